Context: an optimization exercise on an open-source flow, tuned for small area, a short achievable clock period and few clock cycles per item. The choices shown serve that exercise and are no tape-out recipe. Function was checked by simulation only, so behaviour that the tests miss may differ from the original. The runs stand in the order in which they began. Some may have run side by side, so a run need not build on the results above it, and the first need not be the original design. Some runs may be left out. An edit can pass the tests and still lose a function that they never use. Power figures rest on the tool's default switching activity, not on a simulated workload.

==> flow/run.sh <==
#!/bin/bash
# synth_recipe.tcl (not shown) runs the flow's synth.tcl, then flattens the netlist and writes it again
# the make line also repeats each setting of config.mk as NAME=value (left out here)
make -C /OpenROAD-flow-scripts/flow DESIGN_CONFIG=/design/flow/config.mk WORK_HOME=/design/flow/orfs CLKGATE_MAP_FILE= SYNTH_SCRIPT=/design/flow/synth_recipe.tcl finish
==> flow/config.mk <==
export PLATFORM = sky130hd
export DESIGN_NAME = word_frequency_table
export DESIGN_NICKNAME = word_frequency_table
export VERILOG_FILES = /design/flow/design.v
export SDC_FILE = /design/flow/constraint.sdc
export NUM_CORES = 4
export LEC_CHECK = 0
export CAP_MARGIN = 20
export CORE_MARGIN = 2
export CORE_UTILIZATION = 40
export SLEW_MARGIN = 20
==> flow/constraint.sdc <==
create_clock -name core_clock -period 6.5 [get_ports {clk}]
set_input_delay 1.3000 -clock core_clock [delete_from_list [all_inputs] [get_ports {clk}]]
set_output_delay 1.3000 -clock core_clock [all_outputs]
set_load 0.01 [all_outputs]
==> flow/design.v <==
package wft_pkg;
  localparam int ENTRIES  = 16;
  localparam int WORD_LEN = 32;
  localparam int CHAR_W  = 8;
  localparam int CODE_W  = 5;
  localparam int SLOT_W  = 4;
  localparam int FREQ_W  = 16;
  localparam int ENTRY_W = (ENTRIES > 1) ? $clog2(ENTRIES) : 1;
  localparam int USED_W  = $clog2(ENTRIES + 1);
  localparam int POS_W   = $clog2(WORD_LEN + 2);
  localparam int ADDR_W  = $clog2(WORD_LEN);
  localparam int LEN_W   = $clog2(WORD_LEN + 1);
  localparam logic [FREQ_W-1:0] FREQ_MAX = '1;
  localparam logic KIND_LETTER = 1'b0;
  localparam logic KIND_FINISH = 1'b1;
  typedef struct packed {
    logic              valid;
    logic              kind;
    logic [CODE_W-1:0] code;
    logic [ADDR_W-1:0] addr;
    logic [LEN_W-1:0]  len;
    logic              trunc;
  } stage_t;
  typedef struct packed {
    logic              en;
    logic [ADDR_W-1:0] addr;
  } rd_req_t;
endpackage
module wft_ram #(
  parameter int WIDTH = 8,
  parameter int DEPTH = 32
) (
  input  logic                     clk,
  input  logic                     wr_en,
  input  logic [$clog2(DEPTH)-1:0] wr_addr,
  input  logic [WIDTH-1:0]         wr_data,
  input  logic                     rd_en,
  input  logic [$clog2(DEPTH)-1:0] rd_addr,
  output logic [WIDTH-1:0]         rd_data
);
  logic [WIDTH-1:0] mem [DEPTH];
  always_ff @(posedge clk) begin
    if (wr_en) begin
      mem[wr_addr] <= wr_data;
    end
    if (rd_en) begin
      rd_data <= mem[rd_addr];
    end
  end
endmodule
module wft_front (
  input  logic             clk,
  input  logic             rst,
  input  logic                       chars_valid,
  output logic                       chars_ready,
  input  logic [wft_pkg::CHAR_W-1:0] chars_char_in,
  input  logic             advance,
  output wft_pkg::stage_t  stage,
  output wft_pkg::rd_req_t rd_req
);
  localparam logic [wft_pkg::CHAR_W-1:0] UPPER_A = 8'h41;
  localparam logic [wft_pkg::CHAR_W-1:0] UPPER_Z = 8'h5A;
  localparam logic [wft_pkg::CHAR_W-1:0] LOWER_A = 8'h61;
  localparam logic [wft_pkg::CHAR_W-1:0] LOWER_Z = 8'h7A;
  logic                       accept;
  logic                       is_upper;
  logic                       is_lower;
  logic                       is_letter;
  logic                       room;
  logic                       trunc;
  logic [wft_pkg::CHAR_W-1:0] diff;
  logic [wft_pkg::POS_W-1:0]  pos;
  logic [wft_pkg::POS_W-1:0]  pos_next;
  wft_pkg::stage_t            item_next;
  assign chars_ready = advance;
  assign accept      = chars_valid && advance;
  assign is_upper  = (chars_char_in >= UPPER_A) && (chars_char_in <= UPPER_Z);
  assign is_lower  = (chars_char_in >= LOWER_A) && (chars_char_in <= LOWER_Z);
  assign is_letter = is_upper || is_lower;
  assign diff      = is_upper ? (chars_char_in - UPPER_A) : (chars_char_in - LOWER_A);
  assign room      = pos < wft_pkg::POS_W'(wft_pkg::WORD_LEN);
  assign trunc     = pos > wft_pkg::POS_W'(wft_pkg::WORD_LEN);
  assign rd_req.en   = accept && is_letter && room;
  assign rd_req.addr = pos[wft_pkg::ADDR_W-1:0];
  always_comb begin
    item_next.valid = accept && ((is_letter && room) || (!is_letter && (pos != '0)));
    item_next.kind  = is_letter ? wft_pkg::KIND_LETTER : wft_pkg::KIND_FINISH;
    item_next.code  = diff[wft_pkg::CODE_W-1:0];
    item_next.addr  = pos[wft_pkg::ADDR_W-1:0];
    item_next.len   = trunc ? wft_pkg::LEN_W'(wft_pkg::WORD_LEN) : pos[wft_pkg::LEN_W-1:0];
    item_next.trunc = trunc;
    pos_next = pos;
    if (accept) begin
      if (!is_letter) begin
        pos_next = '0;
      end else if (room) begin
        pos_next = pos + wft_pkg::POS_W'(1);
      end else begin
        pos_next = wft_pkg::POS_W'(wft_pkg::WORD_LEN + 1);
      end
    end
  end
  always_ff @(posedge clk) begin
    if (rst) begin
      pos         <= '0;
      stage.valid <= 1'b0;
    end else begin
      pos <= pos_next;
      if (advance) begin
        stage <= item_next;
      end
    end
  end
endmodule
module wft_table (
  input  logic             clk,
  input  logic             rst,
  input  wft_pkg::stage_t  stage,
  input  wft_pkg::rd_req_t rd_req,
  output logic             advance,
  output logic                       results_valid,
  input  logic                       results_ready,
  output logic [wft_pkg::SLOT_W-1:0] results_slot,
  output logic [wft_pkg::FREQ_W-1:0] results_frequency,
  output logic                       results_is_new,
  output logic                       results_dropped,
  output logic                       results_truncated,
  output logic                       results_too_many
);
  logic [wft_pkg::CODE_W-1:0]  rd_code [wft_pkg::ENTRIES];
  logic [wft_pkg::LEN_W-1:0]   len_tab [wft_pkg::ENTRIES];
  logic [wft_pkg::FREQ_W-1:0]  cnt_tab [wft_pkg::ENTRIES];
  logic [wft_pkg::ENTRIES-1:0] match;
  logic [wft_pkg::ENTRIES-1:0] match_next;
  logic [wft_pkg::ENTRIES-1:0] hit;
  logic [wft_pkg::ENTRIES-1:0] wr_en;
  logic [wft_pkg::USED_W-1:0]  used;
  logic                        overflow;
  logic                        is_letter;
  logic                        fire;
  logic                        found;
  logic                        has_room;
  logic [wft_pkg::ENTRY_W-1:0] found_slot;
  logic [wft_pkg::ENTRY_W-1:0] new_slot;
  logic [wft_pkg::FREQ_W-1:0]  cnt_cur;
  logic [wft_pkg::FREQ_W-1:0]  cnt_inc;
  logic                        res_valid;
  logic [wft_pkg::SLOT_W-1:0]  res_slot;
  logic [wft_pkg::FREQ_W-1:0]  res_freq;
  logic                        res_new;
  logic                        res_dropped;
  logic                        res_trunc;
  logic                        res_too_many;
  for (genvar g = 0; g < wft_pkg::ENTRIES; g++) begin : g_bank
    assign wr_en[g] = is_letter && (used == wft_pkg::USED_W'(g));
    wft_ram #(
      .WIDTH (wft_pkg::CODE_W),
      .DEPTH (wft_pkg::WORD_LEN)
    ) u_bank (
      .clk     (clk),
      .wr_en   (wr_en[g]),
      .wr_addr (stage.addr),
      .wr_data (stage.code),
      .rd_en   (rd_req.en),
      .rd_addr (rd_req.addr),
      .rd_data (rd_code[g])
    );
  end
  assign is_letter = stage.valid && (stage.kind == wft_pkg::KIND_LETTER);
  assign advance   = !(stage.valid && (stage.kind == wft_pkg::KIND_FINISH) &&
                       res_valid && !results_ready);
  assign fire      = stage.valid && (stage.kind == wft_pkg::KIND_FINISH) && advance;
  assign has_room  = used < wft_pkg::USED_W'(wft_pkg::ENTRIES);
  assign new_slot  = used[wft_pkg::ENTRY_W-1:0];
  always_comb begin
    for (int e = 0; e < wft_pkg::ENTRIES; e++) begin
      match_next[e] = match[e];
      if (wft_pkg::USED_W'(e) < used) begin
        if (!((wft_pkg::LEN_W'(stage.addr) < len_tab[e]) && (rd_code[e] == stage.code))) begin
          match_next[e] = 1'b0;
        end
      end
      hit[e] = (wft_pkg::USED_W'(e) < used) && match[e] && (len_tab[e] == stage.len);
    end
    found      = 1'b0;
    found_slot = '0;
    for (int e = wft_pkg::ENTRIES - 1; e >= 0; e--) begin
      if (hit[e]) begin
        found      = 1'b1;
        found_slot = wft_pkg::ENTRY_W'(e);
      end
    end
    cnt_cur = cnt_tab[found_slot];
    cnt_inc = (cnt_cur == wft_pkg::FREQ_MAX) ? cnt_cur : cnt_cur + wft_pkg::FREQ_W'(1);
  end
  always_ff @(posedge clk) begin
    if (fire) begin
      if (found) begin
        cnt_tab[found_slot] <= cnt_inc;
      end else if (has_room) begin
        cnt_tab[new_slot] <= wft_pkg::FREQ_W'(1);
        len_tab[new_slot] <= stage.len;
      end
    end
  end
  always_ff @(posedge clk) begin
    if (rst) begin
      match     <= '1;
      used      <= '0;
      overflow  <= 1'b0;
      res_valid <= 1'b0;
    end else begin
      if (is_letter) begin
        match <= match_next;
      end
      if (fire) begin
        match        <= '1;
        res_valid    <= 1'b1;
        res_trunc    <= stage.trunc;
        res_new      <= 1'b0;
        res_dropped  <= 1'b0;
        res_too_many <= overflow;
        if (found) begin
          res_slot <= wft_pkg::SLOT_W'(found_slot);
          res_freq <= cnt_inc;
        end else if (has_room) begin
          res_slot <= wft_pkg::SLOT_W'(new_slot);
          res_freq <= wft_pkg::FREQ_W'(1);
          res_new  <= 1'b1;
          used     <= used + wft_pkg::USED_W'(1);
        end else begin
          res_slot     <= '0;
          res_freq     <= '0;
          res_dropped  <= 1'b1;
          res_too_many <= 1'b1;
          overflow     <= 1'b1;
        end
      end else if (results_ready) begin
        res_valid <= 1'b0;
      end
    end
  end
  assign results_valid     = res_valid;
  assign results_slot      = res_slot;
  assign results_frequency = res_freq;
  assign results_is_new    = res_new;
  assign results_dropped   = res_dropped;
  assign results_truncated = res_trunc;
  assign results_too_many  = res_too_many;
endmodule
module word_frequency_table (
  input  logic         clk,
  input  logic         rst,
  input  logic        chars_valid,
  output logic        chars_ready,
  input  logic [7:0]  chars_char_in,
  output logic        results_valid,
  input  logic        results_ready,
  output logic [3:0]  results_slot,
  output logic [15:0] results_frequency,
  output logic        results_is_new,
  output logic        results_dropped,
  output logic        results_truncated,
  output logic        results_too_many
);
  wft_pkg::stage_t  stage;
  wft_pkg::rd_req_t rd_req;
  logic             advance;
  wft_front u_front (
    .clk     (clk),
    .rst     (rst),
    .chars_valid   (chars_valid),
    .chars_ready   (chars_ready),
    .chars_char_in (chars_char_in),
    .advance (advance),
    .stage   (stage),
    .rd_req  (rd_req)
  );
  wft_table u_table (
    .clk     (clk),
    .rst     (rst),
    .stage   (stage),
    .rd_req  (rd_req),
    .advance (advance),
    .results_valid     (results_valid),
    .results_ready     (results_ready),
    .results_slot      (results_slot),
    .results_frequency (results_frequency),
    .results_is_new    (results_is_new),
    .results_dropped   (results_dropped),
    .results_truncated (results_truncated),
    .results_too_many  (results_too_many)
  );
endmodule
==> results.cfg, run 1 <==
[outcome]
status = finished clean

[worst_setup_path]
start_kind = flip-flop
worstPathRequired_ps = 7090
cp.arrival_ps = 6350
worstSetupPathType = flip-flop to flip-flop
r2r_slack_ps = 740
cp_max_fo = 16
slowest_stage = o21ai_0
slowest_delay_ps = 850
endpoint_kind = flip-flop
worstPathCellList = or2_0 > nor3_2 > nor4_2 > a211o_1 > a21bo_2 > o21ai_0 > a21oi_1 > nor4_1 > o311ai_2 > ha_1 > nand3_1 > nor4_4 > buf_4 > and3_1 > or3_1

[drt]
totalWireLength_mm = 298
wl_met1_mm = 127
drc = 0
dr.pass1.iters = 5
wl_met2_mm = 139
top_layer = met4
vias = 59800
ant_nets = 0
met3WireLength_mm = 24.5
routedWlPerCell_um = 28.0
post_drt_via_cell_ratio = 5.63
drt_iter0_drc = 7090

[synth]
syn_area_sq_um = 122000
seq_area_frac_synth_pct = 74.9
syn_inst = 6055
synthSimpleGateAreaFrac_pct = 3.91
synth-async-reset-ratio_pct = 0
yosys_warnings = 4
synthAdderAreaFrac_pct = 0.756
synth_compound_gate_area_share_pct = 1.36
synth_xor_xnor_area_share_pct = 1.31
synth.ff_latch_count = 3064
synth-edff-count = 3034
synth_nets = 6141
synth.avg_cell_area_sq_um = 20.2
ys.flop_type = edfxtp_1
yosysTopAreaCellShare_pct = 74.4
synthTopCellsByArea = edfxtp_1, mux4_2, nor2_1, clkbuf_1, xnor2_1
synthMuxAreaShare_pct = 16.3
synth_top_area_cell = edfxtp_1
synth_comb_area_leader = multiplexers
synth_cell_types = 80

[global_routing]
antenna_found_initial = 17
gr-usage-all-layers_pct = 19.1
grt.overflow.total = 0
grt_pass1_vias = 60800
grt_start_max_net_pins = 179
grt_pass1_wl_mm = 433

[floorplanning]
initial_core_util_pct = 40.1
dieWidth_um = 557
boundaryPins = 38
dieArea_sq_um = 311000
core_area_sq_um = 305000
die-height_um = 557
rows = 203

[clock_network]
cts_buffers = 335
path_clk_slew_ps = 60
cts.sinks = 3064
insertion_delay_ps = 950
htreeDepth = 5
cts_setup_buffers = 0
postCtsResizedCells = 0
root_buffer = clkbuf_16
cts_tree = done
clock_path_buffers = 4
hold_buffers = 0

[final_layout]
nNetsFinal = 6358
layout-drive-gt1-share_pct = 24.6
nFillCells = 25600
area_growth_pct = 13.3
regArea_sq_um = 91700
stdcell_area_sq_um = 139000
multiInputGateArea_sq_um = 29200

[sta]
period_needed_ps = 5760
skew_ps = 40.1
holdWs_ps = 427
rsz0062_at_grt = false
setup_tns_ps = 0
post-route-period-util_pct = 88.6
setup_ws_ps = 744
relSlewSlack_pct = 24.8
slew_violations = 0
worstMarginPinSlew_ps = 1120
max_freq_ghz = 0.174
finalHoldViolations = 0
finalSetupViolCount = 0

[flow_run]
cap_viol_max_count = 0

[power_and_ir_drop]
ir_worst_vdd_uv = 299
p_per_area_nw_per_um2 = 294
p_leak_nw = 41.6

[placed_design]
dp_hpwl_mm = 172
place_area_sq_um = 129000
pre_cts_slack_ps = 371
gp_congestion = 0.865
io_buffers = 37

[worst_hold_path]
hp-class = flip-flop to flip-flop
worst max-delay path: cells and delay by family, from the launching register on:
kind            cells  cell delay [ps]
flops               1              490
simple gates        8             2440
fa+ha+maj           1              300
compound gates      5             1970
buf+inv             1              180
worst paths after layout:
path                                 from                               end  cells past startpoint
max          u_table.used[2]$_SDFFE_PP0P_  u_table.cnt_tab[12][0]$_DFFE_PP_                     15
min            u_front.stage[0]$_DFFE_PP_       u_table.res_trunc$_DFFE_PP_                      0
max reg2reg  u_table.used[2]$_SDFFE_PP0P_  u_table.cnt_tab[12][0]$_DFFE_PP_                     15
min reg2reg    u_front.stage[0]$_DFFE_PP_       u_table.res_trunc$_DFFE_PP_                      0
cells by family (layout without fill, tap and decap cells):
group / Yosys count / after routing
compound gates: 250 / 250
simple gates: 1069 / 1069
other cells: 0 / 6
flops: 3064 / 3064
buf+inv: 429 / 889
xor+xnor: 183 / 183
fa+ha+maj: 74 / 74
mux: 986 / 986
cell type report:
type	count	area share [%]
clock buffer	418	6.39
antenna	6	0.0108
clock inverter	162	0.985
timing repair buffer	231	1.56
sequential	3064	66.1
inverter	78	0.215
multi-input combinational	2562	21.1
tap	4100	3.70
synthesized netlist by cell type (all sizes together), types with 74 or more instances:
cell / n
a21oi: 81
inv: 78
ha: 74
mux2: 86
nor2: 622
mux2i: 100
mux4: 800
buf: 78
edfxtp: 3034
clkbuf: 273
xnor2: 116
nand2: 155
layer usage:
layer | GRT usage, % | vias up
met5 | 0 | -
met4 | 5.46 | 0
met3 | 3.97 | 423
met2 | 29.4 | 2410
met1 | 27.6 | 31900
li1 | - | 25100
registers in the layout, indices dropped and copies added, names as in the netlist:
| register | cells |
|---|---|
| u_table.res_dropped | 1 |
| u_front.pos | 6 |
| u_table.res_too_many | 1 |
| u_table.match | 16 |
| u_table.res_new | 1 |
| u_table.cnt_tab | 256 |
| u_table.len_tab | 96 |
| u_table.res_freq | 16 |
| u_table.res_slot | 4 |
| u_front.stage | 19 |
| u_table.g_bank.u_bank.mem | 2560 |
| u_table.overflow | 1 |
| u_table.g_bank.u_bank.rd_data | 80 |
| u_table.res_valid | 1 |
| u_table.used | 5 |
| u_table.res_trunc | 1 |
power breakdown:
part | total, mW | switching, mW | internal [mW] | leakage, nW
sequential | 21.8 | 0.0307 | 21.8 | 27.6
clock | 17.9 | 7.42 | 10.5 | 5.01
combinational | 1.04 | 0.713 | 0.322 | 9.03
total | 40.8 | 8.16 | 32.6 | 41.6
stage by stage:
stage | cells | power [mW] | util [%]
after CTS | 10600 | 41.1 | 45.4
after global placement | 10000 | 23.3 | 42.1
after global routing | 10600 | 42.0 | 45.5
after detailed placement | 10000 | 23.3 | 42.1
after floorplan | 6055 | 23.0 | -
final | 10600 | 40.8 | 45.5
cell usage in the layout (no fill, tap or decap), drive strengths merged, types with 6 or more instances in the layout:
master	n
o22ai	30
buf	194
o21ai	45
and3	11
xnor2	116
o311ai	6
a21oi	81
clkbuf	418
nor2b	26
nand4	22
or4	12
dfxtp	30
nor4	35
nand2	155
nand2b	44
edfxtp	3034
o31ai	14
xor2	67
ha	74
or3	10
inv	85
nor2	622
mux2i	100
o22a	12
and2	8
bufinv	23
clkdlybuf4s50	37
nand3	63
nor3	37
diode	6
o211ai	8
mux4	800
clkinv	127
or2	8
mux2	86
a211oi	11
Testbench counts, summed over its fixed seeds: cycles 32,014, items 32,000.
==> inputs of run 2 (changes only) <==
==> flow/design.v (replaced) <==
package wft_pkg;
  localparam int ENTRIES  = 16;
  localparam int WORD_LEN = 32;
  localparam int CHAR_W  = 8;
  localparam int CODE_W  = 5;
  localparam int SLOT_W  = 4;
  localparam int FREQ_W  = 16;
  localparam logic [CODE_W-1:0] CODE_END = '0;
endpackage
module wft_ram (
  input  logic                                          clk,
  input  logic [wft_pkg::ENTRIES-1:0]                   wr_slot,
  input  logic [wft_pkg::WORD_LEN-1:0]                  wr_pos,
  input  logic [wft_pkg::CODE_W-1:0]                    wr_data,
  input  logic [wft_pkg::WORD_LEN-1:0]                  rd_pos,
  output logic [wft_pkg::ENTRIES*wft_pkg::CODE_W-1:0]   rd_data
);
  localparam int E = wft_pkg::ENTRIES;
  localparam int L = wft_pkg::WORD_LEN;
  localparam int C = wft_pkg::CODE_W;
  logic [E*L*C-1:0] mem;
  logic [E*C-1:0]   rd;
  always_ff @(posedge clk) begin
    for (int e = 0; e < E; e++) begin
      for (int p = 0; p < L; p++) begin
        if (wr_slot[e] && wr_pos[p]) begin
          mem[(e*L+p)*C +: C] <= wr_data;
        end
      end
    end
  end
  always_comb begin
    rd = '0;
    for (int e = 0; e < E; e++) begin
      for (int p = 0; p < L; p++) begin
        rd[e*C +: C] = rd[e*C +: C] | (mem[(e*L+p)*C +: C] & {C{rd_pos[p]}});
      end
    end
  end
  always_ff @(posedge clk) begin
    rd_data <= rd;
  end
endmodule
module wft_front (
  input  logic                       clk,
  input  logic                       rst,
  input  logic                       chars_valid,
  output logic                       chars_ready,
  input  logic [wft_pkg::CHAR_W-1:0] chars_char_in,
  input  logic                       room_next,    
  output logic                       in_valid,     
  output logic                       in_letter,
  output logic [wft_pkg::CODE_W-1:0] in_code       
);
  logic       accept;
  logic       is_letter;
  logic       ready_q;
  logic       last_sep;        
  logic       last_sep_next;
  logic [4:0] low;
  assign low       = chars_char_in[4:0];
  assign is_letter = !chars_char_in[7] && chars_char_in[6] &&
                     (low != 5'd0) && (low <= 5'd26);
  assign accept    = chars_valid && ready_q;
  assign chars_ready = ready_q;
  assign last_sep_next = accept ? !is_letter : last_sep;
  always_ff @(posedge clk) begin
    in_letter <= is_letter;
    in_code   <= is_letter ? low : wft_pkg::CODE_END;
    if (rst) begin
      in_valid <= 1'b0;
      last_sep <= 1'b1;
      ready_q  <= 1'b1;
    end else begin
      in_valid <= accept;
      last_sep <= last_sep_next;
      ready_q  <= last_sep_next || room_next;
    end
  end
endmodule
module wft_table (
  input  logic                       clk,
  input  logic                       rst,
  input  logic                       in_valid,
  input  logic                       in_letter,
  input  logic [wft_pkg::CODE_W-1:0] in_code,
  output logic                       room_next,
  output logic                       results_valid,
  input  logic                       results_ready,
  output logic [wft_pkg::SLOT_W-1:0] results_slot,
  output logic [wft_pkg::FREQ_W-1:0] results_frequency,
  output logic                       results_is_new,
  output logic                       results_dropped,
  output logic                       results_truncated,
  output logic                       results_too_many
);
  localparam int E = wft_pkg::ENTRIES;
  localparam int L = wft_pkg::WORD_LEN;
  logic [L:0]   pos;         
  logic [L:0]   pos_next;
  logic         trunc;       
  logic [E-1:0] match;       
  logic [E-1:0] used;        
  logic [E-1:0] spare;       
  logic         overflow;
  logic [E*wft_pkg::CODE_W-1:0] rd;
  logic [E-1:0] eq;
  logic [E-1:0] hit;
  logic         finish;
  logic         found;
  logic         add;
  logic         drop;
  assign finish = in_valid && !in_letter && !pos[0];
  always_comb begin
    pos_next = pos;
    if (in_valid) begin
      if (in_letter) begin
        pos_next = {pos[L] | pos[L-1], pos[L-2:0], 1'b0};
      end else begin
        pos_next = (L+1)'(1);
      end
    end
  end
  for (genvar e = 0; e < E; e++) begin : g_cmp
    assign eq[e]    = pos[L] || (rd[e*wft_pkg::CODE_W +: wft_pkg::CODE_W] == in_code);
    assign hit[e]   = used[e] && match[e] && eq[e];
    assign spare[e] = !used[e] && ((e == 0) ? 1'b1 : used[e-1]);
  end
  assign found = |hit;
  assign add   = finish && !found && !used[E-1];
  assign drop  = finish && !found && used[E-1];
  wft_ram u_store (
    .clk     (clk),
    .wr_slot (spare),
    .wr_pos  (pos[L-1:0]),
    .wr_data (in_code),
    .rd_pos  (pos_next[L-1:0]),
    .rd_data (rd)
  );
  logic                       s2_valid;
  logic [E-1:0]               s2_sel;
  logic                       s2_new;
  logic                       s2_drop;
  logic                       s2_trunc;
  logic                       s2_many;
  logic                       s2_go;
  logic [E*wft_pkg::FREQ_W-1:0] cnt;
  logic [wft_pkg::FREQ_W-1:0] cnt_cur;
  logic [wft_pkg::FREQ_W-1:0] cnt_new;
  logic [wft_pkg::SLOT_W-1:0] slot;
  logic                       res_valid;
  logic                       res_valid_next;
  logic                       s2_valid_next;
  assign s2_go = s2_valid && (!res_valid || results_ready);
  always_comb begin
    cnt_cur = '0;
    slot    = '0;
    for (int e = 0; e < E; e++) begin
      cnt_cur = cnt_cur | (cnt[e*wft_pkg::FREQ_W +: wft_pkg::FREQ_W] & {wft_pkg::FREQ_W{s2_sel[e]}});
      slot    = slot | (wft_pkg::SLOT_W'(e) & {wft_pkg::SLOT_W{s2_sel[e]}});
    end
    if (s2_new) begin
      cnt_new = wft_pkg::FREQ_W'(1);
    end else if (&cnt_cur) begin
      cnt_new = cnt_cur;
    end else begin
      cnt_new = cnt_cur + wft_pkg::FREQ_W'(1);
    end
  end
  assign s2_valid_next  = finish || (s2_valid && !s2_go);
  assign res_valid_next = s2_go || (res_valid && !results_ready);
  assign room_next      = !(s2_valid_next && res_valid_next);
  always_ff @(posedge clk) begin
    if (finish) begin
      s2_sel   <= hit | (spare & {E{add}});
      s2_new   <= add;
      s2_drop  <= drop;
      s2_trunc <= trunc;
      s2_many  <= overflow || drop;
    end
    for (int e = 0; e < E; e++) begin
      if (s2_go && s2_sel[e]) begin
        cnt[e*wft_pkg::FREQ_W +: wft_pkg::FREQ_W] <= cnt_new;
      end
    end
    if (s2_go) begin
      results_slot      <= slot;
      results_frequency <= s2_drop ? '0 : cnt_new;
      results_is_new    <= s2_new;
      results_dropped   <= s2_drop;
      results_truncated <= s2_trunc;
      results_too_many  <= s2_many;
    end
  end
  always_ff @(posedge clk) begin
    if (rst) begin
      pos       <= (L+1)'(1);
      trunc     <= 1'b0;
      match     <= '1;
      used      <= '0;
      overflow  <= 1'b0;
      s2_valid  <= 1'b0;
      res_valid <= 1'b0;
    end else begin
      pos       <= pos_next;
      s2_valid  <= s2_valid_next;
      res_valid <= res_valid_next;
      if (in_valid) begin
        if (in_letter) begin
          match <= match & eq;
          trunc <= trunc || pos[L];
        end else begin
          match <= '1;
          trunc <= 1'b0;
        end
      end
      if (add) begin
        used <= {used[E-2:0], 1'b1};
      end
      if (drop) begin
        overflow <= 1'b1;
      end
    end
  end
  assign results_valid = res_valid;
endmodule
module word_frequency_table (
  input  logic         clk,
  input  logic         rst,
  input  logic        chars_valid,
  output logic        chars_ready,
  input  logic [7:0]  chars_char_in,
  output logic        results_valid,
  input  logic        results_ready,
  output logic [3:0]  results_slot,
  output logic [15:0] results_frequency,
  output logic        results_is_new,
  output logic        results_dropped,
  output logic        results_truncated,
  output logic        results_too_many
);
  logic                       room_next;
  logic                       in_valid;
  logic                       in_letter;
  logic [wft_pkg::CODE_W-1:0] in_code;
  wft_front u_front (
    .clk           (clk),
    .rst           (rst),
    .chars_valid   (chars_valid),
    .chars_ready   (chars_ready),
    .chars_char_in (chars_char_in),
    .room_next     (room_next),
    .in_valid      (in_valid),
    .in_letter     (in_letter),
    .in_code       (in_code)
  );
  wft_table u_table (
    .clk               (clk),
    .rst               (rst),
    .in_valid          (in_valid),
    .in_letter         (in_letter),
    .in_code           (in_code),
    .room_next         (room_next),
    .results_valid     (results_valid),
    .results_ready     (results_ready),
    .results_slot      (results_slot),
    .results_frequency (results_frequency),
    .results_is_new    (results_is_new),
    .results_dropped   (results_dropped),
    .results_truncated (results_truncated),
    .results_too_many  (results_too_many)
  );
endmodule
==> run 2 against run 1 <==
Net effect:
- sequential share of layout area up 5.1 points
- clock-buffer cell count down 3
- synthesized area down 10%
- sequential cell count down 46
- register-to-register slack better by 1300 ps
- still clean
- largest power group unchanged
- synthesized cell count up 5.5%
- non-clock buffer count down 2
==> results.cfg, run 2 <==
[final_layout]
most-common-layout-cells = edfxtp_1, a22oi_1, nor2_1
nFillCells = 23200
multiInputGateArea_sq_um = 19600
stdcell_area_sq_um = 125000
nNetsFinal = 6528
regArea_sq_um = 89100
area_growth_pct = 13.5
reg_top3 = u_table.u_store.mem (2560), u_table.cnt (256), u_table.u_store.rd_data (80)
final_util_pct = 45.7
layout-drive-gt1-share_pct = 10.2
largest_reg_flops = 2560
max_flop_register = u_table.u_store.mem
layout_commonest_cell = edfxtp_1

[drt]
post_drt_via_cell_ratio = 6.39
totalWireLength_mm = 359
routedWlPerCell_um = 34.7
drt_iter0_drc = 10800
drc = 0
dr.pass1.iters = 6
ant_nets = 0
vias = 66100

[power_and_ir_drop]
p_clk_share_pct = 44.1
swShare_pct = 19.8
finalPower_mw = 38.8
p_leak_nw = 36.3
seqPwrFrac_pct = 54.7
p_sw_mw = 7.68
internal-power_mw = 31.1
comb_power_share_pct = 1.1
ir_worst_vdd_uv = 302
p_per_area_nw_per_um2 = 310

[placed_design]
io_buffers = 36
place_area_sq_um = 115000
pre_cts_slack_ps = 2230
gp_congestion = 0.858
dp_hpwl_mm = 196

[sta]
skew_ps = 80.0
setup_tns_ps = 0
finalHoldViolations = 0
rsz0062_at_grt = false
setup_ws_ps = 2050
period_needed_ps = 4450
max_freq_ghz = 0.224
slew_violations = 0
relSlewSlack_pct = 12.8
finalSetupViolCount = 0
post-route-period-util_pct = 68.5
worstMarginPinSlew_ps = 1310

[global_routing]
gr-usage-all-layers_pct = 25.1
grt.overflow.total = 0
groute.layer.met3.usage_pct = 5.83
grt_pass1_vias = 62400
global_route.usage.met1_pct = 34.8
use_met2_pct = 38.4
top_usage_layer = met2
grt_pass1_wl_mm = 495
antenna_found_initial = 17
grt_start_max_net_pins = 97

[worst_setup_path]
endpoint_kind = flip-flop
worstPathCellList = buf_4 > xnor2_1 > nand3_1 > o31ai_1 > or4_1 > or4_1 > nor2_2 > a32o_1
slowest_stage = dfxtp_4
worstPathRequired_ps = 7240
start_kind = flip-flop
cp.arrival_ps = 5200
slowest_delay_ps = 990
crit_family = simple AND/OR/NAND/NOR gates
cp_max_fo = 41
crit_top_cell = or4_1
worstSetupPathType = flip-flop to flip-flop
critPathBufInv = 1

[floorplanning]
core_area_sq_um = 274000
dieArea_sq_um = 280000
die-height_um = 529
dieWidth_um = 529
rows = 192
boundaryPins = 38
initial_core_util_pct = 40.2

[clock_network]
cts_tree = done
path_clk_slew_ps = 60
cts.sinks = 3018
root_buffer = clkbuf_16
cts_setup_buffers = 0
htreeDepth = 5
clock_path_buffers = 4
cts_buffers = 313
postCtsResizedCells = 0
hold_buffers = 0
insertion_delay_ps = 950

[synth]
syn_area_sq_um = 110000
synthMostInstantiatedCell = edfxtp_1
synthTopCellsByArea = edfxtp_1, a22oi_1, a22o_1, a221oi_1, dfxtp_1
synth-async-reset-ratio_pct = 0
synth.ff_latch_count = 3018
seq_area_frac_synth_pct = 80.8
synth_nets = 6398
synth_common_cells = edfxtp_1, a22oi_1, nor2_1
syn_inst = 6385
synth-edff-count = 2860
synth_top_area_cell = edfxtp_1
ys.flop_type = edfxtp_1
synth_cell_types = 59
yosys_warnings = 3
synth.avg_cell_area_sq_um = 17.3
yosysTopAreaCellShare_pct = 78.0

[outcome]
status = finished clean

[worst_hold_path]
hp-class = flip-flop to flip-flop

[flow_run]
cap_viol_max_count = 0
-- run 2: worst paths after layout --
path,start,end,slack (ps),depth (start not counted)
worst min register to register,u_table.s2_many$_DFFE_PP_,u_table.results_too_many$_DFFE_PP_,430,0
worst max-delay path,u_front.in_code[3]$_SDFF_PN0_,u_table.s2_sel[2]$_DFFE_PP_,2050,8
worst min-delay path,u_table.s2_many$_DFFE_PP_,u_table.results_too_many$_DFFE_PP_,430,0
worst max register to register,u_front.in_code[3]$_SDFF_PN0_,u_table.s2_sel[2]$_DFFE_PP_,2050,8
-- run 2: per-layer routing --
| layer | routed length, um | share of wire [%] |
|---|---|---|
| met5 | 219 | 0.061 |
| met4 | 14100 | 3.9 |
| met3 | 44400 | 12 |
| met2 | 162000 | 45 |
| met1 | 138000 | 38 |
-- run 2: per-stage QoR --
stage | instances | hold WS [ps]
finish | 10300 | 426
CTS | 10300 | 425
global route | 10300 | 459
floorplan | 6385 | 400
global placement | 9785 | 408
detailed placement | 9786 | 411
-- run 2: logic make-up after synthesis --
kind of cell               synth area share [%]
muxes                                    0.0602
DFF                                        80.8
xor gates and xnor gates                  0.636
and+or+nand+nor                            5.51
adders and majority gates                0.0114
buffers and inverters                      1.72
AOI/OAI and AO/OA                          11.2
-- run 2: power by group through the flow --
stage / Sequential (mW) / Combinational [mW] / Clock [mW]
2_1_floorplan: 21.7 / 0.135 / 0
3_3_place_gp: 21.6 / 0.424 / 0
3_5_place_dp: 21.7 / 0.433 / 0
4_1_cts: 21.2 / 0.434 / 17.2
5_1_grt: 21.2 / 0.466 / 18.0
6_report: 21.2 / 0.444 / 17.1
-- run 2: worst reg2reg max path: cells and delay by family, from the launching register on --
family / cells / cell delay, ps
xor+xnor: 1 / 80
compound gates: 2 / 640
flops: 1 / 990
buf+inv: 1 / 350
simple gates: 4 / 2270
-- run 2: final cells by class --
type | count | area share (%)
inverters | 56 | 0.168
clock inverters | 131 | 0.888
multi-input cells | 2897 | 15.7
well taps | 3589 | 3.59
flip-flops and latches | 3018 | 71.2
clock buffers | 415 | 6.74
repair buffers | 229 | 1.70
diodes | 8 | 0.0160
Testbench counts for the RTL of run 2, summed over its fixed seeds: cycles 32,022, items 32,000.
==> inputs of run 3 (changes only) <==
--- a/flow/design.v
+++ b/flow/design.v
@@ -50,7 +50,8 @@
   input  logic                       room_next,    
   output logic                       in_valid,     
   output logic                       in_letter,
-  output logic [wft_pkg::CODE_W-1:0] in_code       
+  output logic [wft_pkg::CODE_W-1:0] in_code,      
+  output logic [wft_pkg::CODE_W-1:0] in_code_n     
 );
   logic       accept;
   logic       is_letter;
@@ -67,6 +68,7 @@
   always_ff @(posedge clk) begin
     in_letter <= is_letter;
     in_code   <= is_letter ? low : wft_pkg::CODE_END;
+    in_code_n <= ~(is_letter ? low : wft_pkg::CODE_END);
     if (rst) begin
       in_valid <= 1'b0;
       last_sep <= 1'b1;
@@ -84,6 +86,7 @@
   input  logic                       in_valid,
   input  logic                       in_letter,
   input  logic [wft_pkg::CODE_W-1:0] in_code,
+  input  logic [wft_pkg::CODE_W-1:0] in_code_n,
   output logic                       room_next,
   output logic                       results_valid,
   input  logic                       results_ready,
@@ -122,7 +125,7 @@
     end
   end
   for (genvar e = 0; e < E; e++) begin : g_cmp
-    assign eq[e]    = pos[L] || (rd[e*wft_pkg::CODE_W +: wft_pkg::CODE_W] == in_code);
+    assign eq[e]    = pos[L] || (rd[e*wft_pkg::CODE_W +: wft_pkg::CODE_W] == ~in_code_n);
     assign hit[e]   = used[e] && match[e] && eq[e];
     assign spare[e] = !used[e] && ((e == 0) ? 1'b1 : used[e-1]);
   end
@@ -243,6 +246,7 @@
   logic                       in_valid;
   logic                       in_letter;
   logic [wft_pkg::CODE_W-1:0] in_code;
+  logic [wft_pkg::CODE_W-1:0] in_code_n;
   wft_front u_front (
     .clk           (clk),
     .rst           (rst),
@@ -252,7 +256,8 @@
     .room_next     (room_next),
     .in_valid      (in_valid),
     .in_letter     (in_letter),
-    .in_code       (in_code)
+    .in_code       (in_code),
+    .in_code_n     (in_code_n)
   );
   wft_table u_table (
     .clk               (clk),
@@ -260,6 +265,7 @@
     .in_valid          (in_valid),
     .in_letter         (in_letter),
     .in_code           (in_code),
+    .in_code_n         (in_code_n),
     .room_next         (room_next),
     .results_valid     (results_valid),
     .results_ready     (results_ready),
--- a/flow/config.mk
+++ b/flow/config.mk
@@ -7,5 +7,7 @@
 export LEC_CHECK = 0
 export CAP_MARGIN = 20
 export CORE_MARGIN = 2
-export CORE_UTILIZATION = 40
+export CORE_UTILIZATION = 55
+export SETUP_SLACK_MARGIN = 3.4
 export SLEW_MARGIN = 20
+export TNS_END_PERCENT = 100
==> run 3 against run 2 <==
Net effect:
- combinational power up 6.3%
- die area fell by 27%
- worst hold slack worse by 8.1 ps
- largest cell class unchanged
- clock skew down 31 ps
==> results.cfg, run 3 <==
[global_routing]
grt_pass1_wl_mm = 502
grt.overflow.total = 0
gr-usage-all-layers_pct = 35.5
antenna_found_initial = 14
grt_pass1_vias = 62700
grt_start_max_net_pins = 234

[worst_setup_path]
worstSetupPathType = flip-flop to flip-flop
crit_top_cell = or4_4
critPathBufInv = 2
endpoint_kind = flip-flop
worstPathRequired_ps = 7170
cp.arrival_ps = 3890
cp-startpoint = u_table.s2_sel[1]$_DFFE_PP_
worstPathCellList = buf_6 > buf_8 > a22oi_2 > nand2_2 > or4_4 > and3_4 > and4_4 > or4_4 > mux2_4
cp_max_fo = 12
start_kind = flip-flop
r2r-start = u_table.s2_sel[1]$_DFFE_PP_
slowest_stage = or4_4
crit_family = simple AND/OR/NAND/NOR gates
slowest_delay_ps = 570

[final_layout]
nNetsFinal = 6599
nFillCells = 14100
largest_reg_flops = 2560
most-common-layout-cells = edfxtp_1, a22oi_1, nor2_1
layout_commonest_cell = edfxtp_1
max_flop_register = u_table.u_store.mem
area_growth_pct = 14.3
stdcell_area_sq_um = 126000
reg_top3 = u_table.u_store.mem (2560), u_table.cnt (256), u_table.u_store.rd_data (80)
layout-drive-gt1-share_pct = 12.5

[synth]
syn_inst = 6376
ys.flop_type = edfxtp_1
synth.ff_latch_count = 3023
synth_common_cells = edfxtp_1, a22oi_1, nor2_1
synth_nets = 6389
seq_area_frac_synth_pct = 80.9
synth_cell_types = 63
yosys_warnings = 3
synthTopCellsByArea = edfxtp_1, a22oi_1, dfxtp_1, a22o_1, a221oi_1
synthMostInstantiatedCell = edfxtp_1
synth-async-reset-ratio_pct = 0
yosysTopAreaCellShare_pct = 77.9
synth.avg_cell_area_sq_um = 17.3
syn_area_sq_um = 110000
synth-edff-count = 2860
synth_top_area_cell = edfxtp_1

[drt]
wl_met2_mm = 166
met3WireLength_mm = 46.9
drt_iter0_drc = 11600
wl_met1_mm = 140
totalWireLength_mm = 367
ant_nets = 0
top_layer = met5
drc = 0
dr.pass1.iters = 6
post_drt_via_cell_ratio = 7.01
routedWlPerCell_um = 38.7
vias = 66500

[clock_network]
cts.sinks = 3023
cts_buffers = 318
path_clk_slew_ps = 60
insertion_delay_ps = 980
clock_path_buffers = 4
cts_tree = done
root_buffer = clkbuf_16
hold_buffers = 0
htreeDepth = 5

[power_and_ir_drop]
seqPwrFrac_pct = 54.2
p_clk_share_pct = 44.6
swShare_pct = 19.8
internal-power_mw = 31.5
p_sw_mw = 7.76
comb_power_share_pct = 1.2
ir_worst_vdd_uv = 282
p_per_area_nw_per_um2 = 312
p_leak_nw = 36.3

[placed_design]
gp_congestion = 0.860
place_area_sq_um = 114000
dp_hpwl_mm = 193
io_buffers = 36

[sta]
skew_ps = 48.9
post-route-period-util_pct = 49.5
relSlewSlack_pct = 7.72
worstMarginPinSlew_ps = 1380
finalSetupViolCount = 0
setup_tns_ps = 0
holdWs_ps = 417
period_needed_ps = 3220
rsz0062_at_grt = true
finalHoldViolations = 0
slew_violations = 0
max_freq_ghz = 0.311

[worst_hold_path]
hp-start = u_table.s2_trunc$_DFFE_PP_
hp-class = flip-flop to flip-flop

[floorplanning]
initial_core_util_pct = 55.3
core_area_sq_um = 199000
dieWidth_um = 452
die-height_um = 452
boundaryPins = 38
dieArea_sq_um = 204000
rows = 164

[flow_run]
cap_viol_max_count = 0

[outcome]
status = finished clean
[run 3: path summary, 6_finish.rpt]
| kind | end | slack (ps) | depth (start not counted) |
|---|---|---|---|
| setup reg to reg | u_table.cnt[25]$_DFFE_PP_ | 3280 | 9 |
| hold / removal | u_table.results_truncated$_DFFE_PP_ | 420 | 0 |
| setup / recovery | u_table.cnt[25]$_DFFE_PP_ | 3280 | 9 |
| hold reg to reg | u_table.results_truncated$_DFFE_PP_ | 420 | 0 |
[run 3: routing by layer]
layer | up-vias | GRT usage [%]
li1 | 26500 | -
met4 | 12 | 12.9
met3 | 729 | 7.87
met5 | - | 0
met1 | 34500 | 51.5
met2 | 4864 | 53.5
[run 3: layout make-up]
type,instances,area (sq um),share of cell area [%]
antenna,15,37.5,0.0298
clock buffer,438,8780,6.97
clock inverter,112,1010,0.803
inverter,57,254,0.202
multi-input combinational,2891,20200,16.0
sequential,3023,89200,70.8
tap,2656,3320,2.64
timing repair buffer,295,3240,2.57
[run 3: stage by stage]
stage | power (mW) | util [%] | std cells | setup slack (ps)
detailed placement | 22.1 | 57.3 | 8818 | 1930
finish | 39.2 | 63.2 | 9487 | 3280
CTS | 39.3 | 62.8 | 9437 | 3390
global placement | 22.1 | 57.2 | 8815 | 1960
floorplan | 21.9 | - | 6376 | 2670
global route | 40.0 | 63.1 | 9473 | 3260
[run 3: power groups by stage]
stage,sequential [mW],combinational [mW],clock (mW)
final,21.3,0.472,17.5
after global routing,21.3,0.492,18.3
after CTS,21.3,0.449,17.5
after detailed placement,21.7,0.433,0
after global placement,21.7,0.423,0
after floorplan,21.8,0.140,0
[run 3: logic make-up (layout without fill, tap and decap cells)]
group | Yosys count | in the layout | synth area share (%)
AND/OR/NAND/NOR | 1267 | 1267 | 5.51
other | 0 | 15 | 0
multiplexers | 19 | 21 | 0.178
adder cells (fa/ha/maj) | 1 | 1 | 0.0113
XOR/XNOR | 84 | 84 | 0.667
buffers and inverters | 467 | 902 | 1.72
flip-flops | 3023 | 3023 | 80.9
AO/OA/AOI/OAI | 1515 | 1518 | 11.1
[run 3: repair_timing]
item / CTS / global route
resized for setup: 156 / 72
setup buffers: 60 / 28
pin swaps: 14 / 23
endpoints found under the setup margin: 414 / 320
gates cloned: 9 / 3
Testbench counts for the RTL of run 3, summed over its fixed seeds: cycles 32,022, items 32,000.
==> inputs of run 4 (changes only) <==
--- a/flow/design.v
+++ b/flow/design.v
@@ -9,8 +9,8 @@
 endpackage
 module wft_ram (
   input  logic                                          clk,
-  input  logic [wft_pkg::ENTRIES-1:0]                   wr_slot,
-  input  logic [wft_pkg::WORD_LEN-1:0]                  wr_pos,
+  input  logic [wft_pkg::ENTRIES-1:0]                   wr_slot_n,
+  input  logic [wft_pkg::WORD_LEN-1:0]                  wr_pos_n,
   input  logic [wft_pkg::CODE_W-1:0]                    wr_data,
   input  logic [wft_pkg::WORD_LEN-1:0]                  rd_pos,
   output logic [wft_pkg::ENTRIES*wft_pkg::CODE_W-1:0]   rd_data
@@ -23,7 +23,7 @@
   always_ff @(posedge clk) begin
     for (int e = 0; e < E; e++) begin
       for (int p = 0; p < L; p++) begin
-        if (wr_slot[e] && wr_pos[p]) begin
+        if (!(wr_slot_n[e] || wr_pos_n[p])) begin
           mem[(e*L+p)*C +: C] <= wr_data;
         end
       end
@@ -100,6 +100,7 @@
   localparam int E = wft_pkg::ENTRIES;
   localparam int L = wft_pkg::WORD_LEN;
   logic [L:0]   pos;         
+  logic [L:0]   pos_n;       
   logic [L:0]   pos_next;
   logic         trunc;       
   logic [E-1:0] match;       
@@ -113,6 +114,7 @@
   logic         found;
   logic         add;
   logic         drop;
+  assign pos    = ~pos_n;
   assign finish = in_valid && !in_letter && !pos[0];
   always_comb begin
     pos_next = pos;
@@ -134,20 +136,22 @@
   assign drop  = finish && !found && used[E-1];
   wft_ram u_store (
     .clk     (clk),
-    .wr_slot (spare),
-    .wr_pos  (pos[L-1:0]),
+    .wr_slot_n (~spare),
+    .wr_pos_n  (pos_n[L-1:0]),
     .wr_data (in_code),
     .rd_pos  (pos_next[L-1:0]),
     .rd_data (rd)
   );
   logic                       s2_valid;
-  logic [E-1:0]               s2_sel;
+  logic [E-1:0]               s2_hit;
   logic                       s2_new;
   logic                       s2_drop;
   logic                       s2_trunc;
   logic                       s2_many;
   logic                       s2_go;
   logic [E*wft_pkg::FREQ_W-1:0] cnt;
+  logic [E-1:0]               top;
+  logic [E-1:0]               s2_sel;
   logic [wft_pkg::FREQ_W-1:0] cnt_cur;
   logic [wft_pkg::FREQ_W-1:0] cnt_new;
   logic [wft_pkg::SLOT_W-1:0] slot;
@@ -155,27 +159,25 @@
   logic                       res_valid_next;
   logic                       s2_valid_next;
   assign s2_go = s2_valid && (!res_valid || results_ready);
+  for (genvar e = 0; e < E; e++) begin : g_top
+    assign top[e] = used[e] && ((e == E-1) ? 1'b1 : !used[e+1]);
+  end
+  assign s2_sel = s2_hit | (top & {E{s2_new}});
   always_comb begin
     cnt_cur = '0;
     slot    = '0;
     for (int e = 0; e < E; e++) begin
-      cnt_cur = cnt_cur | (cnt[e*wft_pkg::FREQ_W +: wft_pkg::FREQ_W] & {wft_pkg::FREQ_W{s2_sel[e]}});
+      cnt_cur = cnt_cur | (cnt[e*wft_pkg::FREQ_W +: wft_pkg::FREQ_W] & {wft_pkg::FREQ_W{s2_hit[e]}});
       slot    = slot | (wft_pkg::SLOT_W'(e) & {wft_pkg::SLOT_W{s2_sel[e]}});
     end
-    if (s2_new) begin
-      cnt_new = wft_pkg::FREQ_W'(1);
-    end else if (&cnt_cur) begin
-      cnt_new = cnt_cur;
-    end else begin
-      cnt_new = cnt_cur + wft_pkg::FREQ_W'(1);
-    end
+    cnt_new = (&cnt_cur) ? cnt_cur : cnt_cur + wft_pkg::FREQ_W'(1);
   end
   assign s2_valid_next  = finish || (s2_valid && !s2_go);
   assign res_valid_next = s2_go || (res_valid && !results_ready);
   assign room_next      = !(s2_valid_next && res_valid_next);
   always_ff @(posedge clk) begin
     if (finish) begin
-      s2_sel   <= hit | (spare & {E{add}});
+      s2_hit   <= hit;
       s2_new   <= add;
       s2_drop  <= drop;
       s2_trunc <= trunc;
@@ -197,7 +199,7 @@
   end
   always_ff @(posedge clk) begin
     if (rst) begin
-      pos       <= (L+1)'(1);
+      pos_n     <= {{L{1'b1}}, 1'b0};
       trunc     <= 1'b0;
       match     <= '1;
       used      <= '0;
@@ -205,7 +207,7 @@
       s2_valid  <= 1'b0;
       res_valid <= 1'b0;
     end else begin
-      pos       <= pos_next;
+      pos_n     <= ~pos_next;
       s2_valid  <= s2_valid_next;
       res_valid <= res_valid_next;
       if (in_valid) begin
==> flow/flow/run.sh (new file) <==
#!/bin/bash
# The standard layout (standard.sh, the standard flow's own ORFS run), with one change: the
# buffers that buffer_ports puts on every input and output port are buf_4
# cells instead of the default pick (a clkdlybuf4s50_1 delay cell). ORFS
# reads BUFFER_PORTS_ARGS from the environment in global placement.
# make's output goes to standard.log; each ORFS step logs to orfs/logs/.
set -euo pipefail
export BUFFER_PORTS_ARGS="-buffer_cell sky130_fd_sc_hd__buf_4"
bash standard.sh > standard.log 2>&1
==> flow/standard.sh (new file) <==
#!/bin/bash
# synth_recipe.tcl (not shown) runs the flow's synth.tcl, then flattens the netlist and writes it again
# the make line also repeats each setting of config.mk as NAME=value (left out here)
make -C /OpenROAD-flow-scripts/flow DESIGN_CONFIG=/design/flow/config.mk WORK_HOME=/design/flow/orfs CLKGATE_MAP_FILE= SYNTH_SCRIPT=/design/flow/synth_recipe.tcl "${@:-finish}"
--- a/flow/config.mk
+++ b/flow/config.mk
@@ -8,6 +8,8 @@
 export CAP_MARGIN = 20
 export CORE_MARGIN = 2
 export CORE_UTILIZATION = 55
-export SETUP_SLACK_MARGIN = 3.4
+export CTS_CLUSTER_DIAMETER = 60
+export CTS_CLUSTER_SIZE = 20
+export SETUP_SLACK_MARGIN = 3.6
 export SLEW_MARGIN = 20
 export TNS_END_PERCENT = 100
removed: flow/run.sh
==> run 4 against run 3 <==
Net effect:
- still clean
- synthesized cell count decreased by 0.49%
- total power is 13% lower
- cell area is 2.5% lower
- combinational power up 3%
- fmax up 9.7%
- critical path depth shrank 2
- clock power decreased by 28%
- register-to-register slack better by 280 ps
- utilization shrank 1.6 points
- final cell count down 2.4%
- sequential share of layout area rose by 1.9 points
==> results.cfg, run 4 <==
[sta]
rsz0062_at_grt = true
post-route-period-util_pct = 45.2
setup_tns_ps = 0
skew_ps = 32.4
relSlewSlack_pct = 16.4
worstMarginPinSlew_ps = 1250
holdWs_ps = 450
period_needed_ps = 2940
finalHoldViolations = 0
max_freq_ghz = 0.341
slew_violations = 0
setup_ws_ps = 3560
finalSetupViolCount = 0

[power_and_ir_drop]
p_per_area_nw_per_um2 = 279
ir_worst_vdd_uv = 260
p_leak_nw = 34.4

[clock_network]
clock_path_buffers = 3
cts.sinks = 3023
root_buffer = clkbuf_16
insertion_delay_ps = 880
path_clk_slew_ps = 90
cts_buffers = 184
hold_buffers = 0
htreeDepth = 4
cts_tree = done

[synth]
synth.ff_latch_count = 3023
synth.avg_cell_area_sq_um = 17.4
synth_common_cells = edfxtp_1, a22oi_1, nor2_1
synth_top_area_cell = edfxtp_1
synth_cell_types = 60
synthTopCellsByArea = edfxtp_1, a22oi_1, a221oi_1, a22o_1, dfxtp_1
synth-async-reset-ratio_pct = 0
synthMostInstantiatedCell = edfxtp_1
seq_area_frac_synth_pct = 80.9
yosys_warnings = 3
ys.flop_type = edfxtp_1
synth_nets = 6358
syn_inst = 6345
synth-edff-count = 2860
yosysTopAreaCellShare_pct = 77.9
syn_area_sq_um = 110000

[flow_run]
cap_viol_max_count = 0

[drt]
drt_iter0_drc = 11100
dr.pass1.iters = 8
drc = 0
routedWlPerCell_um = 39.2
totalWireLength_mm = 363
vias = 65100
ant_nets = 0
post_drt_via_cell_ratio = 7.04

[placed_design]
io_buffers = 36
pre_cts_slack_ps = 2220
gp_congestion = 0.872
dp_hpwl_mm = 199
dp.cells = 8769

[worst_setup_path]
r2r-end = u_table.u_store.rd_data[62]$_DFF_P_
cp.arrival_ps = 3670
endpoint = u_table.u_store.rd_data[62]$_DFF_P_
r2r-start = u_table.pos_n[27]$_SDFF_PP1_
cp-startpoint = u_table.pos_n[27]$_SDFF_PP1_
start_kind = flip-flop
r2r_slack_ps = 3560
worstPathRequired_ps = 7240
cp_max_fo = 51
worstSetupPathType = flip-flop to flip-flop
worstRegToRegCells = 7
endpoint_kind = flip-flop

[final_layout]
layout-drive-gt1-share_pct = 12.8
area_growth_pct = 11.4
most-common-layout-cells = edfxtp_1, a22oi_1, nor2_1
layout.cells.non_filler = 9256
largest_reg_flops = 2560
nNetsFinal = 6454
max_flop_register = u_table.u_store.mem
nFillCells = 14500
reg_top3 = u_table.u_store.mem (2560), u_table.cnt (256), u_table.u_store.rd_data (80)
layout_commonest_cell = edfxtp_1

[outcome]
status = finished clean

[floorplanning]
rows = 164
core_area_sq_um = 199000
dieWidth_um = 452
die-height_um = 452
boundaryPins = 38
dieArea_sq_um = 204000
initial_core_util_pct = 55.3

[worst_hold_path]
hp-class = flip-flop to flip-flop

[global_routing]
gr-usage-all-layers_pct = 35.1
grt_start_max_net_pins = 215
grt_pass1_vias = 61700
grt_pass1_wl_mm = 496
grt.overflow.total = 0
antenna_found_initial = 14
run 4: cell count changes after synthesis, moves of 16 or more:
cell,change
a21oi_1,+19
a22oi_1,-16
and2_1,-66
buf_2,+27
clkinv_1,-31
nand2_1,-25
nand2b_1,+37
nand3_1,-17
nor2_1,+47
nor2b_1,-41
o21ai_1,-30
o22ai_1,+37
run 4: cells by family (layout without fill, tap and decap cells):
logic type	Yosys count	in the layout	synth area share, %
AND/OR/NAND/NOR	1201	1201	5.17
AO/OA/AOI/OAI	1530	1530	11.2
other	0	4	0
adder cells (fa/ha/maj)	1	1	0.0114
multiplexers	23	23	0.216
XOR/XNOR	82	83	0.652
flip-flops	3023	3023	80.9
buffers and inverters	485	735	1.88
run 4: per-layer routing:
layer | share of wire, % | GRT usage, % | up-vias
met4 | 4.5 | 13.7 | 12
met2 | 45 | 53.4 | 4556
met1 | 38 | 50.6 | 33800
li1 | - | - | 26100
met3 | 12 | 7.05 | 682
met5 | 0.023 | 0 | -
run 4: timing repair:
action,in CTS,in global routing
setup buffers,96,37
endpoints found under the hold margin,0,0
gates cloned,7,2
gates resized for setup,189,75
pin swaps,23,20
endpoints found under the setup margin,376,250
run 4: area by class of cell:
cell class	count	area, sq um	area share (%)
antenna	4	10.0	0.00815
inverter	30	113	0.0917
multi-input combinational	2838	20200	16.5
sequential	3023	89300	72.7
timing repair buffer	364	3940	3.21
clock inverter	66	768	0.626
tap	2656	3320	2.71
clock buffer	275	5200	4.23
run 4: per-stage QoR:
stage               power, mW  instance area [sq um]  utilization [%]
floorplan                21.9                 110000                -
global placement         22.1                 114000             57.2
detailed placement       22.1                 114000             57.2
CTS                      34.3                 122000             61.2
global route             35.0                 123000             61.6
finish                   34.3                 123000             61.6
run 4: worst min path at each step:
stage,start,endpoint,cells after the start
2_1_floorplan,u_table.s2_many$_DFFE_PP_,u_table.results_too_many$_DFFE_PP_,0
3_3_place_gp,u_table.s2_many$_DFFE_PP_,u_table.results_too_many$_DFFE_PP_,0
3_5_place_dp,u_table.s2_many$_DFFE_PP_,u_table.results_too_many$_DFFE_PP_,0
4_1_cts,u_table.match[0]$_SDFFE_PP1P_,u_table.match[0]$_SDFFE_PP1P_,2
5_1_grt,u_table.s2_many$_DFFE_PP_,u_table.results_too_many$_DFFE_PP_,0
6_report,u_table.match[0]$_SDFFE_PP1P_,u_table.match[0]$_SDFFE_PP1P_,2
run 4: worst max-delay path: stages (launching register included):
cell and delay [ps]:
dfxtp_4 520, buf_8 360, o22ai_4 140, buf_8 260, a22o_1 360, a221oi_2 330
nand3_1 140, or4_1 530
run 4: report_power, final:
part | total (mW) | internal, mW | switching [mW]
Clock | 12.6 | 6.11 | 6.47
Sequential | 21.2 | 21.2 | 0.0571
Combinational | 0.487 | 0.120 | 0.366
Total | 34.3 | 27.4 | 6.90
Testbench counts for the RTL of run 4, summed over its fixed seeds: cycles 32,022, items 32,000.
==> inputs of run 5 (changes only) <==
==> flow/config.mk (replaced) <==
export PLATFORM = sky130hd
export DESIGN_NAME = word_frequency_table
export DESIGN_NICKNAME = word_frequency_table
export VERILOG_FILES = /design/flow/design.v
export SDC_FILE = /design/flow/constraint.sdc
export NUM_CORES = 4
export LEC_CHECK = 0
export CAP_MARGIN = 30
export CORE_MARGIN = 2
export CORE_UTILIZATION = 55
export CTS_CLUSTER_DIAMETER = 70
export CTS_CLUSTER_SIZE = 24
export SETUP_SLACK_MARGIN = 3.7
export SLEW_MARGIN = 20
export TNS_END_PERCENT = 100
==> run 5 against run 4 <==
Net effect:
- register-to-register slack got worse by 90 ps
- sequential cell count did not move
- sequential power barely moved
- setup slack got worse by 94 ps
- synthesized area did not move
- sequential share of layout area fell by 0.46 points
- synthesized cell count did not move
- routed wire length rose by 3.0%
- combinational power rose by about 10%
- final cell count rose by 0.24%
- die area did not move
- clock power fell by 9.5%
- critical path type unchanged
- critical endpoint is now u_table.results_frequency[3]$_SDFFCE_PP0P_
- largest cell class unchanged
- highest routed layer unchanged
==> results.cfg, run 5 <==
[drt]
post_drt_via_cell_ratio = 7.15
vias = 66300
totalWireLength_mm = 374
dr.pass1.iters = 8
routedWlPerCell_um = 40.3
drc = 0
ant_nets = 0
drt_iter0_drc = 11900

[final_layout]
nNetsFinal = 6511
area_growth_pct = 12.1
regArea_sq_um = 89300
reg_top3 = u_table.u_store.mem (2560), u_table.cnt (256), u_table.u_store.rd_data (80)
final_util_pct = 62.0
layout-drive-gt1-share_pct = 13.9
multiInputGateArea_sq_um = 20500
max_flop_register = u_table.u_store.mem
nFillCells = 14400
stdcell_area_sq_um = 124000
largest_reg_flops = 2560
most-common-layout-cells = edfxtp_1, a22oi_1, nor2_1
layout_commonest_cell = edfxtp_1

[synth]
synth-async-reset-ratio_pct = 0
synth_common_cells = edfxtp_1, a22oi_1, nor2_1
yosys_warnings = 3
yosysTopAreaCellShare_pct = 77.9
ys.flop_type = edfxtp_1
seq_area_frac_synth_pct = 80.9
synth_nets = 6358
synth_top_area_cell = edfxtp_1
synthTopCellsByArea = edfxtp_1, a22oi_1, a221oi_1, a22o_1, dfxtp_1
synth-edff-count = 2860
synthMostInstantiatedCell = edfxtp_1
syn_inst = 6345
synth_cell_types = 60
synth.ff_latch_count = 3023
synth.avg_cell_area_sq_um = 17.4
syn_area_sq_um = 110000

[clock_network]
root_buffer = clkbuf_16
clock_path_buffers = 3
insertion_delay_ps = 870
path_clk_slew_ps = 90
cts_tree = done
htreeDepth = 4
cts_buffers = 156
cts.sinks = 3023

[global_routing]
gr-usage-all-layers_pct = 36.0
grt.overflow.total = 0
grt_pass1_vias = 61900
antenna_found_initial = 13
grt_pass1_wl_mm = 506
grt_start_max_net_pins = 215

[placed_design]
dp_hpwl_mm = 199
place_area_sq_um = 114000
gp_congestion = 0.872
io_buffers = 36

[power_and_ir_drop]
p_leak_nw = 34.8
p_per_area_nw_per_um2 = 269
ir_worst_vdd_uv = 323

[worst_setup_path]
worstSetupPathType = flip-flop to flip-flop
start_kind = flip-flop
endpoint_kind = flip-flop
r2r-end = u_table.results_frequency[3]$_SDFFCE_PP0P_
worstRegToRegCells = 13
cp_max_fo = 17
cp-startpoint = u_table.s2_hit[1]$_DFFE_PP_
worstPathRequired_ps = 7120
r2r-start = u_table.s2_hit[1]$_DFFE_PP_
r2r_slack_ps = 3470
cp.arrival_ps = 3650
endpoint = u_table.results_frequency[3]$_SDFFCE_PP0P_

[floorplanning]
die-height_um = 452
dieArea_sq_um = 204000
core_area_sq_um = 199000
rows = 164
initial_core_util_pct = 55.3
dieWidth_um = 452
boundaryPins = 38

[sta]
period_needed_ps = 3030
holdWs_ps = 449
skew_ps = 33.8
finalHoldViolations = 0
slew_violations = 0
finalSetupViolCount = 0
setup_tns_ps = 0
relSlewSlack_pct = 19.7
max_freq_ghz = 0.330
worstMarginPinSlew_ps = 1200
rsz0062_at_grt = true
post-route-period-util_pct = 46.6

[outcome]
status = finished clean

[flow_run]
cap_viol_max_count = 0

[worst_hold_path]
hp-class = flip-flop to flip-flop
run 5: cell types whose count changed in the layout (fill, tap and decap cells not counted), sizes merged:
cell      previous run  this run
bufinv              12         6
clkbuf             276       235
o22ai               44        45
nor2b               13        14
clkinv              26        17
inv                 47        53
xnor2               14        13
buf                357       427
clkinvlp            11         2
bufbuf               6        15
nor3                11        12
run 5: worst min-delay path by stage:
stage                                   from                                 end  slack (ps)  cells past startpoint
4_1_cts        u_table.match[0]$_SDFFE_PP1P_       u_table.match[0]$_SDFFE_PP1P_         450                      2
6_report           u_table.s2_many$_DFFE_PP_  u_table.results_too_many$_DFFE_PP_         450                      0
5_1_grt            u_table.s2_many$_DFFE_PP_  u_table.results_too_many$_DFFE_PP_         480                      0
3_5_place_dp      u_table.trunc$_SDFFE_PP0P_          u_table.s2_trunc$_DFFE_PP_         430                      0
3_3_place_gp       u_table.s2_many$_DFFE_PP_  u_table.results_too_many$_DFFE_PP_         430                      0
2_1_floorplan      u_table.s2_many$_DFFE_PP_  u_table.results_too_many$_DFFE_PP_         400                      0
run 5: power breakdown:
part | leakage (nW) | internal (mW) | switching (mW) | total, mW
logic | 9.03 | 0.141 | 0.397 | 0.538
registers | 23.3 | 21.2 | 0.0460 | 21.2
clock network | 2.42 | 5.10 | 6.32 | 11.4
total | 34.8 | 26.4 | 6.76 | 33.2
run 5: through the flow:
| step | setup slack (ps) | cells | total power [mW] |
|---|---|---|---|
| after floorplan | 3520 | 6345 | 21.9 |
| after global placement | 2330 | 8769 | 22.1 |
| after detailed placement | 2200 | 8777 | 22.1 |
| after CTS | 3620 | 9206 | 33.1 |
| after global routing | 3430 | 9275 | 33.9 |
| final | 3470 | 9278 | 33.2 |
run 5: metal layers:
layer | vias to the layer above | routed length, um | GRT usage, %
li1 | 26200 | - | -
met1 | 34400 | 138000 | 51.7
met2 | 5026 | 169000 | 54.6
met3 | 780 | 48600 | 7.27
met4 | 12 | 17500 | 14.4
met5 | - | 104 | 0
run 5: cell families (layout without fill, tap and decap cells):
group	Yosys count	in the layout	share of synthesized area (%)
AO/OA/AOI/OAI	1530	1531	11.2
XOR/XNOR	82	82	0.652
adder cells (fa/ha/maj)	1	1	0.0114
buffers and inverters	485	755	1.88
flip-flops	3023	3023	80.9
multiplexers	23	23	0.216
other	0	4	0
AND/OR/NAND/NOR	1201	1203	5.17
run 5: cell type report:
class | instances | area share, %
diodes | 4 | 0.00810
well taps | 2656 | 2.69
multi-input cells | 2840 | 16.6
flip-flops and latches | 3023 | 72.2
clock buffers | 230 | 3.57
clock inverters | 48 | 0.470
inverters | 30 | 0.0911
repair buffers | 447 | 4.33
run 5: worst max-delay path, cell delays in order (launching register included):
cell and delay [ps]:
edfxtp_1 360, buf_6 260, a22o_1 200, a221oi_1 50, and4_4 220, inv_2 110, ha_4 160, buf_4 110
buf_6 80, nor2b_4 230, nand4_1 220, buf_6 210, o21ai_4 210, mux2_2 370
run 5: repair_timing:
action                     4_1_cts  5_1_grt
setup endpoints to repair      377      325
hold buffers                     0        0
pin swaps                       37       35
gates resized for setup        253      116
gates cloned                    19        6
setup buffers                  132       58
==> inputs of run 6 (changes only) <==
==> flow/config.mk (replaced) <==
export PLATFORM = sky130hd
export DESIGN_NAME = word_frequency_table
export DESIGN_NICKNAME = word_frequency_table
export VERILOG_FILES = /design/flow/design.v
export SDC_FILE = /design/flow/constraint.sdc
export NUM_CORES = 4
export LEC_CHECK = 0
export CAP_MARGIN = 20
export CORE_MARGIN = 2
export CORE_UTILIZATION = 55
export CTS_CLUSTER_DIAMETER = 80
export CTS_CLUSTER_SIZE = 28
export SETUP_SLACK_MARGIN = 3.6
export SLEW_MARGIN = 20
export TNS_END_PERCENT = 100
==> run 6 against run 5 <==
Net effect:
- non-clock buffer count fell by 61
- synthesized cell count did not move
- total power fell by 1.5%
- sequential power barely moved
- fmax rose by 2.2%
- register-to-register slack improved by 60 ps
- worst hold slack improved by 3.3 ps
- clock-buffer cell count fell by 51
- highest routed layer unchanged
- via count fell by 2.0%
- clock skew fell by 6.2 ps
- largest power group unchanged
==> results.cfg, run 6 <==
[outcome]
status = finished clean

[drt]
ant_nets = 0
totalWireLength_mm = 365
drc = 0
routedWlPerCell_um = 39.7
vias = 65000
post_drt_via_cell_ratio = 7.07
drt_iter0_drc = 11700
dr.pass1.iters = 8

[clock_network]
clock_path_buffers = 3
cts_buffers = 137
cts_tree = done
cts.sinks = 3023
root_buffer = clkbuf_16
hold_buffers = 0
htreeDepth = 4
path_clk_slew_ps = 100
insertion_delay_ps = 850

[synth]
syn_inst = 6345
seq_area_frac_synth_pct = 80.9
synth-edff-count = 2860
yosysTopAreaCellShare_pct = 77.9
synth_cell_types = 60
ys.flop_type = edfxtp_1
synth-async-reset-ratio_pct = 0
synth_common_cells = edfxtp_1, a22oi_1, nor2_1
synth_nets = 6358
synth_top_area_cell = edfxtp_1
synth.avg_cell_area_sq_um = 17.4
synth.ff_latch_count = 3023
yosys_warnings = 3
synthMostInstantiatedCell = edfxtp_1
syn_area_sq_um = 110000
synthTopCellsByArea = edfxtp_1, a22oi_1, a221oi_1, a22o_1, dfxtp_1

[floorplanning]
rows = 164
core_area_sq_um = 199000
die-height_um = 452
dieArea_sq_um = 204000
initial_core_util_pct = 55.3
dieWidth_um = 452
boundaryPins = 38

[final_layout]
layout_commonest_cell = edfxtp_1
area_growth_pct = 10.4
regArea_sq_um = 89300
multiInputGateArea_sq_um = 20200
largest_reg_flops = 2560
layout-drive-gt1-share_pct = 12.4
reg_top3 = u_table.u_store.mem (2560), u_table.cnt (256), u_table.u_store.rd_data (80)
max_flop_register = u_table.u_store.mem
nFillCells = 14600
most-common-layout-cells = edfxtp_1, a22oi_1, nor2_1
nNetsFinal = 6429

[worst_setup_path]
r2r_slack_ps = 3540
worstRegToRegCells = 7
cp_max_fo = 81
worstPathRequired_ps = 7230
cp-startpoint = u_table.pos_n[30]$_SDFF_PP1_
r2r-start = u_table.pos_n[30]$_SDFF_PP1_
worstSetupPathType = flip-flop to flip-flop
r2r-end = u_table.u_store.rd_data[38]$_DFF_P_
cp.arrival_ps = 3690
start_kind = flip-flop
endpoint_kind = flip-flop
endpoint = u_table.u_store.rd_data[38]$_DFF_P_

[placed_design]
pre_cts_slack_ps = 2220
dp_hpwl_mm = 199
io_buffers = 36
gp_congestion = 0.872

[sta]
finalHoldViolations = 0
holdWs_ps = 453
relSlewSlack_pct = 19.4
setup_tns_ps = 0
setup_ws_ps = 3540
period_needed_ps = 2960
worstMarginPinSlew_ps = 1210
finalSetupViolCount = 0
slew_violations = 0
skew_ps = 27.6
rsz0062_at_grt = true
max_freq_ghz = 0.337
post-route-period-util_pct = 45.6

[global_routing]
grt.overflow.total = 0
grt_pass1_vias = 61300
antenna_found_initial = 14
grt_start_max_net_pins = 215
gr-usage-all-layers_pct = 35.2
grt_pass1_wl_mm = 496

[power_and_ir_drop]
finalPower_mw = 32.7
ir_worst_vdd_uv = 208
p_leak_nw = 33.9
p_per_area_nw_per_um2 = 269

[flow_run]
cap_viol_max_count = 0

[worst_hold_path]
hp-class = flip-flop to flip-flop
[run 6: final cells by class]
type | instances | area share, %
sequential | 3023 | 73.3
multi-input combinational | 2838 | 16.6
timing repair buffer | 386 | 3.44
clock buffer | 179 | 3.11
tap | 2656 | 2.73
clock inverter | 63 | 0.668
inverter | 30 | 0.0925
antenna | 18 | 0.0370
[run 6: cell families (layout without fill, tap and decap cells)]
logic type,Yosys count,count (layout),synth area share (%)
buffers and inverters,485,658,1.88
AO/OA/AOI/OAI,1530,1530,11.2
adder cells (fa/ha/maj),1,1,0.0114
flip-flops,3023,3023,80.9
AND/OR/NAND/NOR,1201,1201,5.17
other,0,18,0
multiplexers,23,23,0.216
XOR/XNOR,82,83,0.652
[run 6: worst min path at each step]
stage | startpoint | endpoint | slack [ps] | cells past startpoint
floorplan | u_table.s2_many$_DFFE_PP_ | u_table.results_too_many$_DFFE_PP_ | 400 | 0
global placement | u_table.s2_many$_DFFE_PP_ | u_table.results_too_many$_DFFE_PP_ | 430 | 0
detailed placement | u_table.s2_many$_DFFE_PP_ | u_table.results_too_many$_DFFE_PP_ | 430 | 0
CTS | u_table.match[0]$_SDFFE_PP1P_ | u_table.match[0]$_SDFFE_PP1P_ | 450 | 2
global route | u_table.s2_many$_DFFE_PP_ | u_table.results_too_many$_DFFE_PP_ | 470 | 0
finish | u_table.s2_many$_DFFE_PP_ | u_table.results_too_many$_DFFE_PP_ | 450 | 0
[run 6: metrics by stage]
step                      area [sq um]  instances  utilization, %
after floorplan                 110000       6345               -
after global placement          114000       8769            57.2
after detailed placement        114000       8769            57.2
after CTS                       121000       9125            60.6
after global routing            122000       9177            61.0
final                           122000       9193            61.0
[run 6: power breakdown]
| group | switching (mW) | total [mW] | internal [mW] |
|---|---|---|---|
| Combinational | 0.368 | 0.489 | 0.121 |
| Sequential | 0.0576 | 21.3 | 21.2 |
| Clock | 6.10 | 10.9 | 4.84 |
[run 6: worst max-delay path, stage by stage (launching register included)]
cell and delay, ps:
dfxtp_2 630, nand3b_1 220, o21ai_4 80, buf_12 250, a22o_1 390, a221oi_1 330, nand3_1 210, or4_1 530
[run 6: what timing repair did]
action	CTS	global route
setup endpoints to repair	376	296
setup buffers	106	46
pin swaps	21	19
gates resized for setup	188	80
cloned	8	4
[run 6: routing by layer]
| metal | routed length [um] | global-route usage, % |
|---|---|---|
| met1 | 140000 | 50.3 |
| met3 | 43000 | 7.41 |
| met2 | 167000 | 53.5 |
| met4 | 15800 | 13.7 |
| met5 | 74 | 0 |
==> inputs of run 7 (changes only) <==
--- a/flow/config.mk
+++ b/flow/config.mk
@@ -7,9 +7,9 @@
 export LEC_CHECK = 0
 export CAP_MARGIN = 20
 export CORE_MARGIN = 2
-export CORE_UTILIZATION = 55
-export CTS_CLUSTER_DIAMETER = 80
-export CTS_CLUSTER_SIZE = 28
-export SETUP_SLACK_MARGIN = 3.6
+export CORE_UTILIZATION = 62
+export CTS_CLUSTER_DIAMETER = 75
+export CTS_CLUSTER_SIZE = 26
+export SETUP_SLACK_MARGIN = 3.8
 export SLEW_MARGIN = 20
 export TNS_END_PERCENT = 100
==> run 7 against run 6 <==
Net effect:
- largest power group unchanged
- register-to-register slack lost 40 ps
- non-clock buffer count grew 205
- worst hold slack lost 1.3 ps
- fmax shrank 1.2%
- first-iteration DRC count grew 21%
==> results.cfg, run 7 <==
[clock_network]
htreeDepth = 4
cts_buffers = 143
path_clk_slew_ps = 100
root_buffer = clkbuf_16
clock_path_buffers = 3
insertion_delay_ps = 850
cts.sinks = 3023
cts_tree = done
hold_buffers = 0

[power_and_ir_drop]
p_leak_nw = 35.9
ir_worst_vdd_uv = 287
comb_power_share_pct = 1.7
p_sw_mw = 6.50
p_per_area_nw_per_um2 = 257
internal-power_mw = 25.9
swShare_pct = 20.1
p_clk_share_pct = 32.7
seqPwrFrac_pct = 65.6
finalPower_mw = 32.4

[floorplanning]
die-height_um = 426
core_area_sq_um = 176000
dieWidth_um = 426
rows = 154
initial_core_util_pct = 62.5
dieArea_sq_um = 181000
boundaryPins = 38

[synth]
seq_area_frac_synth_pct = 80.9
ys.flop_type = edfxtp_1
synth_top_area_cell = edfxtp_1
yosysTopAreaCellShare_pct = 77.9
synth_common_cells = edfxtp_1, a22oi_1, nor2_1
syn_area_sq_um = 110000
synth.ff_latch_count = 3023
synth_nets = 6358
syn_inst = 6345
synthTopCellsByArea = edfxtp_1, a22oi_1, a221oi_1, a22o_1, dfxtp_1
yosys_warnings = 3
synth-async-reset-ratio_pct = 0
synth_cell_types = 60
synth-edff-count = 2860
synthMostInstantiatedCell = edfxtp_1
synth.avg_cell_area_sq_um = 17.4

[sta]
worstMarginPinSlew_ps = 1330
post-route-period-util_pct = 46.2
relSlewSlack_pct = 11.3
slew_violations = 0
finalHoldViolations = 0
max_freq_ghz = 0.333
period_needed_ps = 3000
skew_ps = 33.7
holdWs_ps = 451
rsz0062_at_grt = true
finalSetupViolCount = 0
setup_ws_ps = 3500
setup_tns_ps = 0

[worst_setup_path]
slowest_delay_ps = 470
r2r-end = u_table.results_frequency[7]$_SDFFCE_PP0P_
crit_top_cell = buf_4
r2r_slack_ps = 3500
worstPathRequired_ps = 7090
cp.arrival_ps = 3590
slowest_stage = edfxtp_1
endpoint_kind = flip-flop
r2r-start = u_table.s2_hit[1]$_DFFE_PP_
worstPathCellList = buf_6 > buf_4 > a22o_1 > a221oi_1 > and4_4 > nor2_1 > and2_4 > a211oi_4 > buf_4 > mux2_4
worstSetupPathType = flip-flop to flip-flop
start_kind = flip-flop
worstRegToRegCells = 10
cp_max_fo = 7

[global_routing]
gr-usage-all-layers_pct = 41.2
antenna_found_initial = 29
grt_pass1_wl_mm = 507
grt_pass1_vias = 62000
grt.overflow.total = 0
grt_start_max_net_pins = 244

[final_layout]
most-common-layout-cells = edfxtp_1, a22oi_1, nor2_1
layout-drive-gt1-share_pct = 17.8
final_util_pct = 71.6
nFillCells = 10900
largest_reg_flops = 2560
area_growth_pct = 14.5
max_flop_register = u_table.u_store.mem
multiInputGateArea_sq_um = 21500
regArea_sq_um = 89300
layout_commonest_cell = edfxtp_1
nNetsFinal = 6639
reg_top3 = u_table.u_store.mem (2560), u_table.cnt (256), u_table.u_store.rd_data (80)

[drt]
routedWlPerCell_um = 44.6
totalWireLength_mm = 405
vias = 69300
dr.pass1.iters = 7
ant_nets = 0
post_drt_via_cell_ratio = 7.63
drt_iter0_drc = 14200
drc = 0

[outcome]
status = finished clean

[worst_hold_path]
hold_end = u_table.results_truncated$_DFFE_PP_
hp-start = u_table.s2_trunc$_DFFE_PP_
hold_path_depth = 0
hp-class = flip-flop to flip-flop

[placed_design]
gp_congestion = 0.876
io_buffers = 36
dp_hpwl_mm = 200
pre_cts_slack_ps = 2190

[flow_run]
cap_viol_max_count = 0
run 7: cell counts after synthesis:
Identical to the previous run, type by type.
run 7: how the worst max path moves through the flow:
stage	from	to	slack (ps)	cells after the start
after CTS	u_table.s2_hit[12]$_DFFE_PP_	u_table.results_frequency[7]$_SDFFCE_PP0P_	3670	11
final	u_table.s2_hit[1]$_DFFE_PP_	u_table.results_frequency[7]$_SDFFCE_PP0P_	3500	10
after global placement	u_table.s2_hit[0]$_DFFE_PP_	u_table.cnt[221]$_DFFE_PP_	2260	9
after global routing	u_table.s2_hit[11]$_DFFE_PP_	u_table.results_frequency[7]$_SDFFCE_PP0P_	3450	11
after floorplan	u_table.s2_hit[6]$_DFFE_PP_	u_table.results_frequency[12]$_SDFFCE_PP0P_	3680	12
after detailed placement	u_table.s2_hit[0]$_DFFE_PP_	u_table.cnt[173]$_DFFE_PP_	2190	9
run 7: logic make-up after synthesis:
logic type,share of synthesized area (%)
and+or+nand+nor,5.17
buffers and inverters,1.88
adders and majority gates,0.0114
DFF,80.9
muxes,0.216
xor gates and xnor gates,0.652
AOI/OAI and AO/OA,11.2
run 7: final cells by class:
cell class / instances / share of cell area (%)
multi-input cells: 2837 / 17.0
clock buffers: 199 / 3.07
inverters: 30 / 0.0922
clock inverters: 46 / 0.397
repair buffers: 591 / 6.28
flip-flops and latches: 3023 / 70.8
diodes: 21 / 0.0417
well taps: 2340 / 2.32
run 7: per-stage QoR:
step	cells	cell area (sq um)
after global routing	9066	126000
after detailed placement	8463	114000
final	9087	126000
after global placement	8462	114000
after CTS	8896	122000
after floorplan	6345	110000
run 7: power by group through the flow:
stage	sequential [mW]	combinational (mW)	clock [mW]
finish	21.2	0.560	10.6
global route	21.2	0.571	11.1
CTS	21.2	0.499	10.5
detailed placement	21.7	0.435	0
global placement	21.7	0.425	0
floorplan	21.8	0.152	0
run 7: critical path: cells and delay by family, from the launching register on:
family          cells  cell delay (ps)
compound gates      3              780
buf+inv             3              530
simple gates        3              670
flops               1              470
mux                 1              300
run 7: layer usage:
metal / vias up / global-route usage [%] / part of all wire, %
met2: 6531 / 60.5 / 44
met4: 24 / 20.9 / 6.5
met3: 1230 / 10.5 / 16
li1: 26400 / - / -
met1: 35100 / 57.9 / 34
met5: - / 0 / 0.073
run 7: timing repair:
action                     CTS  global route
pin swaps                   54           135
setup endpoints to repair  403           375
cloned                      31            43
setup buffers              157           127
gates resized for setup    331           361
==> inputs of run 8 (changes only) <==
--- a/flow/config.mk
+++ b/flow/config.mk
@@ -8,8 +8,8 @@
 export CAP_MARGIN = 20
 export CORE_MARGIN = 2
 export CORE_UTILIZATION = 62
-export CTS_CLUSTER_DIAMETER = 75
-export CTS_CLUSTER_SIZE = 26
-export SETUP_SLACK_MARGIN = 3.8
+export CTS_CLUSTER_DIAMETER = 60
+export CTS_CLUSTER_SIZE = 20
+export SETUP_SLACK_MARGIN = 3.7
 export SLEW_MARGIN = 20
 export TNS_END_PERCENT = 100
==> run 8 against run 7 <==
Net effect:
- global-route usage fell by 1.7 points
- combinational power down 8.0%
- via count fell by 4.0%
- largest cell class unchanged
- die area did not move
- register-to-register slack better by 90 ps
- sequential cell count unchanged
- clock skew grew 6.5 ps
- final cell count fell by 1.4%
- utilization decreased by 1.7 points
- critical path depth fell by 4
- total power increased by 5.6%
- synthesized cell count unchanged
==> results.cfg, run 8 <==
[outcome]
status = finished clean

[sta]
rsz0062_at_grt = true
slew_violations = 0
setup_tns_ps = 0
relSlewSlack_pct = 9.39
max_freq_ghz = 0.343
skew_ps = 40.3
worstMarginPinSlew_ps = 1360
post-route-period-util_pct = 44.8
finalHoldViolations = 0
finalSetupViolCount = 0
holdWs_ps = 464
period_needed_ps = 2920

[placed_design]
dp_hpwl_mm = 198
gp_congestion = 0.882
io_buffers = 36
place_area_sq_um = 114000
dp.cells = 8459

[drt]
ant_nets = 0
drc = 0
vias = 66600
routedWlPerCell_um = 40.7
post_drt_via_cell_ratio = 7.43
dr.pass1.iters = 8
drt_iter0_drc = 11800
totalWireLength_mm = 365

[worst_setup_path]
endpoint_kind = flip-flop
worstPathRequired_ps = 7230
start_kind = flip-flop
worstSetupPathType = flip-flop to flip-flop
cp.arrival_ps = 3650
cp_max_fo = 26

[synth]
ys.flop_type = edfxtp_1
synth_common_cells = edfxtp_1, a22oi_1, nor2_1
synth.ff_latch_count = 3023
synth.avg_cell_area_sq_um = 17.4
syn_area_sq_um = 110000
synth_top_area_cell = edfxtp_1
synth-edff-count = 2860
seq_area_frac_synth_pct = 80.9
syn_inst = 6345
synthMostInstantiatedCell = edfxtp_1
yosys_warnings = 3
yosysTopAreaCellShare_pct = 77.9
synth_cell_types = 60
synth_nets = 6358
synthTopCellsByArea = edfxtp_1, a22oi_1, a221oi_1, a22o_1, dfxtp_1
synth-async-reset-ratio_pct = 0

[final_layout]
layout-drive-gt1-share_pct = 13.3
largest_reg_flops = 2560
final_util_pct = 69.9
nNetsFinal = 6480
layout_commonest_cell = edfxtp_1
stdcell_area_sq_um = 123000
most-common-layout-cells = edfxtp_1, a22oi_1, nor2_1
area_growth_pct = 11.8
layout.cells.non_filler = 8960
nFillCells = 11300
reg_top3 = u_table.u_store.mem (2560), u_table.cnt (256), u_table.u_store.rd_data (80)
max_flop_register = u_table.u_store.mem

[power_and_ir_drop]
swShare_pct = 19.9
p_clk_share_pct = 36.4
p_leak_nw = 34.7
p_sw_mw = 6.81
comb_power_share_pct = 1.5
internal-power_mw = 27.4
seqPwrFrac_pct = 62.1
ir_worst_vdd_uv = 331
p_per_area_nw_per_um2 = 278

[clock_network]
cts.sinks = 3023
insertion_delay_ps = 870
cts_buffers = 184
cts_tree = done
hold_buffers = 0
root_buffer = clkbuf_16
clock_path_buffers = 3
htreeDepth = 4
path_clk_slew_ps = 80

[floorplanning]
rows = 154
initial_core_util_pct = 62.5
dieWidth_um = 426
dieArea_sq_um = 181000
core_area_sq_um = 176000
die-height_um = 426
boundaryPins = 38

[flow_run]
cap_viol_max_count = 0

[global_routing]
grt.overflow.total = 0
grt_pass1_wl_mm = 491
antenna_found_initial = 14
grt_pass1_vias = 61700
grt_start_max_net_pins = 218
gr-usage-all-layers_pct = 39.5

[worst_hold_path]
hp-class = flip-flop to flip-flop
run 8: cell count changes in the layout (fill, tap and decap cells not counted), sizes merged:
| cell | delta |
|---|---|
| buf | -174 |
| bufbuf | -5 |
| bufinv | +3 |
| clkbuf | +51 |
| clkinv | -3 |
| clkinvlp | +6 |
| diode | -11 |
| inv | +5 |
| xnor2 | +1 |
run 8: per-stage QoR:
step                      total power [mW]  setup WS (ps)
final                                 34.2           3580
after global routing                  34.9           3520
after CTS                             34.1           3660
after detailed placement              22.1           2300
after global placement                22.1           2410
after floorplan                       21.9           3520
run 8: final timing paths:
path	slack [ps]	endpoint	cells past startpoint	from
worst max-delay path	3580	u_table.u_store.rd_data[27]$_DFF_P_	6	u_table.pos_n[18]$_SDFF_PP1_
worst min-delay path	460	u_table.match[0]$_SDFFE_PP1P_	2	u_table.match[0]$_SDFFE_PP1P_
worst max register to register	3580	u_table.u_store.rd_data[27]$_DFF_P_	6	u_table.pos_n[18]$_SDFF_PP1_
worst min register to register	460	u_table.match[0]$_SDFFE_PP1P_	2	u_table.match[0]$_SDFFE_PP1P_
run 8: critical path: stages, from the launching register on:
cell	delay [ps]
dfxtp_2	730
o22ai_4	200
buf_4	360
a22o_1	320
a221oi_1	420
nand3_1	230
or4_1	500
run 8: power groups by stage:
stage	registers [mW]	clock network (mW)	logic, mW
floorplan	21.8	0	0.152
global placement	21.7	0	0.427
detailed placement	21.7	0	0.438
CTS	21.2	12.4	0.481
global route	21.2	13.1	0.532
finish	21.2	12.4	0.515
run 8: kinds of logic (layout without fill, tap and decap cells):
group,Yosys count,in the layout,synth area share (%)
XOR/XNOR,82,83,0.652
other,0,10,0
multiplexers,23,23,0.216
adder cells (fa/ha/maj),1,1,0.0114
AND/OR/NAND/NOR,1201,1201,5.17
buffers and inverters,485,749,1.88
flip-flops,3023,3023,80.9
AO/OA/AOI/OAI,1530,1530,11.2
run 8: cell type report:
cell class,count,area [sq um],share of cell area [%]
diodes,10,25.0,0.0203
clock buffers,273,5260,4.27
clock inverters,56,633,0.514
inverters,30,116,0.0945
multi-input cells,2838,20300,16.5
flip-flops and latches,3023,89300,72.5
well taps,2340,2930,2.38
repair buffers,389,4600,3.73
repair inverters,1,7.51,0.00610
run 8: timing repair:
action	CTS	global route
pin swaps	24	30
endpoints found under the setup margin	406	296
resized for setup	214	107
gates cloned	10	15
setup buffers	81	56
run 8: routing by layer:
metal / track usage, % / share of wire [%] / vias to the layer above
met1: 57.1 / 36 / 34100
met4: 17.4 / 5.0 / 6
met2: 58.5 / 45 / 5461
met3: 8.71 / 14 / 846
met5: 0 / 0.0096 / -
li1: - / - / 26100

[static timing again, ports no longer ideal]
The flow's constraints put no driver on any port. The routed layouts listed below were extracted and timed again, unchanged, in two steps. Step 1, drivers: a clkbuf_16 drives clk and a buf_2 each remaining input, both assumed. Step 2 times the ports against the registers' clock, not the clock port: input delays grow and output delays shrink by t, the midpoint of the rising clock arrivals with the driver on. Three values: ideal, step 1, step 2; two values: the first two.
run | t (ns) | setup WS [ns] | worst setup path at the end
run 1 | 1.024 | 0.744 / 0.744 / 0.744 | register to register
run 2 | 1.014 | 2.045 / 2.045 / 2.045 | register to register
run 3 | 1.048 | 3.280 / 3.280 / 2.495 | input to register
run 4 | 0.946 | 3.565 / 3.565 / 3.417 | input to register
run 5 | 0.936 | 3.471 / 3.471 / 3.442 | input to register
run 6 | 0.920 | 3.536 / 3.536 / 3.426 | input to register
run 7 | 0.922 | 3.499 / 3.499 / 3.293 | input to register
run 8 | 0.952 | 3.585 / 3.585 / 3.032 | input to register
After both steps every run listed still meets setup and hold. The setup slack of run 3, which loses most, moves by 0.000 ns with the drivers and by -0.785 ns with both steps.
